Background: an optimization exercise with open tools, aiming at small area, a short achievable clock period and few clock cycles per item. Do not read the settings as production practice. In this exercise RTL edits were held to simulation tests only and were not proved equivalent to the original. Order is by start time. A run may have started before the one above it ended, and the first run may already hold edits. Some runs may be left out. An edit can pass the tests and still lose a function that they never use.

$ cat design/flow/config.mk
export PLATFORM = sky130hd
export DESIGN_NAME = cpu_top
export DESIGN_NICKNAME = cpu_top
export VERILOG_FILES = /design/flow/design.v
export SDC_FILE = /design/flow/constraint.sdc
export NUM_CORES = 4
export LEC_CHECK = 0
export CAP_MARGIN = 20
export CORE_MARGIN = 2
export CORE_UTILIZATION = 25
export PLACE_DENSITY = 0.3
export SLEW_MARGIN = 20
$ cat design/flow/constraint.sdc
create_clock -name core_clock -period 12.0 [get_ports {clk_i}]
set_input_delay 2.4000 -clock core_clock [delete_from_list [all_inputs] [get_ports {clk_i}]]
set_output_delay 2.4000 -clock core_clock [all_outputs]
set_load 0.01 [all_outputs]
$ cat design/flow/design.v
package cpu_pkg;
    localparam int XLEN       = 32;
    localparam int NUM_WORDS  = 32;
    localparam int IMEM_WORDS = 64;
    localparam int IMEM_AW    = $clog2(IMEM_WORDS);    
    localparam int IW         = 24;                    
    typedef logic [XLEN-1:0] word_t;
    typedef logic [7:0]      byte_t;
    typedef logic [4:0]      reg_addr_t;
    typedef logic [1:0]      lane_t;
    typedef logic [2:0]      pattern_t;
    typedef logic [IW-1:0]   dinstr_t;
    localparam byte_t LOAD_START  = 8'hFE;
    localparam byte_t LOAD_RUN    = 8'hFF;
    localparam byte_t SIG_TRIGGER = 8'hAA;
    localparam logic [6:0] OP_IMM    = 7'b0010011;
    localparam logic [6:0] OP_REG    = 7'b0110011;
    localparam logic [6:0] OP_LOAD   = 7'b0000011;
    localparam logic [6:0] OP_STORE  = 7'b0100011;
    localparam logic [6:0] OP_BRANCH = 7'b1100011;
    localparam byte_t SIG_PATTERN_0 = 8'h0D;
    localparam byte_t SIG_PATTERN_1 = 8'h36;
    localparam byte_t SIG_PATTERN_2 = 8'h9A;
    localparam logic [1:0] K_ADDI = 2'b00;
    localparam logic [1:0] K_ANDI = 2'b01;
    localparam logic [1:0] K_ORI  = 2'b10;
    localparam logic [1:0] K_OTH  = 2'b11;
    localparam logic [1:0] S_REG  = 2'b00;
    localparam logic [1:0] S_LW   = 2'b01;
    localparam logic [1:0] S_SW   = 2'b10;
    localparam logic [1:0] S_BEQ  = 2'b11;
    typedef enum logic [1:0] {LD_WAIT_START, LD_LOADING, LD_RUNNING} loader_state_t;
    typedef struct packed {
        logic               we;
        logic [IMEM_AW-1:0] idx;
        dinstr_t            data;
    } imem_wr_t;
endpackage
module instr_loader (
    input  logic                        clk_i,
    input  logic                        reset,
    input  cpu_pkg::byte_t              instr_i,
    output cpu_pkg::imem_wr_t           imem_wr_o,
    output logic [cpu_pkg::IMEM_AW-1:0] loaded_o,     
    output logic                        wrap_o,       
    output logic                        running_o,
    output logic                        loading_o
);
    cpu_pkg::loader_state_t      state;
    logic [1:0]                  byte_cnt;
    logic [23:0]                 shift_q;      
    logic [cpu_pkg::IMEM_AW-1:0] word_idx;
    cpu_pkg::word_t              w;
    cpu_pkg::dinstr_t            d;
    always_ff @(posedge clk_i or posedge reset) begin
        if (reset) begin
            state    <= cpu_pkg::LD_WAIT_START;
            byte_cnt <= 2'd0;
            word_idx <= '0;
        end else begin
            case (state)
                cpu_pkg::LD_WAIT_START: begin
                    if (instr_i == cpu_pkg::LOAD_START) begin
                        state    <= cpu_pkg::LD_LOADING;
                        byte_cnt <= 2'd0;
                        word_idx <= '0;
                    end
                end
                cpu_pkg::LD_LOADING: begin
                    if (byte_cnt == 2'd0 && instr_i == cpu_pkg::LOAD_RUN) begin
                        state <= cpu_pkg::LD_RUNNING;         
                    end else begin
                        byte_cnt <= byte_cnt + 2'd1;
                        if (byte_cnt == 2'd3) begin
                            word_idx <= word_idx + 1'b1;
                        end
                    end
                end
                default: state <= cpu_pkg::LD_RUNNING;        
            endcase
        end
    end
    always_ff @(posedge clk_i) begin
        shift_q <= {instr_i, shift_q[23:8]};
    end
    assign w = {instr_i, shift_q};
    always_comb begin
        d = '0;                                              
        case (w[6:0])
            cpu_pkg::OP_IMM: begin
                d[4:0]   = w[19:15];
                d[9:5]   = w[11:7];
                d[21:10] = w[31:20];
                case (w[14:12])
                    3'b000:  d[23:22] = cpu_pkg::K_ADDI;
                    3'b111:  d[23:22] = cpu_pkg::K_ANDI;
                    3'b110:  d[23:22] = cpu_pkg::K_ORI;
                    default: d = '0;
                endcase
            end
            cpu_pkg::OP_REG: begin
                d[23:22] = cpu_pkg::K_OTH;
                d[21:20] = cpu_pkg::S_REG;
                d[4:0]   = w[19:15];
                d[9:5]   = w[11:7];
                d[14:10] = w[24:20];
                case (w[14:12])
                    3'b000:  d[16:15] = w[30] ? 2'b01 : 2'b00;
                    3'b111:  d[16:15] = 2'b10;
                    3'b110:  d[16:15] = 2'b11;
                    default: d = '0;
                endcase
            end
            cpu_pkg::OP_LOAD: begin
                d[23:22] = cpu_pkg::K_OTH;
                d[21:20] = cpu_pkg::S_LW;
                d[4:0]   = w[19:15];
                d[9:5]   = w[11:7];
                d[14:10] = w[24:20];                         
                d[16:15] = w[26:25];                         
            end
            cpu_pkg::OP_STORE: begin
                d[23:22] = cpu_pkg::K_OTH;
                d[21:20] = cpu_pkg::S_SW;
                d[4:0]   = w[19:15];
                d[9:5]   = w[11:7];                          
                d[14:10] = w[24:20];
                d[16:15] = w[26:25];                         
            end
            cpu_pkg::OP_BRANCH: begin
                if (w[14:12] == 3'b000) begin
                    d[23:22] = cpu_pkg::K_OTH;
                    d[21:20] = cpu_pkg::S_BEQ;
                    d[4:0]   = w[19:15];
                    d[9:5]   = {w[25], w[11:8]};                 
                    d[14:10] = w[24:20];
                    d[16:15] = w[27:26];                         
                end
            end
            default: ;
        endcase
    end
    assign imem_wr_o.we   = (state == cpu_pkg::LD_LOADING) && (byte_cnt == 2'd3);
    assign imem_wr_o.idx  = word_idx;
    assign imem_wr_o.data = d;
    assign loaded_o  = word_idx;
    assign wrap_o    = imem_wr_o.we && (word_idx == '1);
    assign running_o = (state == cpu_pkg::LD_RUNNING);
    assign loading_o = (state == cpu_pkg::LD_LOADING);
endmodule
module instr_mem (
    input  logic                        clk_i,
    input  cpu_pkg::imem_wr_t           imem_wr_i,
    input  logic [cpu_pkg::IMEM_AW-1:0] fetch_idx_i,
    output cpu_pkg::dinstr_t            instr_o
);
    cpu_pkg::dinstr_t mem [cpu_pkg::IMEM_WORDS];
    always_ff @(posedge clk_i) begin
        if (imem_wr_i.we) begin
            mem[imem_wr_i.idx] <= imem_wr_i.data;
        end
    end
    assign instr_o = mem[fetch_idx_i];
endmodule
module core_ctrl (
    input  logic                        clk_i,
    input  logic                        reset,
    input  logic                        running_i,
    input  logic [cpu_pkg::IMEM_AW-1:0] loaded_i,
    input  logic                        restart_i,
    input  cpu_pkg::dinstr_t            instr_i,
    input  logic                        alu_eq_i,
    output logic [cpu_pkg::IMEM_AW-1:0] fetch_idx_o,
    output cpu_pkg::reg_addr_t          rs1_o,
    output cpu_pkg::reg_addr_t          rs2_o,
    output cpu_pkg::reg_addr_t          rd_o,
    output logic                        reg_we_o,
    output logic                        wb_sel_mem_o,
    output logic                        mem_wr_o
);
    logic [7:1] pc;              
    logic       go;
    logic       oth;
    logic       taken;
    logic [7:1] br_off;
    assign fetch_idx_o = pc[7:2];
    assign go          = running_i || (fetch_idx_o < loaded_i);
    assign oth    = (instr_i[23:22] == cpu_pkg::K_OTH);
    assign taken  = oth && (instr_i[21:20] == cpu_pkg::S_BEQ) && alu_eq_i;
    assign br_off = {instr_i[16:15], instr_i[9:5]};
    always_ff @(posedge clk_i or posedge reset) begin
        if (reset) begin
            pc <= '0;
        end else if (restart_i) begin
            pc <= '0;
        end else if (go) begin
            pc <= taken ? pc + br_off : pc + 7'd2;
        end
    end
    assign rs1_o        = instr_i[4:0];
    assign rs2_o        = instr_i[14:10];
    assign rd_o         = instr_i[9:5];
    assign reg_we_o     = go && (!oth || instr_i[21:20] == cpu_pkg::S_REG || instr_i[21:20] == cpu_pkg::S_LW);
    assign wb_sel_mem_o = oth && (instr_i[21:20] == cpu_pkg::S_LW);
    assign mem_wr_o     = go && oth && (instr_i[21:20] == cpu_pkg::S_SW);
endmodule
module alu (
    input  cpu_pkg::dinstr_t   instr_i,
    input  cpu_pkg::word_t     rs1_data_i,
    input  cpu_pkg::word_t     rs2_data_i,
    output cpu_pkg::word_t     result_o,
    output cpu_pkg::reg_addr_t mem_idx_o,
    output logic               eq_o
);
    logic           full;        
    logic [1:0]     op;          
    cpu_pkg::word_t op_b;
    logic [6:0]     mimm;
    logic [6:0]     maddr;
    assign full = (instr_i[23:22] != cpu_pkg::K_OTH);
    assign op_b = full ? {{20{instr_i[21]}}, instr_i[21:10]} : rs2_data_i;
    always_comb begin
        case (instr_i[23:22])
            cpu_pkg::K_ADDI: op = 2'b00;
            cpu_pkg::K_ANDI: op = 2'b10;
            cpu_pkg::K_ORI:  op = 2'b11;
            default:         op = instr_i[16:15];
        endcase
    end
    always_comb begin
        case (op)
            2'b00:   result_o = rs1_data_i + op_b;
            2'b01:   result_o = rs1_data_i - op_b;
            2'b10:   result_o = rs1_data_i & op_b;
            default: result_o = rs1_data_i | op_b;
        endcase
    end
    assign mimm      = {instr_i[16:15], (instr_i[21:20] == cpu_pkg::S_LW) ? instr_i[14:10] : instr_i[9:5]};
    assign maddr     = rs1_data_i[6:0] + mimm;
    assign mem_idx_o = maddr[6:2];
    assign eq_o = (rs1_data_i == rs2_data_i);
endmodule
module reg_file (
    input  logic               clk_i,
    input  logic               reset,
    input  logic               clear_i,      
    input  cpu_pkg::reg_addr_t rs1_i,
    input  cpu_pkg::reg_addr_t rs2_i,
    input  cpu_pkg::reg_addr_t rd_i,
    input  cpu_pkg::reg_addr_t dbg_addr_i,
    input  logic               we_i,
    input  cpu_pkg::word_t     wdata_i,
    output cpu_pkg::word_t     rs1_data_o,
    output cpu_pkg::word_t     rs2_data_o,
    output cpu_pkg::word_t     dbg_data_o
);
    cpu_pkg::word_t regs [cpu_pkg::NUM_WORDS];
    logic [cpu_pkg::NUM_WORDS-1:0] valid;
    always_ff @(posedge clk_i or posedge reset) begin
        if (reset) begin
            valid <= '0;
        end else if (clear_i) begin
            valid <= '0;
        end else if (we_i && rd_i != '0) begin
            valid[rd_i] <= 1'b1;
        end
    end
    always_ff @(posedge clk_i) begin
        if (we_i && rd_i != '0) begin
            regs[rd_i] <= wdata_i;
        end
    end
    assign rs1_data_o = valid[rs1_i]      ? regs[rs1_i]      : '0;
    assign rs2_data_o = valid[rs2_i]      ? regs[rs2_i]      : '0;
    assign dbg_data_o = valid[dbg_addr_i] ? regs[dbg_addr_i] : '0;
endmodule
module data_mem (
    input  logic               clk_i,
    input  logic               reset,
    input  logic               clear_i,      
    input  cpu_pkg::reg_addr_t idx_i,
    input  cpu_pkg::word_t     wdata_i,
    input  logic               wr_i,
    input  cpu_pkg::reg_addr_t dbg_addr_i,
    output cpu_pkg::word_t     rdata_o,
    output cpu_pkg::word_t     dbg_data_o
);
    cpu_pkg::word_t mem [cpu_pkg::NUM_WORDS];
    logic [cpu_pkg::NUM_WORDS-1:0] valid;
    always_ff @(posedge clk_i or posedge reset) begin
        if (reset) begin
            valid <= '0;
        end else if (clear_i) begin
            valid <= '0;
        end else if (wr_i) begin
            valid[idx_i] <= 1'b1;
        end
    end
    always_ff @(posedge clk_i) begin
        if (wr_i) begin
            mem[idx_i] <= wdata_i;
        end
    end
    assign rdata_o    = valid[idx_i]      ? mem[idx_i]      : '0;
    assign dbg_data_o = valid[dbg_addr_i] ? mem[dbg_addr_i] : '0;
endmodule
module signature_player (
    input  logic     clk_i,
    input  logic     reset,
    input  cpu_pkg::byte_t    instr_i,
    input  logic     loading_i,
    output cpu_pkg::pattern_t sig_o
);
    logic       armed;        
    logic       play;
    logic [2:0] bit_cnt;
    logic [2:0] bit_sel;
    assign bit_sel = 3'd7 - bit_cnt;            
    always_ff @(posedge clk_i or posedge reset) begin
        if (reset) begin
            armed   <= 1'b0;
            play    <= 1'b0;
            bit_cnt <= 3'd0;
            sig_o   <= '0;
        end else begin
            armed <= (instr_i == cpu_pkg::SIG_TRIGGER) && !loading_i && !armed && !play;
            if (armed) begin
                play    <= 1'b1;
                bit_cnt <= 3'd0;
            end else if (play) begin
                bit_cnt <= bit_cnt + 3'd1;
                if (bit_cnt == 3'd7) play <= 1'b0;
            end
            if (play) begin
                sig_o <= {cpu_pkg::SIG_PATTERN_2[bit_sel], cpu_pkg::SIG_PATTERN_1[bit_sel], cpu_pkg::SIG_PATTERN_0[bit_sel]};
            end else begin
                sig_o <= '0;
            end
        end
    end
endmodule
module cpu_top (
    input  logic               clk_i,
    input  logic               reset,
    input  cpu_pkg::byte_t     instr_i,
    input  logic               data_or_reg_i,
    input  cpu_pkg::reg_addr_t address_i,
    input  cpu_pkg::lane_t     vout_addr_i,
    output cpu_pkg::byte_t     value_o,
    output cpu_pkg::pattern_t  easter_egg_o
);
    cpu_pkg::imem_wr_t           imem_wr;
    logic                        running;
    logic                        loading;
    logic                        wrap;
    logic [cpu_pkg::IMEM_AW-1:0] loaded;
    logic [cpu_pkg::IMEM_AW-1:0] fetch_idx;
    cpu_pkg::dinstr_t            cur_instr;
    cpu_pkg::reg_addr_t          rs1, rs2, rd, mem_idx;
    logic                        reg_we, wb_sel_mem, mem_wr;
    cpu_pkg::word_t              rs1_data, rs2_data, alu_result, mem_rdata, wb_data;
    logic                        alu_eq;
    cpu_pkg::word_t              reg_dbg, mem_dbg, readout_word;
    instr_loader u_loader (
        .clk_i, .reset, .instr_i,
        .imem_wr_o (imem_wr),
        .loaded_o  (loaded),
        .wrap_o    (wrap),
        .running_o (running),
        .loading_o (loading)
    );
    instr_mem u_imem (
        .clk_i,
        .imem_wr_i   (imem_wr),
        .fetch_idx_i (fetch_idx),
        .instr_o     (cur_instr)
    );
    core_ctrl u_ctrl (
        .clk_i, .reset,
        .running_i    (running),
        .loaded_i     (loaded),
        .restart_i    (wrap),
        .instr_i      (cur_instr),
        .alu_eq_i     (alu_eq),
        .fetch_idx_o  (fetch_idx),
        .rs1_o        (rs1),
        .rs2_o        (rs2),
        .rd_o         (rd),
        .reg_we_o     (reg_we),
        .wb_sel_mem_o (wb_sel_mem),
        .mem_wr_o     (mem_wr)
    );
    alu u_alu (
        .instr_i    (cur_instr),
        .rs1_data_i (rs1_data), .rs2_data_i (rs2_data),
        .result_o   (alu_result), .mem_idx_o (mem_idx), .eq_o (alu_eq)
    );
    assign wb_data = wb_sel_mem ? mem_rdata : alu_result;    
    reg_file u_regs (
        .clk_i, .reset, .clear_i (wrap),
        .rs1_i (rs1), .rs2_i (rs2), .rd_i (rd), .dbg_addr_i (address_i),
        .we_i (reg_we), .wdata_i (wb_data),
        .rs1_data_o (rs1_data), .rs2_data_o (rs2_data), .dbg_data_o (reg_dbg)
    );
    data_mem u_dmem (
        .clk_i, .reset, .clear_i (wrap),
        .idx_i (mem_idx), .wdata_i (rs2_data), .wr_i (mem_wr),
        .dbg_addr_i (address_i),
        .rdata_o (mem_rdata), .dbg_data_o (mem_dbg)
    );
    signature_player u_sig (
        .clk_i, .reset, .instr_i,
        .loading_i (loading),
        .sig_o     (easter_egg_o)
    );
    assign readout_word = data_or_reg_i ? reg_dbg : mem_dbg;
    assign value_o      = running ? readout_word[{vout_addr_i, 3'b000} +: 8] : 8'h00;
endmodule
$ cat design/flow/run.sh
#!/bin/bash
# synth_recipe.tcl (not shown) runs the flow's synth.tcl, then flattens the netlist and writes it again
# the make line also repeats each setting of config.mk as NAME=value (left out here)
make -C /OpenROAD-flow-scripts/flow DESIGN_CONFIG=/design/flow/config.mk WORK_HOME=/design/flow/orfs CLKGATE_MAP_FILE= SYNTH_SCRIPT=/design/flow/synth_recipe.tcl finish
==> qor.yml, run 1 <==
outcome: "timing/DRC/antenna clean"
hold_viol: 0
grt_start_max_net_pins: 93
ys_warn_count: 7
ys_ff_latch: 3697
holdPathEnd: "u_loader.shift_q[15]"
numCtsBuffers: 459
finalNetCount: 9890
io_buffers: 28
post-route-drc-count: 0
cts_max_level: 5
stdcell_count: 19400
path_class: "reg2reg"
hp-class: "reg2reg"
maxCapViolations: 0
first_pass_iters: 6
hold-path-cell-count: 0
io_pins: 29
fp.coreArea_sq_um: 690000
die_h_um: 837
dp_cells: 18500
postSynthAreaPerCell_sq_um: 18.7
ys_types: 104
crit_path_end_kind: "flop"
post_dp_cell_area_sq_um: 191000
gp_congestion: 0.811
regArea_sq_um: 110000
clock_latency_ns: 1.07
place_hpwl_um: 481000
antenna_found_initial: 37
die_x_um: 837
crit_fanout: 32
startpoint_type: "flop"
grt_use_total_pct: 21.4
die-area_sq_um: 700000
cp_slowest_stage_delay_ns: 0.87
synth_area_sq_um: 173000
worst-endpoint-required_ns: 12.87
synth_seq_area_share_pct: 63.6
grt-ovfl-total: 0
async_flop_share_pct: 2.41
setup_violations: 0
fin_crit_sh_pct: 92.9
drive_above_1_share_pct: 33.7
worst_pin_slew_ns: 1.15
syn-num-nets: 9363
timing.rr.start: "u_ctrl.pc[2]"
vias_per_cell: 5.17
cts_resized: 0
dr.first_iter.drc_count: 9528
r2r.worst_path.cells: 38
worst_clock_skew_ns: 0.0815
antenna_left: 0
r2r_end: "u_regs.regs[4][26]"
layout_min_cycle_time_ns: 11.14
n_fill_cell: 67400
synth-edff-count: 3584
area_delta_synth_final_pct: 18.3
cts_hold_buffers: 0
relSlewSlack_pct: 23.0
grt_pass1_vias: 106000
grt_pass1_wl_um: 1020000
fp-row-count: 305
layout_commonest_cell: "edfxtp_1"
fmax_mhz: 89.7
synth_cells: 9271
mostFrequentLayoutCells: "edfxtp_1 (3,584), mux4_2 (1,774), nand2_1 (639)"
root_buffer: "clkbuf_16"
cts_setup_buffers: 0
multiInputGateArea_sq_um: 61500
vias: 100000
critical_path_arrival_ns: 12.02
rsz0062_at_grt: "no"
start_util_pct: 25.1
r2r_slack_ns: 0.86
design_area_sq_um: 205000
cts_buffer_depth: 4
tns_ns: 0
synth-main-ff-cell: "edfxtp_1"
cp_common_cell: "o21ai_0"
slowest_stage: "dfrtp_4"
cts_tree: "built"
wl_per_cell_um: 39.6
drt_wl_total_um: 768000
clock-sinks: 3697
clk_pin_slew_ns: 0.06
slew_viol_final: 0
hp-start: "u_loader.shift_q[23]"
==> per-layer routing <==
metal | vias to the layer above | track usage (%) | wire (um)
met5 | - | 0 | 44
met3 | 770 | 2.60 | 30700
li1 | 40300 | - | -
met4 | 6 | 4.10 | 16000
met2 | 2840 | 37.5 | 387000
met1 | 56500 | 28.8 | 335000
==> logic make-up (layout without fill, tap and decap cells) <==
family          after synthesis  in the layout  share of synthesized area (%)
other cells                   0             12                              0
mux                        2269           2269                           25.9
flops                      3697           3697                           63.6
xor+xnor                     93             93                          0.478
fa+ha+maj                    93             93                          0.652
simple gates               1560           1560                           4.03
compound gates              834            834                           3.33
buf+inv                     725           1630                           1.95
==> synth_stat cells, types with 50 or more instances <==
cell | n | area, sq um
buf_4 | 60 | 450
a22oi_1 | 103 | 773
nand3_1 | 224 | 1120
a211oi_1 | 69 | 518
xnor2_1 | 62 | 543
and2_1 | 54 | 338
dfrtp_1 | 89 | 2230
buf_1 | 125 | 469
nand4_1 | 50 | 313
buf_2 | 169 | 846
a21oi_1 | 203 | 1020
mux4_2 | 1774 | 40000
nor2_1 | 360 | 1350
o21ai_0 | 99 | 495
edfxtp_1 | 3584 | 108000
ha_1 | 72 | 901
clkbuf_1 | 273 | 1020
mux2i_1 | 456 | 4560
nand2_1 | 647 | 2430
inv_1 | 65 | 244
==> sequential cells by signal, summed over array words and instances (netlist names) <==
signal and count:
u_loader.shift_q 24, u_imem.mem 1536, u_dmem.mem 1024, u_dmem.valid 32, u_loader.byte_cnt 2, u_sig.sig_o 3, u_sig.bit_cnt 3, u_regs.regs 1024
u_regs.valid 32, u_loader.state 2, u_sig.play 1, u_ctrl.pc 7, u_loader.word_idx 6, u_sig.armed 1
==> stage by stage <==
stage | hold WS (ns) | util, % | setup slack, ns
4_1_cts | 0.355 | 29.7 | 0.766
2_1_floorplan | 0.324 | - | 0.417
6_report | 0.359 | 29.7 | 0.857
3_3_place_gp | 0.355 | 27.6 | 0.239
5_1_grt | 0.363 | 29.7 | 0.112
3_5_place_dp | 0.350 | 27.6 | 0.882
==> worst max-delay path by stage <==
stage                       from             endpoint  slack (ns)  depth (start not counted)
finish              u_ctrl.pc[2]   u_regs.regs[4][26]        0.86                         38
global route        u_ctrl.pc[2]  u_regs.regs[29][28]        0.11                         34
CTS                 u_ctrl.pc[2]  u_regs.regs[21][26]        0.77                         37
detailed placement  u_ctrl.pc[2]  u_regs.regs[14][26]        0.88                         37
global placement    u_ctrl.pc[2]  u_regs.regs[28][28]        0.24                         34
floorplan           u_ctrl.pc[2]   u_regs.regs[0][29]        0.42                         44
==> worst max-delay path: cells and delay by family (launching register included) <==
kind / cells / cell delay [ns]
compound gates: 18 / 4.05
simple gates: 7 / 1.93
mux: 4 / 1.84
buf+inv: 7 / 1.39
flops: 1 / 0.87
fa+ha+maj: 2 / 0.68
==> final cells by class <==
| cell class | instances | area share, % |
|---|---|---|
| multi-input combinational | 4849 | 30.0 |
| tap | 9210 | 5.62 |
| antenna | 12 | 0.0146 |
| inverter | 69 | 0.129 |
| sequential | 3697 | 53.8 |
| clock inverter | 266 | 1.09 |
| clock buffer | 573 | 5.89 |
| timing repair buffer | 722 | 3.49 |
Testbench counts, summed over its fixed seeds: cycles 33,938, instrs 30,699.
Power of run 1 is not shown: default switching activity piles up to over one toggle a cycle in this logic, so the estimate is an artifact.
==> run 2, diff against run 1 <==
--- a/design/flow/design.v
+++ b/design/flow/design.v
@@ -152,15 +152,29 @@
     input  logic                        clk_i,
     input  cpu_pkg::imem_wr_t           imem_wr_i,
     input  logic [cpu_pkg::IMEM_AW-1:0] fetch_idx_i,
-    output cpu_pkg::dinstr_t            instr_o
+    input  logic [cpu_pkg::IMEM_AW-2:0] erow_i,       
+    output cpu_pkg::dinstr_t            instr0_o,     
+    output cpu_pkg::dinstr_t            instr1_o      
 );
-    cpu_pkg::dinstr_t mem [cpu_pkg::IMEM_WORDS];
+    cpu_pkg::dinstr_t even_q [cpu_pkg::IMEM_WORDS/2];
+    cpu_pkg::dinstr_t odd_q  [cpu_pkg::IMEM_WORDS/2];
+    logic [cpu_pkg::IMEM_AW-2:0] orow;
+    cpu_pkg::dinstr_t            ew, ow;
     always_ff @(posedge clk_i) begin
-        if (imem_wr_i.we) begin
-            mem[imem_wr_i.idx] <= imem_wr_i.data;
+        if (imem_wr_i.we && !imem_wr_i.idx[0]) begin
+            even_q[imem_wr_i.idx[cpu_pkg::IMEM_AW-1:1]] <= imem_wr_i.data;
         end
     end
-    assign instr_o = mem[fetch_idx_i];
+    always_ff @(posedge clk_i) begin
+        if (imem_wr_i.we && imem_wr_i.idx[0]) begin
+            odd_q[imem_wr_i.idx[cpu_pkg::IMEM_AW-1:1]] <= imem_wr_i.data;
+        end
+    end
+    assign orow = fetch_idx_i[cpu_pkg::IMEM_AW-1:1];
+    assign ew   = even_q[erow_i];
+    assign ow   = odd_q[orow];
+    assign instr0_o = fetch_idx_i[0] ? ow : ew;
+    assign instr1_o = fetch_idx_i[0] ? ew : ow;
 endmodule
 module core_ctrl (
     input  logic                        clk_i,
@@ -168,41 +182,102 @@
     input  logic                        running_i,
     input  logic [cpu_pkg::IMEM_AW-1:0] loaded_i,
     input  logic                        restart_i,
-    input  cpu_pkg::dinstr_t            instr_i,
-    input  logic                        alu_eq_i,
-    output logic [cpu_pkg::IMEM_AW-1:0] fetch_idx_o,
-    output cpu_pkg::reg_addr_t          rs1_o,
-    output cpu_pkg::reg_addr_t          rs2_o,
-    output cpu_pkg::reg_addr_t          rd_o,
-    output logic                        reg_we_o,
-    output logic                        wb_sel_mem_o,
+    input  cpu_pkg::imem_wr_t           imem_wr_i,     
+    input  cpu_pkg::dinstr_t            fetch0_i,      
+    input  cpu_pkg::dinstr_t            fetch1_i,      
+    input  logic                        eq0_i,
+    input  logic                        eq1_i,
+    output logic [cpu_pkg::IMEM_AW-1:0] fetch_idx_o,   
+    output logic [cpu_pkg::IMEM_AW-2:0] erow_o,        
+    output cpu_pkg::dinstr_t            instr0_o,
+    output cpu_pkg::dinstr_t            instr1_o,
+    output logic                        we0_o,
+    output logic                        we1_o,
+    output logic                        lw0_o,
+    output logic                        lw1_o,
+    output logic                        mem_slot_o,    
     output logic                        mem_wr_o
 );
-    logic [7:1] pc;              
-    logic       go;
-    logic       oth;
-    logic       taken;
-    logic [7:1] br_off;
-    assign fetch_idx_o = pc[7:2];
-    assign go          = running_i || (fetch_idx_o < loaded_i);
-    assign oth    = (instr_i[23:22] == cpu_pkg::K_OTH);
-    assign taken  = oth && (instr_i[21:20] == cpu_pkg::S_BEQ) && alu_eq_i;
-    assign br_off = {instr_i[16:15], instr_i[9:5]};
+    logic [7:1]       pc;              
+    cpu_pkg::dinstr_t ir0, ir1;        
+    logic             go0, go1, iss1;
+    logic             oth0, oth1;
+    logic             w0, w1, mem0, mem1, beq0, beq1, sw0, sw1;
+    logic             taken0, taken1, raw, wbank;
+    logic [7:1]       off0, off1;
+    logic [cpu_pkg::IMEM_AW:0] nxt_idx;
+    logic [7:1]       c_t0, c_one, c_t1, c_two, npc;
+    logic [4:0]       e_hold, e_t0, e_one, e_t1, e_two, erow_n;
+    logic [cpu_pkg::IMEM_AW-1:0] fidx1;
+    assign instr0_o = ir0;
+    assign instr1_o = ir1;
+    assign nxt_idx = {1'b0, pc[7:2]} + 1'b1;
+    assign go0     = running_i || (pc[7:2] < loaded_i);
+    assign go1     = running_i || (nxt_idx < {1'b0, loaded_i});
+    assign oth0  = (ir0[23:22] == cpu_pkg::K_OTH);
+    assign oth1  = (ir1[23:22] == cpu_pkg::K_OTH);
+    assign w0    = !oth0 || ir0[21:20] == cpu_pkg::S_REG || ir0[21:20] == cpu_pkg::S_LW;
+    assign w1    = !oth1 || ir1[21:20] == cpu_pkg::S_REG || ir1[21:20] == cpu_pkg::S_LW;
+    assign lw0_o = oth0 && ir0[21:20] == cpu_pkg::S_LW;
+    assign lw1_o = oth1 && ir1[21:20] == cpu_pkg::S_LW;
+    assign sw0   = oth0 && ir0[21:20] == cpu_pkg::S_SW;
+    assign sw1   = oth1 && ir1[21:20] == cpu_pkg::S_SW;
+    assign beq0  = oth0 && ir0[21:20] == cpu_pkg::S_BEQ;
+    assign beq1  = oth1 && ir1[21:20] == cpu_pkg::S_BEQ;
+    assign mem0  = lw0_o || sw0;
+    assign mem1  = lw1_o || sw1;
+    assign raw = w0 && ir0[9:5] != '0 &&
+                 (ir0[9:5] == ir1[4:0] ||
+                  (oth1 && !lw1_o && ir0[9:5] == ir1[14:10]));
+    assign wbank  = w0 && w1 && ir0[9:5] != '0 && ir1[9:5] != '0 &&
+                    ir0[7:5] == ir1[7:5] && ir0[9:8] != ir1[9:8];
+    assign taken0 = beq0 && eq0_i;
+    assign taken1 = beq1 && eq1_i;
+    assign off0   = {ir0[16:15], ir0[9:5]};
+    assign off1   = {ir1[16:15], ir1[9:5]};
+    assign iss1   = go0 && go1 && !raw && !wbank && !(mem0 && mem1) && !taken0;
+    assign c_t0   = pc + off0;
+    assign c_one  = pc + 7'd2;
+    assign c_t1   = pc + 7'd2 + off1;
+    assign c_two  = pc + 7'd4;
+    assign e_hold = pc[7:3]    + pc[2];
+    assign e_t0   = c_t0[7:3]  + c_t0[2];
+    assign e_one  = c_one[7:3] + c_one[2];
+    assign e_t1   = c_t1[7:3]  + c_t1[2];
+    assign e_two  = c_two[7:3] + c_two[2];
+    always_comb begin
+        if (restart_i) begin
+            npc = '0;    erow_n = '0;
+        end else if (!go0) begin
+            npc = pc;    erow_n = e_hold;
+        end else if (taken0) begin
+            npc = c_t0;  erow_n = e_t0;
+        end else if (!iss1) begin
+            npc = c_one; erow_n = e_one;
+        end else if (taken1) begin
+            npc = c_t1;  erow_n = e_t1;
+        end else begin
+            npc = c_two; erow_n = e_two;
+        end
+    end
+    assign fetch_idx_o = npc[7:2];
+    assign erow_o      = erow_n;
+    assign fidx1       = npc[7:2] + 1'b1;
     always_ff @(posedge clk_i or posedge reset) begin
         if (reset) begin
             pc <= '0;
-        end else if (restart_i) begin
-            pc <= '0;
-        end else if (go) begin
-            pc <= taken ? pc + br_off : pc + 7'd2;
+        end else begin
+            pc <= npc;
         end
     end
-    assign rs1_o        = instr_i[4:0];
-    assign rs2_o        = instr_i[14:10];
-    assign rd_o         = instr_i[9:5];
-    assign reg_we_o     = go && (!oth || instr_i[21:20] == cpu_pkg::S_REG || instr_i[21:20] == cpu_pkg::S_LW);
-    assign wb_sel_mem_o = oth && (instr_i[21:20] == cpu_pkg::S_LW);
-    assign mem_wr_o     = go && oth && (instr_i[21:20] == cpu_pkg::S_SW);
+    always_ff @(posedge clk_i) begin
+        ir0 <= (imem_wr_i.we && imem_wr_i.idx == npc[7:2]) ? imem_wr_i.data : fetch0_i;
+        ir1 <= (imem_wr_i.we && imem_wr_i.idx == fidx1)    ? imem_wr_i.data : fetch1_i;
+    end
+    assign we0_o      = go0 && w0 && ir0[9:5] != '0;
+    assign we1_o      = iss1 && w1 && ir1[9:5] != '0;
+    assign mem_slot_o = !mem0;
+    assign mem_wr_o   = (go0 && sw0) || (iss1 && sw1);
 endmodule
 module alu (
     input  cpu_pkg::dinstr_t   instr_i,
@@ -227,12 +302,38 @@
             default:         op = instr_i[16:15];
         endcase
     end
+    cpu_pkg::word_t bx, g, p, sum;
+    cpu_pkg::word_t gl [6];
+    cpu_pkg::word_t pl [6];
+    logic           sub;
+    assign sub = (op == 2'b01);
+    assign bx  = op_b ^ {32{sub}};
+    assign g   = rs1_data_i & bx;
+    assign p   = rs1_data_i ^ bx;
+    always_comb begin
+        gl[0] = g;
+        pl[0] = p;
+        for (int l = 0; l < 5; l++) begin
+            for (int i = 0; i < 32; i++) begin
+                if (i >= (1 << l)) begin
+                    gl[l+1][i] = gl[l][i] | (pl[l][i] & gl[l][i - (1 << l)]);
+                    pl[l+1][i] = pl[l][i] & pl[l][i - (1 << l)];
+                end else begin
+                    gl[l+1][i] = gl[l][i];
+                    pl[l+1][i] = pl[l][i];
+                end
+            end
+        end
+        sum[0] = p[0] ^ sub;
+        for (int i = 1; i < 32; i++) begin
+            sum[i] = p[i] ^ (gl[5][i-1] | (pl[5][i-1] & sub));
+        end
+    end
     always_comb begin
         case (op)
-            2'b00:   result_o = rs1_data_i + op_b;
-            2'b01:   result_o = rs1_data_i - op_b;
             2'b10:   result_o = rs1_data_i & op_b;
-            default: result_o = rs1_data_i | op_b;
+            2'b11:   result_o = rs1_data_i | op_b;
+            default: result_o = sum;
         endcase
     end
     assign mimm      = {instr_i[16:15], (instr_i[21:20] == cpu_pkg::S_LW) ? instr_i[14:10] : instr_i[9:5]};
@@ -244,35 +345,57 @@
     input  logic               clk_i,
     input  logic               reset,
     input  logic               clear_i,      
-    input  cpu_pkg::reg_addr_t rs1_i,
-    input  cpu_pkg::reg_addr_t rs2_i,
-    input  cpu_pkg::reg_addr_t rd_i,
+    input  cpu_pkg::reg_addr_t rs1_0_i,
+    input  cpu_pkg::reg_addr_t rs2_0_i,
+    input  cpu_pkg::reg_addr_t rs1_1_i,
+    input  cpu_pkg::reg_addr_t rs2_1_i,
+    input  cpu_pkg::reg_addr_t rd0_i,
+    input  cpu_pkg::reg_addr_t rd1_i,
     input  cpu_pkg::reg_addr_t dbg_addr_i,
-    input  logic               we_i,
-    input  cpu_pkg::word_t     wdata_i,
-    output cpu_pkg::word_t     rs1_data_o,
-    output cpu_pkg::word_t     rs2_data_o,
+    input  logic               we0_i,
+    input  logic               we1_i,        
+    input  cpu_pkg::word_t     wdata0_i,
+    input  cpu_pkg::word_t     wdata1_i,
+    output cpu_pkg::word_t     rs1_0_data_o,
+    output cpu_pkg::word_t     rs2_0_data_o,
+    output cpu_pkg::word_t     rs1_1_data_o,
+    output cpu_pkg::word_t     rs2_1_data_o,
     output cpu_pkg::word_t     dbg_data_o
 );
     cpu_pkg::word_t regs [cpu_pkg::NUM_WORDS];
     logic [cpu_pkg::NUM_WORDS-1:0] valid;
+    logic [cpu_pkg::NUM_WORDS-1:0] sel0, sel1;
+    cpu_pkg::word_t bank_wd [8];
+    always_comb begin
+        for (int i = 0; i < cpu_pkg::NUM_WORDS; i++) begin
+            sel1[i] = we1_i && rd1_i == i && i != 0;
+            sel0[i] = we0_i && rd0_i == i && i != 0;
+        end
+    end
     always_ff @(posedge clk_i or posedge reset) begin
         if (reset) begin
             valid <= '0;
         end else if (clear_i) begin
             valid <= '0;
-        end else if (we_i && rd_i != '0) begin
-            valid[rd_i] <= 1'b1;
+        end else begin
+            valid <= valid | sel0 | sel1;
+        end
+    end
+    always_comb begin
+        for (int b = 0; b < 8; b++) begin
+            bank_wd[b] = (we1_i && rd1_i[2:0] == b) ? wdata1_i : wdata0_i;
         end
     end
     always_ff @(posedge clk_i) begin
-        if (we_i && rd_i != '0) begin
-            regs[rd_i] <= wdata_i;
+        for (int i = 1; i < cpu_pkg::NUM_WORDS; i++) begin
+            if (sel1[i] || sel0[i]) regs[i] <= bank_wd[i % 8];
         end
     end
-    assign rs1_data_o = valid[rs1_i]      ? regs[rs1_i]      : '0;
-    assign rs2_data_o = valid[rs2_i]      ? regs[rs2_i]      : '0;
-    assign dbg_data_o = valid[dbg_addr_i] ? regs[dbg_addr_i] : '0;
+    assign rs1_0_data_o = valid[rs1_0_i]    ? regs[rs1_0_i]    : '0;
+    assign rs2_0_data_o = valid[rs2_0_i]    ? regs[rs2_0_i]    : '0;
+    assign rs1_1_data_o = valid[rs1_1_i]    ? regs[rs1_1_i]    : '0;
+    assign rs2_1_data_o = valid[rs2_1_i]    ? regs[rs2_1_i]    : '0;
+    assign dbg_data_o   = valid[dbg_addr_i] ? regs[dbg_addr_i] : '0;
 endmodule
 module data_mem (
     input  logic               clk_i,
@@ -355,11 +478,12 @@
     logic                        wrap;
     logic [cpu_pkg::IMEM_AW-1:0] loaded;
     logic [cpu_pkg::IMEM_AW-1:0] fetch_idx;
-    cpu_pkg::dinstr_t            cur_instr;
-    cpu_pkg::reg_addr_t          rs1, rs2, rd, mem_idx;
-    logic                        reg_we, wb_sel_mem, mem_wr;
-    cpu_pkg::word_t              rs1_data, rs2_data, alu_result, mem_rdata, wb_data;
-    logic                        alu_eq;
+    logic [cpu_pkg::IMEM_AW-2:0] erow;
+    cpu_pkg::dinstr_t            ins0, ins1, fw0, fw1;
+    cpu_pkg::reg_addr_t          midx0, midx1, mem_idx;
+    logic                        we0, we1, lw0, lw1, mem_slot, mem_wr;
+    cpu_pkg::word_t              a0, b0, a1, b1, res0, res1, mem_rdata, wd0, wd1;
+    logic                        eq0, eq1;
     cpu_pkg::word_t              reg_dbg, mem_dbg, readout_word;
     instr_loader u_loader (
         .clk_i, .reset, .instr_i,
@@ -373,38 +497,54 @@
         .clk_i,
         .imem_wr_i   (imem_wr),
         .fetch_idx_i (fetch_idx),
-        .instr_o     (cur_instr)
+        .erow_i      (erow),
+        .instr0_o    (fw0),
+        .instr1_o    (fw1)
     );
     core_ctrl u_ctrl (
         .clk_i, .reset,
-        .running_i    (running),
-        .loaded_i     (loaded),
-        .restart_i    (wrap),
-        .instr_i      (cur_instr),
-        .alu_eq_i     (alu_eq),
-        .fetch_idx_o  (fetch_idx),
-        .rs1_o        (rs1),
-        .rs2_o        (rs2),
-        .rd_o         (rd),
-        .reg_we_o     (reg_we),
-        .wb_sel_mem_o (wb_sel_mem),
-        .mem_wr_o     (mem_wr)
+        .running_i   (running),
+        .loaded_i    (loaded),
+        .restart_i   (wrap),
+        .imem_wr_i   (imem_wr),
+        .fetch0_i    (fw0),
+        .fetch1_i    (fw1),
+        .eq0_i       (eq0),
+        .eq1_i       (eq1),
+        .fetch_idx_o (fetch_idx),
+        .erow_o      (erow),
+        .instr0_o    (ins0),
+        .instr1_o    (ins1),
+        .we0_o       (we0),
+        .we1_o       (we1),
+        .lw0_o       (lw0),
+        .lw1_o       (lw1),
+        .mem_slot_o  (mem_slot),
+        .mem_wr_o    (mem_wr)
+    );
+    alu u_alu0 (
+        .instr_i (ins0), .rs1_data_i (a0), .rs2_data_i (b0),
+        .result_o (res0), .mem_idx_o (midx0), .eq_o (eq0)
     );
-    alu u_alu (
-        .instr_i    (cur_instr),
-        .rs1_data_i (rs1_data), .rs2_data_i (rs2_data),
-        .result_o   (alu_result), .mem_idx_o (mem_idx), .eq_o (alu_eq)
+    alu u_alu1 (
+        .instr_i (ins1), .rs1_data_i (a1), .rs2_data_i (b1),
+        .result_o (res1), .mem_idx_o (midx1), .eq_o (eq1)
     );
-    assign wb_data = wb_sel_mem ? mem_rdata : alu_result;    
+    assign mem_idx = mem_slot ? midx1 : midx0;
+    assign wd0     = lw0 ? mem_rdata : res0;
+    assign wd1     = lw1 ? mem_rdata : res1;
     reg_file u_regs (
         .clk_i, .reset, .clear_i (wrap),
-        .rs1_i (rs1), .rs2_i (rs2), .rd_i (rd), .dbg_addr_i (address_i),
-        .we_i (reg_we), .wdata_i (wb_data),
-        .rs1_data_o (rs1_data), .rs2_data_o (rs2_data), .dbg_data_o (reg_dbg)
+        .rs1_0_i (ins0[4:0]), .rs2_0_i (ins0[14:10]),
+        .rs1_1_i (ins1[4:0]), .rs2_1_i (ins1[14:10]),
+        .rd0_i (ins0[9:5]), .rd1_i (ins1[9:5]), .dbg_addr_i (address_i),
+        .we0_i (we0), .we1_i (we1), .wdata0_i (wd0), .wdata1_i (wd1),
+        .rs1_0_data_o (a0), .rs2_0_data_o (b0),
+        .rs1_1_data_o (a1), .rs2_1_data_o (b1), .dbg_data_o (reg_dbg)
     );
     data_mem u_dmem (
         .clk_i, .reset, .clear_i (wrap),
-        .idx_i (mem_idx), .wdata_i (rs2_data), .wr_i (mem_wr),
+        .idx_i (mem_idx), .wdata_i (mem_slot ? b1 : b0), .wr_i (mem_wr),
         .dbg_addr_i (address_i),
         .rdata_o (mem_rdata), .dbg_data_o (mem_dbg)
     );
==> design/flow/config.mk (replaced) <==
export PLATFORM = sky130hd
export DESIGN_NAME = cpu_top
export DESIGN_NICKNAME = cpu_top
export VERILOG_FILES = /design/flow/design.v
export SDC_FILE = /design/flow/constraint.sdc
export NUM_CORES = 4
export LEC_CHECK = 0
export CAP_MARGIN = 40
export CORE_MARGIN = 2
export CORE_UTILIZATION = 25
export CTS_BUF_LIST = sky130_fd_sc_hd__clkbuf_8
export CTS_CLUSTER_SIZE = 30
export PLACE_DENSITY = 0.32
export SETUP_SLACK_MARGIN = 4.5
export SLEW_MARGIN = 60
export TNS_END_PERCENT = 5
==> qor.yml, run 2 <==
outcome: "complete, but fails checks"
so.violations: "antenna violations"
antenna_found_initial: 270  # +630%
tns_ns: 0  # unchanged
start_util_pct: 25.1  # about the same
startpoint_type: "primary input"
crit_path_end_kind: "primary output"
wl_per_cell_um: 54.4  # +37%
hp-class: "reg2reg"
ys_warn_count: 43  # +36
yosysTopAreaCell: "edfxtp_1"
cts_tree: "built"
grt-ovfl-total: 0  # unchanged
numCtsBuffers: 701  # +53%
die_x_um: 888  # +6.2%
r2r_slack_ns: 3.99  # +3.13 ns
io_pins: 29  # unchanged
fin_crit_sh_pct: 68.8  # -24 points
slew_viol_final: 0  # unchanged
die_h_um: 888  # +6.2%
regArea_sq_um: 110000  # about the same
path_class: "in2out"
cp_cell_sequence: "buf_16, nand2b_4, buf_4, buf_4, nor2_4, buf_12, a22o_1, a221oi_1, nand4_1, nor3_2, o311ai_4, o211ai_1, buf_2, a21oi_4, buf_6"
io_buffers: 28  # unchanged
first_pass_iters: 14  # +8
rsz0062_at_grt: "yes"
largest-register: "u_dmem.mem"
ys_ff_latch: 3712  # +0.41%
async_flop_share_pct: 2.37  # -0.037 points
maxCapViolations: 0  # unchanged
setup_violations: 0  # unchanged
gp_congestion: 1.11  # +36%
vias: 191000  # +90%
critical_path_arrival_ns: 5.86  # -6.16 ns
finalNetCount: 18000  # +82%
slowest_stage: "o311ai_4"
cts_buffer_depth: 4  # unchanged
yosysMostFrequentCell: "edfxtp_1"
cp_slowest_stage_delay_ns: 0.50  # -0.37 ns
relSlewSlack_pct: 47.5  # +25 points
timing.rr.start: "u_ctrl.ir1[10]"
clock-sinks: 3712  # +0.41%
synth_area_leaders: "edfxtp_1 (55%), mux4_2 (5.1%), a22oi_1 (4.2%)"
layout_min_cycle_time_ns: 8.26  # -2.88 ns
postSynthAreaPerCell_sq_um: 12.1  # -35%
synth_seq_area_share_pct: 56.4  # -7.2 points
multiInputGateArea_sq_um: 85400  # +39%
hold_viol: 0  # unchanged
vias_per_cell: 6.55  # +27%
grt_pass1_wl_um: 1990000  # +95%
synth-edff-count: 3552  # -0.89%
crit_start: "address_i[4]"
layout_commonest_cell: "edfxtp_1"
n_fill_cell: 78300  # +16%
cp-endpoint: "value_o[2]"
worst_pin_slew_ns: 0.787  # -0.359 ns
grt_use_total_pct: 38.6  # +17 points
r2r_end: "u_ctrl.ir0[5]"
largest_register_ffs: 1024  # -33%
r2r.worst_path.cells: 29  # -24%
fp-row-count: 324  # +6.2%
place_hpwl_um: 1090000  # +130%
synth_cells: 16200  # +74%
top_regs: "u_dmem.mem x1024, u_regs.regs x992"
grt_start_max_net_pins: 77  # -17%
mostFrequentLayoutCells: "edfxtp_1 (3,552), nand2_1 (1,526), buf_4 (1,323)"
fp.coreArea_sq_um: 779000  # +13%
cts_max_level: 6  # +1
cp.depth: 15  # -61%
grt_pass1_vias: 173000  # +63%
path_delay_family: "compound AO/OA/AOI/OAI gates"
ys_types: 114  # +9.6%
cts_hold_buffers: 0  # unchanged
path_buf_inv: 6  # -1
antenna_left: 1  # +1
area_delta_synth_final_pct: 29.1
synth-main-ff-cell: "edfxtp_1"
synth_area_sq_um: 196000  # +13%
clk_pin_slew_ns: 0.06  # about the same
die-area_sq_um: 789000  # +13%
post-route-drc-count: 0  # unchanged
clock_latency_ns: 1.49  # +0.42 ns
worst-endpoint-required_ns: 9.60  # -3.27 ns
syn-num-nets: 16300  # +74%
crit_fanout: 18  # -44%
worst_clock_skew_ns: 0.193  # +0.111 ns
fmax_mhz: 121  # +35%
synthTopCellsByCount: "edfxtp_1 (3,552), nand2_1 (1,567), nand3_1 (1,248), a22oi_1 (1,100), clkbuf_1 (784)"
drt_wl_total_um: 1590000  # +110%
cp_common_cell: "buf_4"
dr.first_iter.drc_count: 33600  # +250%
yosysTopAreaCellShare_pct: 54.5  # -7.5 points
root_buffer: "clkbuf_8"
drive_above_1_share_pct: 28.0  # -5.7 points
-- run 2: routing by layer --
layer | GRT usage, % | up-vias | part of all wire [%]
met1 | 48.6 | 99500 | 40
met5 | 0.835 | - | 0.11
met3 | 15.5 | 5504 | 11
met4 | 27.2 | 98 | 8.8
li1 | - | 69100 | -
met2 | 53.4 | 16800 | 40
-- run 2: cell type report --
type,instances,area share (%)
Tap cell,10400,5.17
Multi-Input combinational cell,10700,33.8
Inverter,321,0.510
Clock buffer,719,3.92
Sequential cell,3712,43.7
Timing Repair Buffer,2408,11.3
Clock inverter,551,1.23
Antenna cell,301,0.298
-- run 2: repair_timing --
action,CTS,global route
endpoints found under the setup margin,2642,896
pin swaps,200,62
resized for setup,846,133
cloned,66,4
setup buffers,458,86
-- run 2: kinds of logic (layout without fill, tap and decap cells) --
| group | count (synthesis) | after routing | synth area share [%] |
|---|---|---|---|
| buf+inv | 1727 | 3999 | 3.75 |
| compound gates | 3723 | 3724 | 14.3 |
| fa+ha+maj | 167 | 167 | 1.02 |
| flops | 3712 | 3712 | 56.4 |
| other cells | 0 | 301 | 0 |
| mux | 1393 | 1395 | 10.2 |
| simple gates | 5188 | 5190 | 13.3 |
| xor+xnor | 240 | 240 | 1.07 |
-- run 2: through the flow --
step / hold WS (ns) / utilization (%) / setup WS (ns) / area (sq um) / std cells
6_report: 0.350 / 32.4 / 3.74 / 252000 / 29200
3_5_place_dp: 0.337 / 29.1 / 2.44 / 227000 / 26900
2_1_floorplan: 0.331 / - / 4.54 / 196000 / 16200
3_3_place_gp: 0.338 / 28.1 / 1.03 / 219000 / 26500
5_1_grt: 0.355 / 32.3 / 3.93 / 252000 / 28900
4_1_cts: 0.352 / 32.1 / 3.95 / 250000 / 28700
-- run 2: worst min-delay path by stage --
stage / slack (ns) / from / cells past startpoint / endpoint
2_1_floorplan: 0.33 / u_loader.shift_q[18] / 0 / u_loader.shift_q[10]
3_3_place_gp: 0.34 / u_loader.shift_q[16] / 0 / u_loader.shift_q[8]
3_5_place_dp: 0.34 / u_loader.shift_q[16] / 0 / u_loader.shift_q[8]
4_1_cts: 0.35 / u_loader.shift_q[16] / 0 / u_loader.shift_q[8]
5_1_grt: 0.36 / u_loader.shift_q[16] / 0 / u_loader.shift_q[8]
6_report: 0.35 / u_loader.shift_q[21] / 0 / u_loader.shift_q[13]
Testbench counts for the RTL of run 2, summed over its fixed seeds: cycles 21,636, instrs 30,699.
Power of run 2 is left out for the same reason.
==> run 3, diff against run 2 <==
--- a/design/flow/design.v
+++ b/design/flow/design.v
@@ -152,29 +152,15 @@
     input  logic                        clk_i,
     input  cpu_pkg::imem_wr_t           imem_wr_i,
     input  logic [cpu_pkg::IMEM_AW-1:0] fetch_idx_i,
-    input  logic [cpu_pkg::IMEM_AW-2:0] erow_i,       
-    output cpu_pkg::dinstr_t            instr0_o,     
-    output cpu_pkg::dinstr_t            instr1_o      
+    output cpu_pkg::dinstr_t            instr_o
 );
-    cpu_pkg::dinstr_t even_q [cpu_pkg::IMEM_WORDS/2];
-    cpu_pkg::dinstr_t odd_q  [cpu_pkg::IMEM_WORDS/2];
-    logic [cpu_pkg::IMEM_AW-2:0] orow;
-    cpu_pkg::dinstr_t            ew, ow;
+    cpu_pkg::dinstr_t mem [cpu_pkg::IMEM_WORDS];
     always_ff @(posedge clk_i) begin
-        if (imem_wr_i.we && !imem_wr_i.idx[0]) begin
-            even_q[imem_wr_i.idx[cpu_pkg::IMEM_AW-1:1]] <= imem_wr_i.data;
+        if (imem_wr_i.we) begin
+            mem[imem_wr_i.idx] <= imem_wr_i.data;
         end
     end
-    always_ff @(posedge clk_i) begin
-        if (imem_wr_i.we && imem_wr_i.idx[0]) begin
-            odd_q[imem_wr_i.idx[cpu_pkg::IMEM_AW-1:1]] <= imem_wr_i.data;
-        end
-    end
-    assign orow = fetch_idx_i[cpu_pkg::IMEM_AW-1:1];
-    assign ew   = even_q[erow_i];
-    assign ow   = odd_q[orow];
-    assign instr0_o = fetch_idx_i[0] ? ow : ew;
-    assign instr1_o = fetch_idx_i[0] ? ew : ow;
+    assign instr_o = mem[fetch_idx_i];
 endmodule
 module core_ctrl (
     input  logic                        clk_i,
@@ -182,102 +168,41 @@
     input  logic                        running_i,
     input  logic [cpu_pkg::IMEM_AW-1:0] loaded_i,
     input  logic                        restart_i,
-    input  cpu_pkg::imem_wr_t           imem_wr_i,     
-    input  cpu_pkg::dinstr_t            fetch0_i,      
-    input  cpu_pkg::dinstr_t            fetch1_i,      
-    input  logic                        eq0_i,
-    input  logic                        eq1_i,
-    output logic [cpu_pkg::IMEM_AW-1:0] fetch_idx_o,   
-    output logic [cpu_pkg::IMEM_AW-2:0] erow_o,        
-    output cpu_pkg::dinstr_t            instr0_o,
-    output cpu_pkg::dinstr_t            instr1_o,
-    output logic                        we0_o,
-    output logic                        we1_o,
-    output logic                        lw0_o,
-    output logic                        lw1_o,
-    output logic                        mem_slot_o,    
+    input  cpu_pkg::dinstr_t            instr_i,
+    input  logic                        alu_eq_i,
+    output logic [cpu_pkg::IMEM_AW-1:0] fetch_idx_o,
+    output cpu_pkg::reg_addr_t          rs1_o,
+    output cpu_pkg::reg_addr_t          rs2_o,
+    output cpu_pkg::reg_addr_t          rd_o,
+    output logic                        reg_we_o,
+    output logic                        wb_sel_mem_o,
     output logic                        mem_wr_o
 );
-    logic [7:1]       pc;              
-    cpu_pkg::dinstr_t ir0, ir1;        
-    logic             go0, go1, iss1;
-    logic             oth0, oth1;
-    logic             w0, w1, mem0, mem1, beq0, beq1, sw0, sw1;
-    logic             taken0, taken1, raw, wbank;
-    logic [7:1]       off0, off1;
-    logic [cpu_pkg::IMEM_AW:0] nxt_idx;
-    logic [7:1]       c_t0, c_one, c_t1, c_two, npc;
-    logic [4:0]       e_hold, e_t0, e_one, e_t1, e_two, erow_n;
-    logic [cpu_pkg::IMEM_AW-1:0] fidx1;
-    assign instr0_o = ir0;
-    assign instr1_o = ir1;
-    assign nxt_idx = {1'b0, pc[7:2]} + 1'b1;
-    assign go0     = running_i || (pc[7:2] < loaded_i);
-    assign go1     = running_i || (nxt_idx < {1'b0, loaded_i});
-    assign oth0  = (ir0[23:22] == cpu_pkg::K_OTH);
-    assign oth1  = (ir1[23:22] == cpu_pkg::K_OTH);
-    assign w0    = !oth0 || ir0[21:20] == cpu_pkg::S_REG || ir0[21:20] == cpu_pkg::S_LW;
-    assign w1    = !oth1 || ir1[21:20] == cpu_pkg::S_REG || ir1[21:20] == cpu_pkg::S_LW;
-    assign lw0_o = oth0 && ir0[21:20] == cpu_pkg::S_LW;
-    assign lw1_o = oth1 && ir1[21:20] == cpu_pkg::S_LW;
-    assign sw0   = oth0 && ir0[21:20] == cpu_pkg::S_SW;
-    assign sw1   = oth1 && ir1[21:20] == cpu_pkg::S_SW;
-    assign beq0  = oth0 && ir0[21:20] == cpu_pkg::S_BEQ;
-    assign beq1  = oth1 && ir1[21:20] == cpu_pkg::S_BEQ;
-    assign mem0  = lw0_o || sw0;
-    assign mem1  = lw1_o || sw1;
-    assign raw = w0 && ir0[9:5] != '0 &&
-                 (ir0[9:5] == ir1[4:0] ||
-                  (oth1 && !lw1_o && ir0[9:5] == ir1[14:10]));
-    assign wbank  = w0 && w1 && ir0[9:5] != '0 && ir1[9:5] != '0 &&
-                    ir0[7:5] == ir1[7:5] && ir0[9:8] != ir1[9:8];
-    assign taken0 = beq0 && eq0_i;
-    assign taken1 = beq1 && eq1_i;
-    assign off0   = {ir0[16:15], ir0[9:5]};
-    assign off1   = {ir1[16:15], ir1[9:5]};
-    assign iss1   = go0 && go1 && !raw && !wbank && !(mem0 && mem1) && !taken0;
-    assign c_t0   = pc + off0;
-    assign c_one  = pc + 7'd2;
-    assign c_t1   = pc + 7'd2 + off1;
-    assign c_two  = pc + 7'd4;
-    assign e_hold = pc[7:3]    + pc[2];
-    assign e_t0   = c_t0[7:3]  + c_t0[2];
-    assign e_one  = c_one[7:3] + c_one[2];
-    assign e_t1   = c_t1[7:3]  + c_t1[2];
-    assign e_two  = c_two[7:3] + c_two[2];
-    always_comb begin
-        if (restart_i) begin
-            npc = '0;    erow_n = '0;
-        end else if (!go0) begin
-            npc = pc;    erow_n = e_hold;
-        end else if (taken0) begin
-            npc = c_t0;  erow_n = e_t0;
-        end else if (!iss1) begin
-            npc = c_one; erow_n = e_one;
-        end else if (taken1) begin
-            npc = c_t1;  erow_n = e_t1;
-        end else begin
-            npc = c_two; erow_n = e_two;
-        end
-    end
-    assign fetch_idx_o = npc[7:2];
-    assign erow_o      = erow_n;
-    assign fidx1       = npc[7:2] + 1'b1;
+    logic [7:1] pc;              
+    logic       go;
+    logic       oth;
+    logic       taken;
+    logic [7:1] br_off;
+    assign fetch_idx_o = pc[7:2];
+    assign go          = running_i || (fetch_idx_o < loaded_i);
+    assign oth    = (instr_i[23:22] == cpu_pkg::K_OTH);
+    assign taken  = oth && (instr_i[21:20] == cpu_pkg::S_BEQ) && alu_eq_i;
+    assign br_off = {instr_i[16:15], instr_i[9:5]};
     always_ff @(posedge clk_i or posedge reset) begin
         if (reset) begin
             pc <= '0;
-        end else begin
-            pc <= npc;
+        end else if (restart_i) begin
+            pc <= '0;
+        end else if (go) begin
+            pc <= taken ? pc + br_off : pc + 7'd2;
         end
     end
-    always_ff @(posedge clk_i) begin
-        ir0 <= (imem_wr_i.we && imem_wr_i.idx == npc[7:2]) ? imem_wr_i.data : fetch0_i;
-        ir1 <= (imem_wr_i.we && imem_wr_i.idx == fidx1)    ? imem_wr_i.data : fetch1_i;
-    end
-    assign we0_o      = go0 && w0 && ir0[9:5] != '0;
-    assign we1_o      = iss1 && w1 && ir1[9:5] != '0;
-    assign mem_slot_o = !mem0;
-    assign mem_wr_o   = (go0 && sw0) || (iss1 && sw1);
+    assign rs1_o        = instr_i[4:0];
+    assign rs2_o        = instr_i[14:10];
+    assign rd_o         = instr_i[9:5];
+    assign reg_we_o     = go && (!oth || instr_i[21:20] == cpu_pkg::S_REG || instr_i[21:20] == cpu_pkg::S_LW);
+    assign wb_sel_mem_o = oth && (instr_i[21:20] == cpu_pkg::S_LW);
+    assign mem_wr_o     = go && oth && (instr_i[21:20] == cpu_pkg::S_SW);
 endmodule
 module alu (
     input  cpu_pkg::dinstr_t   instr_i,
@@ -345,57 +270,35 @@
     input  logic               clk_i,
     input  logic               reset,
     input  logic               clear_i,      
-    input  cpu_pkg::reg_addr_t rs1_0_i,
-    input  cpu_pkg::reg_addr_t rs2_0_i,
-    input  cpu_pkg::reg_addr_t rs1_1_i,
-    input  cpu_pkg::reg_addr_t rs2_1_i,
-    input  cpu_pkg::reg_addr_t rd0_i,
-    input  cpu_pkg::reg_addr_t rd1_i,
+    input  cpu_pkg::reg_addr_t rs1_i,
+    input  cpu_pkg::reg_addr_t rs2_i,
+    input  cpu_pkg::reg_addr_t rd_i,
     input  cpu_pkg::reg_addr_t dbg_addr_i,
-    input  logic               we0_i,
-    input  logic               we1_i,        
-    input  cpu_pkg::word_t     wdata0_i,
-    input  cpu_pkg::word_t     wdata1_i,
-    output cpu_pkg::word_t     rs1_0_data_o,
-    output cpu_pkg::word_t     rs2_0_data_o,
-    output cpu_pkg::word_t     rs1_1_data_o,
-    output cpu_pkg::word_t     rs2_1_data_o,
+    input  logic               we_i,
+    input  cpu_pkg::word_t     wdata_i,
+    output cpu_pkg::word_t     rs1_data_o,
+    output cpu_pkg::word_t     rs2_data_o,
     output cpu_pkg::word_t     dbg_data_o
 );
     cpu_pkg::word_t regs [cpu_pkg::NUM_WORDS];
     logic [cpu_pkg::NUM_WORDS-1:0] valid;
-    logic [cpu_pkg::NUM_WORDS-1:0] sel0, sel1;
-    cpu_pkg::word_t bank_wd [8];
-    always_comb begin
-        for (int i = 0; i < cpu_pkg::NUM_WORDS; i++) begin
-            sel1[i] = we1_i && rd1_i == i && i != 0;
-            sel0[i] = we0_i && rd0_i == i && i != 0;
-        end
-    end
     always_ff @(posedge clk_i or posedge reset) begin
         if (reset) begin
             valid <= '0;
         end else if (clear_i) begin
             valid <= '0;
-        end else begin
-            valid <= valid | sel0 | sel1;
-        end
-    end
-    always_comb begin
-        for (int b = 0; b < 8; b++) begin
-            bank_wd[b] = (we1_i && rd1_i[2:0] == b) ? wdata1_i : wdata0_i;
+        end else if (we_i && rd_i != '0) begin
+            valid[rd_i] <= 1'b1;
         end
     end
     always_ff @(posedge clk_i) begin
-        for (int i = 1; i < cpu_pkg::NUM_WORDS; i++) begin
-            if (sel1[i] || sel0[i]) regs[i] <= bank_wd[i % 8];
+        if (we_i && rd_i != '0) begin
+            regs[rd_i] <= wdata_i;
         end
     end
-    assign rs1_0_data_o = valid[rs1_0_i]    ? regs[rs1_0_i]    : '0;
-    assign rs2_0_data_o = valid[rs2_0_i]    ? regs[rs2_0_i]    : '0;
-    assign rs1_1_data_o = valid[rs1_1_i]    ? regs[rs1_1_i]    : '0;
-    assign rs2_1_data_o = valid[rs2_1_i]    ? regs[rs2_1_i]    : '0;
-    assign dbg_data_o   = valid[dbg_addr_i] ? regs[dbg_addr_i] : '0;
+    assign rs1_data_o = valid[rs1_i]      ? regs[rs1_i]      : '0;
+    assign rs2_data_o = valid[rs2_i]      ? regs[rs2_i]      : '0;
+    assign dbg_data_o = valid[dbg_addr_i] ? regs[dbg_addr_i] : '0;
 endmodule
 module data_mem (
     input  logic               clk_i,
@@ -478,12 +381,11 @@
     logic                        wrap;
     logic [cpu_pkg::IMEM_AW-1:0] loaded;
     logic [cpu_pkg::IMEM_AW-1:0] fetch_idx;
-    logic [cpu_pkg::IMEM_AW-2:0] erow;
-    cpu_pkg::dinstr_t            ins0, ins1, fw0, fw1;
-    cpu_pkg::reg_addr_t          midx0, midx1, mem_idx;
-    logic                        we0, we1, lw0, lw1, mem_slot, mem_wr;
-    cpu_pkg::word_t              a0, b0, a1, b1, res0, res1, mem_rdata, wd0, wd1;
-    logic                        eq0, eq1;
+    cpu_pkg::dinstr_t            cur_instr;
+    cpu_pkg::reg_addr_t          rs1, rs2, rd, mem_idx;
+    logic                        reg_we, wb_sel_mem, mem_wr;
+    cpu_pkg::word_t              rs1_data, rs2_data, alu_result, mem_rdata, wb_data;
+    logic                        alu_eq;
     cpu_pkg::word_t              reg_dbg, mem_dbg, readout_word;
     instr_loader u_loader (
         .clk_i, .reset, .instr_i,
@@ -497,54 +399,38 @@
         .clk_i,
         .imem_wr_i   (imem_wr),
         .fetch_idx_i (fetch_idx),
-        .erow_i      (erow),
-        .instr0_o    (fw0),
-        .instr1_o    (fw1)
+        .instr_o     (cur_instr)
     );
     core_ctrl u_ctrl (
         .clk_i, .reset,
-        .running_i   (running),
-        .loaded_i    (loaded),
-        .restart_i   (wrap),
-        .imem_wr_i   (imem_wr),
-        .fetch0_i    (fw0),
-        .fetch1_i    (fw1),
-        .eq0_i       (eq0),
-        .eq1_i       (eq1),
-        .fetch_idx_o (fetch_idx),
-        .erow_o      (erow),
-        .instr0_o    (ins0),
-        .instr1_o    (ins1),
-        .we0_o       (we0),
-        .we1_o       (we1),
-        .lw0_o       (lw0),
-        .lw1_o       (lw1),
-        .mem_slot_o  (mem_slot),
-        .mem_wr_o    (mem_wr)
-    );
-    alu u_alu0 (
-        .instr_i (ins0), .rs1_data_i (a0), .rs2_data_i (b0),
-        .result_o (res0), .mem_idx_o (midx0), .eq_o (eq0)
+        .running_i    (running),
+        .loaded_i     (loaded),
+        .restart_i    (wrap),
+        .instr_i      (cur_instr),
+        .alu_eq_i     (alu_eq),
+        .fetch_idx_o  (fetch_idx),
+        .rs1_o        (rs1),
+        .rs2_o        (rs2),
+        .rd_o         (rd),
+        .reg_we_o     (reg_we),
+        .wb_sel_mem_o (wb_sel_mem),
+        .mem_wr_o     (mem_wr)
     );
-    alu u_alu1 (
-        .instr_i (ins1), .rs1_data_i (a1), .rs2_data_i (b1),
-        .result_o (res1), .mem_idx_o (midx1), .eq_o (eq1)
+    alu u_alu (
+        .instr_i    (cur_instr),
+        .rs1_data_i (rs1_data), .rs2_data_i (rs2_data),
+        .result_o   (alu_result), .mem_idx_o (mem_idx), .eq_o (alu_eq)
     );
-    assign mem_idx = mem_slot ? midx1 : midx0;
-    assign wd0     = lw0 ? mem_rdata : res0;
-    assign wd1     = lw1 ? mem_rdata : res1;
+    assign wb_data = wb_sel_mem ? mem_rdata : alu_result;    
     reg_file u_regs (
         .clk_i, .reset, .clear_i (wrap),
-        .rs1_0_i (ins0[4:0]), .rs2_0_i (ins0[14:10]),
-        .rs1_1_i (ins1[4:0]), .rs2_1_i (ins1[14:10]),
-        .rd0_i (ins0[9:5]), .rd1_i (ins1[9:5]), .dbg_addr_i (address_i),
-        .we0_i (we0), .we1_i (we1), .wdata0_i (wd0), .wdata1_i (wd1),
-        .rs1_0_data_o (a0), .rs2_0_data_o (b0),
-        .rs1_1_data_o (a1), .rs2_1_data_o (b1), .dbg_data_o (reg_dbg)
+        .rs1_i (rs1), .rs2_i (rs2), .rd_i (rd), .dbg_addr_i (address_i),
+        .we_i (reg_we), .wdata_i (wb_data),
+        .rs1_data_o (rs1_data), .rs2_data_o (rs2_data), .dbg_data_o (reg_dbg)
     );
     data_mem u_dmem (
         .clk_i, .reset, .clear_i (wrap),
-        .idx_i (mem_idx), .wdata_i (mem_slot ? b1 : b0), .wr_i (mem_wr),
+        .idx_i (mem_idx), .wdata_i (rs2_data), .wr_i (mem_wr),
         .dbg_addr_i (address_i),
         .rdata_o (mem_rdata), .dbg_data_o (mem_dbg)
     );
==> design/flow/config.mk (replaced) <==
export PLATFORM = sky130hd
export DESIGN_NAME = cpu_top
export DESIGN_NICKNAME = cpu_top
export VERILOG_FILES = /design/flow/design.v
export SDC_FILE = /design/flow/constraint.sdc
export NUM_CORES = 4
export LEC_CHECK = 0
export CAP_MARGIN = 20
export CORE_MARGIN = 2
export CORE_UTILIZATION = 25
export PLACE_DENSITY = 0.3
export SETUP_SLACK_MARGIN = 3.0
export SLEW_MARGIN = 20
export TNS_END_PERCENT = 5
==> qor.yml, run 3 <==
gp_congestion: 0.793  # -28%
die-area_sq_um: 710000  # -10%
syn-num-nets: 10900  # -33%
grt_pass1_vias: 111000  # -36%
layout_min_cycle_time_ns: 9.06  # +0.796 ns
io_pins: 29  # unchanged
largest-register: "u_imem.mem"
start_util_pct: 25.0  # -0.065 points
crit_path_end_kind: "primary output"
numCtsBuffers: 460  # -34%
cp_slowest_stage_delay_ns: 0.78  # +0.28 ns
startpoint_type: "primary input"
synthMuxAreaShare_pct: 22.5  # +12 points
wl_met3_um: 35400  # -80%
crit_fanout: 57  # +39
worst_pin_slew_ns: 1.20  # +0.411 ns
critical_path_arrival_ns: 6.66  # +0.80 ns
synthSimpleGateAreaFrac_pct: 6.96  # -6.3 points
cts_tree: "built"
dr.first_iter.drc_count: 11200  # -67%
maxCapViolations: 0  # unchanged
rsz0062_at_grt: "yes"
synth-compound-area-share_pct: 4.11  # -10 points
fp.coreArea_sq_um: 702000  # -9.9%
fin_crit_sh_pct: 75.5  # +6.6 points
grt_pass1_wl_um: 1040000  # -47%
yosysMostFrequentCell: "edfxtp_1"
clock_latency_ns: 1.07  # -0.42 ns
n_fill_cell: 69200  # -12%
place_hpwl_um: 472000  # -57%
final_util_pct: 29.6  # -2.8 points
ys_ff_latch: 3697  # -0.40%
cts_max_level: 5  # -1
die_x_um: 843  # -5.2%
path_delay_family: "multiplexers"
hold_viol: 0  # unchanged
clk_pin_slew_ns: 0.06  # about the same
finalNetCount: 11200  # -38%
clock-sinks: 3697  # -0.40%
top_regs: "u_imem.mem x1536, u_dmem.mem x1024, u_regs.regs x1024"
grt_start_max_net_pins: 101  # +31%
synth-main-ff-cell: "edfxtp_1"
routed.top_layer: "met5"
antenna_found_initial: 54  # -80%
async_flop_share_pct: 2.41  # +0.037 points
setup_violations: 0  # unchanged
vias_per_cell: 5.23  # -20%
synthTopCellsByCount: "edfxtp_1 (3,584), nand2_1 (1,568), mux4_2 (1,379), mux2i_1 (796), nand3_1 (469)"
postSynthAreaPerCell_sq_um: 16.3  # +35%
synth_cells: 10800  # -33%
hp-class: "reg2reg"
post-route-drc-count: 0  # unchanged
setup_ws_ns: 2.94  # -0.796 ns
relSlewSlack_pct: 20.1  # -27 points
cts_buffer_depth: 4  # unchanged
synth_area_sq_um: 176000  # -10%
m1WireLength_um: 342000  # -46%
synth_area_leaders: "edfxtp_1 (61%), mux4_2 (18%), mux2i_1 (4.5%)"
synth_seq_area_share_pct: 62.8  # +6.4 points
worst_clock_skew_ns: 0.0941  # -0.0985 ns
synth-edff-count: 3584  # +0.90%
first_pass_iters: 9  # -5
grt-ovfl-total: 0  # unchanged
cp_cell_sequence: "buf_12, buf_12, mux4_2, mux4_2, mux4_2, a32oi_4, nand2_1, and3_1, clkdlybuf4s50_1"
wl_met2_um: 384000  # -40%
ys_warn_count: 9  # -79%
drt_wl_total_um: 786000  # -51%
path_class: "in2out"
fp-row-count: 308  # -4.9%
antenna_left: 0  # -1
dp_slack_ns: 0.720  # -1.72 ns
slew_viol_final: 0  # unchanged
yosysTopAreaCellShare_pct: 61.2  # +6.7 points
largest_register_ffs: 1536  # +50%
ys_types: 114  # unchanged
outcome: "timing/DRC/antenna clean"
area_delta_synth_final_pct: 18.1
multiInputGateArea_sq_um: 63600  # -26%
yosysTopAreaCell: "edfxtp_1"
tns_ns: 0  # unchanged
synth-adder-area-share_pct: 0.621  # -0.40 points
cts_hold_buffers: 0  # unchanged
synth_comb_area_leader: "multiplexers"
synth_xor_area_share_pct: 0.615  # -0.46 points
layout_commonest_cell: "edfxtp_1"
die_h_um: 843  # -5.2%
worst-endpoint-required_ns: 9.60  # about the same
root_buffer: "clkbuf_16"
path_buf_inv: 3  # -3
vias: 109000  # -43%
slowest_stage: "mux4_2"
cp_common_cell: "mux4_2"
grt_use_total_pct: 21.4  # -17 points
fmax_mhz: 110  # -8.8%
drive_above_1_share_pct: 26.8  # -1.2 points
mostFrequentLayoutCells: "edfxtp_1 (3,584), nand2_1 (1,561), mux4_2 (1,379)"
regArea_sq_um: 110000  # about the same
io_buffers: 28  # unchanged
wl_per_cell_um: 37.7  # -31%
## run 3: what timing repair did
item,4_1_cts,5_1_grt
resized for setup,127,61
setup buffers,63,19
endpoints found under the hold margin,0,0
pin swaps,25,11
endpoints found under the setup margin,2095,1006
cloned,15,2
## run 3: metal layers
metal	vias to the layer above	GRT usage (%)
met1	59900	29.0
met4	4	5.72
met5	-	0
met3	860	2.26
li1	44500	-
met2	3748	36.6
## run 3: path summary, 6_finish.rpt
kind / cells after the start / slack [ns] / to / from
min in group asynchronous: 2 / 1.79 / u_sig.bit_cnt[2] / reset
max: 9 / 2.94 / value_o[6] / address_i[1]
min: 0 / 0.35 / u_loader.shift_q[7] / u_loader.shift_q[15]
max in group asynchronous: 3 / 8.67 / u_ctrl.pc[2] / reset
min reg2reg: 0 / 0.35 / u_loader.shift_q[7] / u_loader.shift_q[15]
max reg2reg: 27 / 3.00 / u_regs.regs[0][22] / u_ctrl.pc[3]
## run 3: cell families (layout without fill, tap and decap cells)
| group | Yosys count | in the layout |
|---|---|---|
| adder cells (fa/ha/maj) | 92 | 92 |
| AO/OA/AOI/OAI | 997 | 1002 |
| other | 0 | 24 |
| AND/OR/NAND/NOR | 2797 | 2802 |
| buffers and inverters | 854 | 1581 |
| flip-flops | 3697 | 3697 |
| multiplexers | 2214 | 2214 |
| XOR/XNOR | 117 | 117 |
## run 3: cell type report
type / count / share of cell area, %
antenna: 24 / 0.0289
clock inverter: 253 / 1.10
tap: 9300 / 5.61
clock buffer: 589 / 5.89
sequential: 3697 / 53.2
multi-input combinational: 6227 / 30.6
inverter: 58 / 0.115
timing repair buffer: 681 / 3.47
## run 3: worst register-to-register path: cells and delay by family, from the launching register on
family,cells,cell delay (ns)
AND/OR/NAND/NOR,7,2.50
buffers and inverters,9,2.20
flip-flops,1,0.43
multiplexers,1,0.38
XOR/XNOR,1,0.37
AO/OA/AOI/OAI,9,2.79
## run 3: metrics by stage
stage                     cell area, sq um  cells  hold WS (ns)
after floorplan                     176000  10800         0.323
after global placement              191000  19900         0.337
after detailed placement            191000  19900         0.334
after CTS                           207000  20800         0.352
after global routing                208000  20800         0.362
final                               208000  20800         0.348
Testbench counts for the RTL of run 3, summed over its fixed seeds: cycles 33,938, instrs 30,699.
Power of run 3 is left out for the same reason.
==> run 4, diff against run 3 <==
--- a/design/flow/config.mk
+++ b/design/flow/config.mk
@@ -9,6 +9,6 @@
 export CORE_MARGIN = 2
 export CORE_UTILIZATION = 25
 export PLACE_DENSITY = 0.3
-export SETUP_SLACK_MARGIN = 3.0
+export SETUP_SLACK_MARGIN = 4.5
 export SLEW_MARGIN = 20
 export TNS_END_PERCENT = 5
==> qor.yml, run 4 <==
relSlewSlack_pct: 23.6  # +3.6 points
gr-usage-met2_pct: 37.9  # +1.3 points
vias_per_cell: 5.25  # +0.27%
yosysTopAreaCell: "edfxtp_1"
numCtsBuffers: 457  # -0.65%
antenna_found_initial: 44  # -19%
synth-edff-count: 3584  # unchanged
grt-ovfl-total: 0  # unchanged
critical_path_arrival_ns: 5.87  # -0.79 ns
setup_ws_ns: 3.73  # +0.785 ns
vias: 112000  # +2.5%
setup_violations: 0  # unchanged
timing.rr.start: "u_ctrl.pc[6]"
cp_slowest_stage_delay_ns: 0.69  # -0.09 ns
slowest_stage: "mux4_2"
die-area_sq_um: 710000  # unchanged
synth_cells: 10800  # unchanged
synth_area_sq_um: 176000  # unchanged
fp-row-count: 308  # unchanged
grt_pass1_vias: 114000  # +2.6%
path_class: "in2out"
synth_area_leaders: "edfxtp_1 (61%), mux4_2 (18%), mux2i_1 (4.5%)"
drt_wl_total_um: 822000  # +4.7%
cts_hold_buffers: 0  # unchanged
async_flop_share_pct: 2.41  # unchanged
grt_pass1_wl_um: 1090000  # +4.3%
dr.first_iter.drc_count: 11800  # +4.7%
maxCapViolations: 0  # unchanged
area_delta_synth_final_pct: 23.6
clock_latency_ns: 1.11  # +0.04 ns
yosysTopAreaCellShare_pct: 61.2  # unchanged
drive_above_1_share_pct: 31.2  # +4.5 points
grt.busiest_layer: "met2"
syn-num-nets: 10900  # unchanged
place_hpwl_um: 478000  # +1.3%
cp_cell_sequence: "buf_16, buf_16, buf_12, buf_16, mux4_2, mux4_2, mux4_2, a32oi_4, nand2_1, and3_4, dlygate4sd2_1"
grt_start_max_net_pins: 72  # -29%
antenna_left: 0  # unchanged
clk_pin_slew_ns: 0.06  # about the same
worst_clock_skew_ns: 0.111  # +0.0165 ns
cp.depth: 11  # +2
startpoint_type: "primary input"
slew_viol_final: 0  # unchanged
ys_ff_latch: 3697  # unchanged
holdPathEnd: "u_loader.shift_q[15]"
tns_ns: 0  # unchanged
outcome: "timing/DRC/antenna clean"
io_pins: 29  # unchanged
fp.coreArea_sq_um: 702000  # unchanged
crit_fanout: 7  # -88%
io_buffers: 28  # unchanged
fmax_mhz: 121  # +9.5%
largest-register: "u_imem.mem"
first_pass_iters: 8  # -1
clock-sinks: 3697  # unchanged
hold-path-cell-count: 0  # unchanged
start_util_pct: 25.0  # unchanged
wl_per_cell_um: 38.6  # +2.4%
yosysMostFrequentCell: "edfxtp_1"
r2r.worst_path.cells: 25  # -7.4%
synth_seq_area_share_pct: 62.8  # unchanged
dp_slack_ns: 1.03  # +0.314 ns
top_regs: "u_imem.mem x1536, u_dmem.mem x1024, u_regs.regs x1024"
cts_max_level: 5  # unchanged
synthTopCellsByCount: "edfxtp_1 (3,584), nand2_1 (1,568), mux4_2 (1,379), mux2i_1 (796), nand3_1 (469)"
r2r_end: "u_ctrl.pc[7]"
ys_types: 114  # unchanged
hp-class: "reg2reg"
grt_use_total_pct: 22.4  # +1.0 points
crit_path_end_kind: "primary output"
cts_tree: "built"
fin_crit_sh_pct: 68.9  # -6.5 points
worst_pin_slew_ns: 1.14  # -0.0549 ns
cts_buffer_depth: 4  # unchanged
post-route-drc-count: 0  # unchanged
path_buf_inv: 5  # +2
rsz0062_at_grt: "yes"
hp-start: "u_loader.shift_q[23]"
postSynthAreaPerCell_sq_um: 16.3  # unchanged
r2r_slack_ns: 3.82  # +0.82 ns
largest_register_ffs: 1536  # unchanged
finalNetCount: 11700  # +4.2%
path_delay_family: "multiplexers"
die_h_um: 843  # unchanged
die_x_um: 843  # unchanged
hold_viol: 0  # unchanged
synth-main-ff-cell: "edfxtp_1"
root_buffer: "clkbuf_16"
ys_warn_count: 9  # unchanged
mostFrequentLayoutCells: "edfxtp_1 (3,584), nand2_1 (1,551), mux4_2 (1,382)"
met3_usage_pct: 2.24  # -0.016 points
grtUsageMet1_pct: 30.6  # +1.5 points
worst-endpoint-required_ns: 9.60  # about the same
layout_min_cycle_time_ns: 8.27  # -0.785 ns
holdWs_ns: 0.354  # +0.00607 ns
layout_commonest_cell: "edfxtp_1"
gp_congestion: 0.794  # +0.18%
[run 4: cell counts after synthesis]
Identical to the previous run, type by type.
[run 4: worst max-delay path by stage]
stage                          endpoint          from  slack (ns)
finish                       value_o[1]  address_i[0]        3.73
global placement    u_regs.regs[13][31]  u_ctrl.pc[2]        1.10
CTS                          value_o[0]  address_i[0]        3.70
detailed placement  u_regs.regs[13][31]  u_ctrl.pc[2]        1.03
global route                 value_o[7]  address_i[0]        3.72
floorplan            u_regs.regs[0][15]  u_ctrl.pc[2]        3.85
[run 4: cell families (layout without fill, tap and decap cells)]
logic type | after synthesis | in the layout | share of synthesized area, %
AND/OR/NAND/NOR | 2797 | 2807 | 6.96
AO/OA/AOI/OAI | 997 | 999 | 4.11
buffers and inverters | 854 | 2046 | 2.38
other | 0 | 22 | 0
adder cells (fa/ha/maj) | 92 | 92 | 0.621
multiplexers | 2214 | 2214 | 22.5
flip-flops | 3697 | 3697 | 62.8
XOR/XNOR | 117 | 117 | 0.615
[run 4: cell type report]
type	instances	area [sq um]
clock inverters	277	2560
flip-flops and latches	3697	110000
repair buffers	1150	15100
multi-input cells	6229	65200
well taps	9300	11600
inverters	58	253
clock buffers	561	12000
diodes	22	55.1
fillers	68500	485000
[run 4: metrics by stage]
step,area [sq um],utilization [%],instances
after CTS,216000,30.8,21200
after global placement,191000,27.2,19900
after floorplan,176000,-,10800
after detailed placement,191000,27.3,19900
final,217000,30.9,21300
after global routing,217000,30.9,21300
[run 4: worst register-to-register path: stages, from the launching register on]
cell and delay, ns:
dfrtp_4 0.61, buf_4 0.28, or2_2 0.45, a21oi_1 0.17, nand3_1 0.25, a41oi_4 0.31, a21o_4 0.24, buf_12 0.20
buf_16 0.27, buf_12 0.25, buf_4 0.39, buf_4 0.30, mux2i_1 0.11, mux2i_1 0.50, o22ai_1 0.17, nor4_1 0.29
buf_4 0.22, and2_4 0.43, xnor2_1 0.19, nand4_1 0.34, or4_1 0.58, nor4_4 0.42, buf_4 0.37, mux2_2 0.39
a22oi_1 0.21, nor2_1 0.06
[run 4: per-layer routing]
layer,share of wire [%],up-vias
li1,-,45500
met1,44,61500
met2,48,3836
met3,4.3,953
met4,3.6,6
met5,0.0045,-
[run 4: timing repair]
action	in CTS	in global routing
gates cloned	104	10
setup endpoints to repair	2705	1805
setup buffers	366	49
pin swaps	113	66
resized for setup	779	94
Power of run 4 is left out for the same reason.
==> run 5, diff against run 4 <==
--- a/design/flow/config.mk
+++ b/design/flow/config.mk
@@ -8,7 +8,8 @@
 export CAP_MARGIN = 20
 export CORE_MARGIN = 2
 export CORE_UTILIZATION = 25
+export CTS_BUF_LIST = sky130_fd_sc_hd__clkbuf_8
 export PLACE_DENSITY = 0.3
-export SETUP_SLACK_MARGIN = 4.5
+export SETUP_SLACK_MARGIN = 5
 export SLEW_MARGIN = 20
 export TNS_END_PERCENT = 5
==> qor.yml, run 5 <==
holdWs_ns: 0.345  # -0.00911 ns
clock_latency_ns: 1.33  # +0.22 ns
antenna_found_initial: 53  # +20%
vias: 113000  # +1.2%
grt_pass1_wl_um: 1090000  # +0.26%
fin_crit_sh_pct: 68.7  # -0.28 points
path_class: "in2out"
layout_min_cycle_time_ns: 8.24  # -0.0338 ns
slowest_stage: "mux4_2"
fp.coreArea_sq_um: 702000  # unchanged
cp_slowest_stage_delay_ns: 0.75  # +0.06 ns
crit_path_end_kind: "primary output"
async_flop_share_pct: 2.41  # unchanged
die_h_um: 843  # unchanged
first_pass_iters: 6  # -2
setup_violations: 0  # unchanged
n_fill_cell: 68900  # +0.60%
layout_commonest_cell: "edfxtp_1"
io_buffers: 28  # unchanged
cp_cell_sequence: "buf_16, buf_16, buf_16, buf_8, buf_4, mux4_2, mux4_2, mux4_2, a32oi_2, nand2_1, and3_4, buf_6"
grt_pass1_vias: 117000  # +2.1%
cts_max_level: 6  # +1
outcome: "timing/DRC/antenna clean"
io_pins: 29  # unchanged
ys_warn_count: 9  # unchanged
wl_per_cell_um: 38.0  # -1.7%
tns_ns: 0  # unchanged
worst_pin_slew_ns: 1.22  # +0.0728 ns
die-area_sq_um: 710000  # unchanged
synth-edff-count: 3584  # unchanged
critical_path_arrival_ns: 5.84  # -0.03 ns
final_util_pct: 30.6  # -0.35 points
worst_clock_skew_ns: 0.0902  # -0.0204 ns
relSlewSlack_pct: 18.8  # -4.9 points
grt-ovfl-total: 0  # unchanged
grtUsageMet1_pct: 30.3  # -0.29 points
grt.busiest_layer: "met2"
area_delta_synth_final_pct: 22.2
cts_hold_buffers: 0  # unchanged
rsz0062_at_grt: "yes"
ys_ff_latch: 3697  # unchanged
ys_types: 114  # unchanged
yosysTopAreaCellShare_pct: 61.2  # unchanged
drive_above_1_share_pct: 31.9  # +0.63 points
top_regs: "u_imem.mem x1536, u_dmem.mem x1024, u_regs.regs x1024"
path_delay_family: "multiplexers"
postSynthAreaPerCell_sq_um: 16.3  # unchanged
grt_start_max_net_pins: 111  # +54%
fmax_mhz: 121  # +0.41%
mostFrequentLayoutCells: "edfxtp_1 (3,584), nand2_1 (1,552), mux4_2 (1,382)"
synth_area_sq_um: 176000  # unchanged
slew_viol_final: 0  # unchanged
place_hpwl_um: 478000  # unchanged
root_buffer: "clkbuf_8"
synth-main-ff-cell: "edfxtp_1"
synthTopCellsByCount: "edfxtp_1 (3,584), nand2_1 (1,568), mux4_2 (1,379), mux2i_1 (796), nand3_1 (469)"
crit_fanout: 7  # unchanged
grt_use_total_pct: 22.5  # +0.023 points
finalNetCount: 11900  # +1.8%
startpoint_type: "primary input"
clock-sinks: 3697  # unchanged
synth_area_leaders: "edfxtp_1 (61%), mux4_2 (18%), mux2i_1 (4.5%)"
fp-row-count: 308  # unchanged
synth_cells: 10800  # unchanged
syn-num-nets: 10900  # unchanged
post-route-drc-count: 0  # unchanged
numCtsBuffers: 717  # +57%
vias_per_cell: 5.22  # -0.61%
dr.first_iter.drc_count: 11000  # -6.9%
hp-class: "reg2reg"
path_buf_inv: 6  # +1
largest-register: "u_imem.mem"
gr-usage-met2_pct: 37.9  # -0.055 points
yosysTopAreaCell: "edfxtp_1"
largest_register_ffs: 1536  # unchanged
cts_tree: "built"
cts_buffer_depth: 4  # unchanged
maxCapViolations: 0  # unchanged
yosysMostFrequentCell: "edfxtp_1"
drt_wl_total_um: 823000  # about the same
worst-endpoint-required_ns: 9.60  # about the same
synth_seq_area_share_pct: 62.8  # unchanged
gp_congestion: 0.794  # unchanged
die_x_um: 843  # unchanged
start_util_pct: 25.0  # unchanged
clk_pin_slew_ns: 0.06  # about the same
met3_usage_pct: 2.69  # +0.45 points
antenna_left: 0  # unchanged
hold_viol: 0  # unchanged
[run 5: cell counts after synthesis]
No cell type changed its count.
[run 5: cell families after synthesis]
family | share of synthesized area (%)
and+or+nand+nor | 6.96
AOI/OAI and AO/OA | 4.11
muxes | 22.5
adders and majority gates | 0.621
buffers and inverters | 2.38
xor gates and xnor gates | 0.615
DFF | 62.8
[run 5: area by class of cell]
type / instances / area, sq um / share of cell area, %
Multi-Input combinational cell: 6230 / 65300 / 30.4
Timing Repair Buffer: 1100 / 14500 / 6.76
Clock inverter: 547 / 2720 / 1.27
Inverter: 58 / 249 / 0.116
Antenna cell: 19 / 47.5 / 0.0221
Clock buffer: 726 / 9990 / 4.65
Sequential cell: 3697 / 110000 / 51.4
Tap cell: 9300 / 11600 / 5.42
[run 5: stage by stage]
stage               setup WS, ns  std cells  area, sq um
finish                      3.76      21700       215000
global placement            1.10      19900       191000
floorplan                   3.85      10800       176000
CTS                         3.70      21600       214000
detailed placement          1.03      19900       191000
global route                3.73      21700       215000
[run 5: repair_timing]
| action | CTS | global route |
|---|---|---|
| gates resized for setup | 803 | 97 |
| pin swaps | 136 | 58 |
| endpoints found under the setup margin | 3271 | 2380 |
| gates cloned | 102 | 11 |
| setup buffers | 333 | 34 |
[run 5: path summary, 6_finish.rpt]
path                            cells after the start                   end                 start  slack [ns]
worst max register to register                     35   u_regs.regs[20][17]          u_ctrl.pc[2]        3.99
worst min-delay path                                0  u_loader.shift_q[15]  u_loader.shift_q[23]        0.35
worst min register to register                      0  u_loader.shift_q[15]  u_loader.shift_q[23]        0.35
min in group asynchronous                           2  u_loader.word_idx[5]                 reset        1.58
max in group asynchronous                           3          u_ctrl.pc[6]                 reset        9.04
worst max-delay path                               12            value_o[7]          address_i[0]        3.76
[run 5: per-layer routing]
| metal | vias to the layer above | part of all wire, % |
|---|---|---|
| met5 | - | 0.0063 |
| met4 | 8 | 3.7 |
| met3 | 1142 | 4.7 |
| met2 | 4119 | 48 |
| met1 | 61800 | 43 |
| li1 | 46000 | - |
Power of run 5 is left out for the same reason.

what the ideal ports hide:
The flow's constraints put no driver on any port. The routed layouts listed below were extracted and timed again, unchanged, in two steps.
Step 1 sets driving cells, clkbuf_16 on the clock port and buf_2 on the other inputs (assumed; they add their load-dependent delay and slew).
Step 2 adds t to the input delays and takes it off the output delays; t is the mean of the earliest and latest rising clock arrival at the registers after step 1. Input paths then give back, and output paths get back, about the clock's delay inside the block.
Slacks: ideal / step 1 / step 2; pairs: ideal / step 1.
| run | t (ns) | slack for setup (ns) | hold WS [ns] | worst register clock-pin slew, ns |
|---|---|---|---|---|
| run 1 | 1.164 | 0.857 / 0.857 / 0.857 | 0.359 / 0.359 / 0.359 | 0.07 / 0.07 |
| run 2 | 1.554 | 3.738 / 3.226 / 3.226 | 0.350 / 0.350 / 0.350 | 0.09 / 0.09 |
| run 3 | 1.147 | 2.942 / 2.730 / 2.730 | 0.348 / 0.348 / 0.348 | 0.07 / 0.07 |
| run 4 | 1.185 | 3.728 / 3.404 / 3.404 | 0.354 / 0.354 / 0.354 | 0.08 / 0.08 |
| run 5 | 1.411 | 3.762 / 3.437 / 3.437 | 0.345 / 0.345 / 0.345 | 0.07 / 0.07 |
For run 2, which loses most, drivers alone change the setup slack by -0.512 ns; drivers and shift together by -0.512 ns.
